Context: an optimization exercise on an open-source flow, tuned for small area. The choices shown serve that exercise and are no tape-out recipe. In this exercise RTL edits were held to simulation tests only and were not proved equivalent to the original. Runs are listed by start time; runs that overlapped did not see each other's results, and the first one shown may already differ from the original design. Some runs may be left out. An edit can pass the tests and still lose a function that they never use. Power and IR drop assume default switching activity.

==> flow/config.mk <==
export PLATFORM = sky130hd
export DESIGN_NAME = rtype_regfile_wb
export DESIGN_NICKNAME = rtype_regfile_wb
export VERILOG_FILES = /design/flow/design.v
export SDC_FILE = /design/flow/constraint.sdc
export NUM_CORES = 4
export LEC_CHECK = 0
export CAP_MARGIN = 20
export CORE_MARGIN = 2
export CORE_UTILIZATION = 40
export SLEW_MARGIN = 20
==> flow/constraint.sdc <==
create_clock -name core_clock -period 5.0 [get_ports {clk}]
set_input_delay 1.0000 -clock core_clock [delete_from_list [all_inputs] [get_ports {clk}]]
set_output_delay 1.0000 -clock core_clock [all_outputs]
set_load 0.01 [all_outputs]
==> flow/design.v <==
module rtype_regfile_wb #(
   parameter int N = 32
) (
   input  logic              clk,
   input  logic              rst,
   input  logic              instr_valid,
   output logic              instr_ready,
   input  logic [31:0]       instruction_R,
   output logic [N-1:0]      Read_data1_R,
   output logic [N-1:0]      Read_data2_R,
   output logic              op_valid,
   input  logic [N-1:0]      ALUResult_R,
   output logic              wb_en,
   output logic [4:0]        wb_addr,
   output logic [N-1:0]      wb_data,
   output logic              illegal
);
   localparam logic [6:0] OP_RTYPE = 7'b0110011;
   logic [N-1:0] regs_q [32];
   logic [N-1:0] rd1_q, rd1_d;
   logic [N-1:0] rd2_q, rd2_d;
   logic         op_valid_q, op_valid_d;
   logic         illegal_q, illegal_d;
   logic [4:0]   rd_q, rd_d;
   logic [4:0]   rs1, rs2, rd;
   logic [6:0]   opcode;
   logic         legal, pend_wr, hazard, ready, accept;
   logic [N-1:0] opnd1, opnd2;
   logic         unused_bits;
   assign rs1         = instruction_R[19:15];
   assign rs2         = instruction_R[24:20];
   assign rd          = instruction_R[11:7];
   assign opcode      = instruction_R[6:0];
   assign unused_bits = ^{instruction_R[31:25], instruction_R[14:12]};
   assign legal       = (opcode == OP_RTYPE);
   assign pend_wr = op_valid_q && (rd_q != 5'd0);
   assign hazard  = instr_valid && pend_wr && ((rs1 == rd_q) || (rs2 == rd_q));
   assign ready = !rst && !hazard;
   assign accept = instr_valid && ready;
   always_comb begin
      opnd1 = (rs1 == 5'd0) ? '0 : regs_q[rs1];
      opnd2 = (rs2 == 5'd0) ? '0 : regs_q[rs2];
   end
   always_comb begin
      rd1_d      = rd1_q;
      rd2_d      = rd2_q;
      rd_d       = rd_q;
      op_valid_d = 1'b0;
      illegal_d  = 1'b0;
      if (accept) begin
         rd_d       = rd;
         op_valid_d = legal;
         illegal_d  = !legal;
         if (legal) begin
            rd1_d = opnd1;
            rd2_d = opnd2;
         end
      end
   end
   always_ff @(posedge clk or posedge rst) begin
      if (rst) begin
         for (int i = 0; i < 32; i++) regs_q[i] <= '0;
         rd1_q      <= '0;
         rd2_q      <= '0;
         rd_q       <= '0;
         op_valid_q <= 1'b0;
         illegal_q  <= 1'b0;
      end else begin
         if (pend_wr) regs_q[rd_q] <= ALUResult_R;
         rd1_q      <= rd1_d;
         rd2_q      <= rd2_d;
         rd_q       <= rd_d;
         op_valid_q <= op_valid_d;
         illegal_q  <= illegal_d;
      end
   end
   assign instr_ready  = ready;
   assign Read_data1_R = rd1_q;
   assign Read_data2_R = rd2_q;
   assign op_valid     = op_valid_q;
   assign illegal      = illegal_q;
   assign wb_en        = pend_wr;
   assign wb_addr      = op_valid_q ? rd_q : 5'd0;
   assign wb_data      = op_valid_q ? ALUResult_R : '0;
endmodule
==> flow/run.sh <==
#!/bin/bash
# synth_recipe.tcl (not shown) runs the flow's synth.tcl, then flattens the netlist and writes it again
# the make line also repeats each setting of config.mk as NAME=value (left out here)
make -C /OpenROAD-flow-scripts/flow DESIGN_CONFIG=/design/flow/config.mk WORK_HOME=/design/flow/orfs CLKGATE_MAP_FILE= SYNTH_SCRIPT=/design/flow/synth_recipe.tcl finish
==> impl_metrics.ini, run 1 <==
[run_status]
status = no timing/DRC/antenna violations

[cells_and_area]
layout.nets = 4871
final-seq-area_um2 = 26600
area_delta_synth_final_pct = 18.19
multi_input_area_um2 = 25660
drive_above_1_share_pct = 34.22
fillers = 12080

[timing]
setup_tns_ns = 0
fin_skew_ns = 0.02100
worstMarginPinSlew_ns = 1.259
setup_violations = 0
finalHoldViolations = 0
slew_headroom_pct = 15.27
fin_crit_sh_pct = 90.55
setup_ws_ns = 0.4724
grt_setup_unrepaired = false
layout_min_cycle_time_ns = 4.528
drv_slew = 0
max_freq_ghz = 0.2209

[worst_setup_path]
crit_chain = or2_1 -> o41ai_1 -> buf_4 -> inv_1 -> nand2b_1 -> inv_1 -> a21oi_1 -> buf_4 -> clkdlybuf4s50_1
end_kind = output port
slowest_stage = clkdlybuf4s50_1
r2r_slack_ns = 1.41
cp.required_ns = 4.00
worst-path-max-fanout = 5
r2r_cells = 5
critPathLaunchType = register
critPathArrivalTime_ns = 3.53
r2r_end = regs_q[20][3]$_DFFE_PP0P_
worst_path_largest_cell_delay_ns = 0.55
r2r_start = rd_q[4]$_DFFE_PP0P_
criticalPathCategory = reg -> out

[clock_tree]
hold_buffers = 0
clk_pin_slew_ns = 0.06
cts_setup_buffers = 0
clockBufferDepth = 3
cts_made_buffers = 115
cts-resized-gates = 0
clk_latency_ns = 0.77
root_buffer = clkbuf_16
cts_num_sinks = 1063
htreeDepth = 3
cts_tree = done

[hold_path]
min_from = rd1_q[29]$_DFFE_PP0P_
worstHoldEndpoint = rd1_q[29]$_DFFE_PP0P_
min_path_cells = 2
hold_path.class = reg -> reg

[detailed_routing]
avgViaCountPerCell = 7.491
drc = 0
wirelength_mm = 285.7
vias = 50220
wl_per_cell_um = 42.63
drtIter0Drc = 10340
dr.pass1.iters = 7
final_antenna_net_count = 0

[grt]
grt_pass1_vias = 47400
antenna_found_initial = 40
grt_max_degree = 160
grt_use_total_pct = 40.75
grt_pass1_wl_mm = 387.9
globalRouteOverflowTotal = 0

[power_and_ir_drop]
p_sw_share_pct = 26.14
power_density_nw_per_um2 = 318.8
clockPowerShare_pct = 46.5
peakVddDrop_uv = 285.8
p_seq_share_pct = 44.8
p_leak_nw = 28.34
combPwrFrac_pct = 8.7
switchingPower_mw = 5.281
p_int_mw = 14.92

[synthesis]
syn_avg_cell_area_um2 = 11.51
synth_top_area_share_pct = 49.61
yosysMostFrequentCell = dfrtp_1
synth-edff-count = 0
syn_nets = 4725
yosys.area.top_type = dfrtp_1
async_reset_ff_share_pct = 100.0
synthTopCellsByArea = dfrtp_1 50%, mux2_2 21%, a22oi_1 8.2%, and3_1 3.5%, clkbuf_1 2.3%
ys.flop_type = dfrtp_1
netlist_area_um2 = 53620
seq_area_frac_synth_pct = 49.61
synth_seq_cells = 1063
synth_commonest_cells = 1,063 x dfrtp_1, 1,011 x mux2_2, 589 x a22oi_1
ys.warnings.count = 2
synthCells = 4658
synth_cell_types = 73

[flow_run]
drv_cap = 0

[placed_design]
io_buffers = 161
dpl_worst_slack_ns = 0.6001
hpwl_mm = 173.9
routabilityCongestion = 1.046

[floorplanning]
rows = 134
core_um2 = 133300
die_area_um2 = 137000
initial_core_util_pct = 40.23
die_w_um = 370.1
io_pins = 172
die_h_um = 370.1
==> worst max-delay path, delay by kind of cell, from the launching register on <==
kind            cells  cell delay, ns
simple gates        2            0.53
flops               1            0.37
compound gates      2            0.67
buf+inv             5            1.17
==> logic make-up (layout without fill, tap and decap cells) <==
kind of cell,Yosys count,after routing,synth area share (%)
buffers and inverters,484,727,3.659
multiplexers,1026,1026,21.54
AND/OR/NAND/NOR,1136,1136,11.82
other,0,34,0
AO/OA/AOI/OAI,939,939,13.21
XOR/XNOR,10,10,0.1633
flip-flops,1063,1063,49.61
==> per-layer routing <==
| metal | routed length (um) | share of wire (%) | GRT usage, % | up-vias |
|---|---|---|---|---|
| met5 | 293 | 0.10 | 0.06993 | - |
| met2 | 110200 | 39 | 54.07 | 5230 |
| met1 | 102200 | 36 | 50.98 | 25050 |
| met3 | 46320 | 16 | 19.53 | 1751 |
| met4 | 26710 | 9.3 | 29.92 | 30 |
| li1 | - | - | - | 18150 |
==> power groups by stage <==
stage,clock [mW],combinational [mW],sequential (mW)
floorplan,0,0.814,9.15
CTS,9.38,1.65,9.04
global placement,0,1.63,9.19
global route,9.73,1.76,9.07
detailed placement,0,1.64,9.20
finish,9.39,1.75,9.06
==> flip-flops by register name, indices dropped and copies added, names as in the netlist <==
| signal | flops |
|---|---|
| regs_q | 992 |
| rd1_q | 32 |
| rd2_q | 32 |
| rd_q | 5 |
| illegal_q | 1 |
| op_valid_q | 1 |
==> worst max-delay path by stage <==
stage | start | end | slack (ns) | depth (start not counted)
after global placement | instruction_R[16] | rd1_q[11]$_DFFE_PP0P_ | 0.58 | 10
after detailed placement | instruction_R[15] | rd1_q[10]$_DFFE_PP0P_ | 0.60 | 10
after floorplan | rst | illegal_q$_DFF_PP0_ | -10.66 | 1
final | rd_q[2]$_DFFE_PP0P_ | instr_ready | 0.47 | 9
after global routing | rd_q[2]$_DFFE_PP0P_ | instr_ready | 0.46 | 9
after CTS | rd_q[2]$_DFFE_PP0P_ | instr_ready | 0.56 | 9
==> layout by cell type, fill, tap and decap left out, types with 34 or more instances in the layout <==
master and n:
and3_1 297, a2111oi_0 99, diode_2 34, clkdlybuf4s50_1 151, and2_1 42, nor2_1 85, o31ai_1 64, nor2_4 62
nand2_1 125, nand4_1 112, nand3_1 184, buf_4 300, mux2_2 1011, a21oi_1 62, nor4_1 60, a22oi_1 589
buf_12 38, clkbuf_16 119, dfrtp_1 1062
==> metrics by stage <==
| step | hold WS, ns | area (um2) | instances | utilization (%) | power, mW |
|---|---|---|---|---|---|
| 2_1_floorplan | 0.4794 | 53620 | 4658 | - | 9.964 |
| 3_3_place_gp | 0.4655 | 59030 | 6449 | 44.29 | 10.82 |
| 3_5_place_dp | 0.4680 | 59130 | 6452 | 44.36 | 10.84 |
| 4_1_cts | 0.4836 | 63210 | 6666 | 47.43 | 20.07 |
| 5_1_grt | 0.5015 | 63290 | 6669 | 47.48 | 20.57 |
| 6_report | 0.4759 | 63370 | 6703 | 47.54 | 20.20 |
==> final cells by class <==
| class | count | share of cell area, % |
|---|---|---|
| diodes | 34 | 0.1343 |
| clock buffers | 160 | 5.258 |
| clock inverters | 54 | 1.189 |
| inverters | 10 | 0.06516 |
| multi-input cells | 3111 | 40.49 |
| flip-flops and latches | 1063 | 41.98 |
| well taps | 1768 | 3.491 |
| repair buffers | 503 | 7.392 |
==> run 2, diff against run 1 <==
==> flow/design.v (replaced) <==
module rf_ao22 #(parameter int W = 1) (
   input  logic [W-1:0] a1, a2, b1, b2,
   output logic [W-1:0] y
);
   assign y = (a1 & a2) | (b1 & b2);
endmodule
module rf_aoi222 #(parameter int W = 1) (
   input  logic [W-1:0] a1, a2, b1, b2, c1, c2,
   output logic [W-1:0] y
);
   assign y = ~((a1 & a2) | (b1 & b2) | (c1 & c2));
endmodule
module rf_aoi22 #(parameter int W = 1) (
   input  logic [W-1:0] a1, a2, b1, b2,
   output logic [W-1:0] y
);
   assign y = ~((a1 & a2) | (b1 & b2));
endmodule
module rf_nand4 #(parameter int W = 1) (
   input  logic [W-1:0] a, b, c, d,
   output logic [W-1:0] y
);
   assign y = ~(a & b & c & d);
endmodule
module rf_nand3 #(parameter int W = 1) (
   input  logic [W-1:0] a, b, c,
   output logic [W-1:0] y
);
   assign y = ~(a & b & c);
endmodule
module rf_or3 #(parameter int W = 1) (
   input  logic [W-1:0] a, b, c,
   output logic [W-1:0] y
);
   assign y = a | b | c;
endmodule
module rf_rdport #(parameter int N = 32) (
   input  logic [31:1]       sel,
   input  logic [31:1][N-1:0] r,
   input  logic              hold,
   input  logic [N-1:0]      q,
   output logic [N-1:0]      y
);
   logic [10:0][N-1:0] t;
   logic [N-1:0] u0, u1, u2;
   for (genvar k = 0; k < 10; k++) begin : g_t
      rf_aoi222 #(N) u_t (
         .a1({N{sel[3*k+1]}}), .a2(r[3*k+1]),
         .b1({N{sel[3*k+2]}}), .b2(r[3*k+2]),
         .c1({N{sel[3*k+3]}}), .c2(r[3*k+3]),
         .y(t[k]));
   end
   rf_aoi22 #(N) u_t10 (.a1({N{sel[31]}}), .a2(r[31]), .b1({N{hold}}), .b2(q), .y(t[10]));
   rf_nand4 #(N) u_u0 (.a(t[0]), .b(t[1]), .c(t[2]), .d(t[3]), .y(u0));
   rf_nand4 #(N) u_u1 (.a(t[4]), .b(t[5]), .c(t[6]), .d(t[7]), .y(u1));
   rf_nand3 #(N) u_u2 (.a(t[8]), .b(t[9]), .c(t[10]), .y(u2));
   rf_or3   #(N) u_y  (.a(u0), .b(u1), .c(u2), .y(y));
endmodule
module rtype_regfile_wb #(
   parameter int N = 32
) (
   input  logic              clk,
   input  logic              rst,
   input  logic              instr_valid,
   output logic              instr_ready,
   input  logic [31:0]       instruction_R,
   output logic [N-1:0]      Read_data1_R,
   output logic [N-1:0]      Read_data2_R,
   output logic              op_valid,
   input  logic [N-1:0]      ALUResult_R,
   output logic              wb_en,
   output logic [4:0]        wb_addr,
   output logic [N-1:0]      wb_data,
   output logic              illegal
);
   localparam logic [6:0] OP_RTYPE = 7'b0110011;
   logic [31:1][N-1:0] regs_q;
   logic [31:1][N-1:0] regs_d;
   logic [31:1]  written_q;
   logic [N-1:0] rd1_q, rd1_d;
   logic [N-1:0] rd2_q, rd2_d;
   logic         op_valid_q;
   logic         illegal_q;
   logic [4:0]   rd_q;
   logic [4:0]   rs1, rs2, rd;
   logic [6:0]   opcode;
   logic         legal, pend_wr, hazard, ready, accept, load;
   logic [31:1]  we, sel1, sel2;
   assign rs1    = instruction_R[19:15];
   assign rs2    = instruction_R[24:20];
   assign rd     = instruction_R[11:7];
   assign opcode = instruction_R[6:0];
   assign legal  = (opcode == OP_RTYPE);
   assign pend_wr = op_valid_q && (rd_q != 5'd0);
   assign hazard  = instr_valid && pend_wr && ((rs1 == rd_q) || (rs2 == rd_q));
   assign ready   = !rst && !hazard;
   assign accept  = instr_valid && ready;
   assign load    = accept && legal;
   always_comb begin
      for (int i = 1; i < 32; i++) begin
         we[i]   = pend_wr && (rd_q == 5'(i));
         sel1[i] = load && written_q[i] && (rs1 == 5'(i));
         sel2[i] = load && written_q[i] && (rs2 == 5'(i));
      end
   end
   rf_rdport #(N) u_rd1 (.sel(sel1), .r(regs_q), .hold(!load), .q(rd1_q), .y(rd1_d));
   rf_rdport #(N) u_rd2 (.sel(sel2), .r(regs_q), .hold(!load), .q(rd2_q), .y(rd2_d));
   for (genvar i = 1; i < 32; i++) begin : g_reg
      rf_ao22 #(N) u_wr (.a1({N{we[i]}}), .a2(ALUResult_R), .b1({N{!we[i]}}), .b2(regs_q[i]),
                         .y(regs_d[i]));
      always_ff @(posedge clk) regs_q[i] <= regs_d[i];
   end
   always_ff @(posedge clk or posedge rst) begin
      if (rst) begin
         written_q  <= '0;
         rd1_q      <= '0;
         rd2_q      <= '0;
         rd_q       <= '0;
         op_valid_q <= 1'b0;
         illegal_q  <= 1'b0;
      end else begin
         written_q  <= written_q | we;
         rd1_q      <= rd1_d;
         rd2_q      <= rd2_d;
         if (accept) rd_q <= rd;
         op_valid_q <= accept && legal;
         illegal_q  <= accept && !legal;
      end
   end
   assign instr_ready  = ready;
   assign Read_data1_R = rd1_q;
   assign Read_data2_R = rd2_q;
   assign op_valid     = op_valid_q;
   assign illegal      = illegal_q;
   assign wb_en        = pend_wr;
   assign wb_addr      = op_valid_q ? rd_q : 5'd0;
   assign wb_data      = op_valid_q ? ALUResult_R : '0;
endmodule
--- a/flow/config.mk
+++ b/flow/config.mk
@@ -10,2 +10,4 @@
 export CORE_UTILIZATION = 40
 export SLEW_MARGIN = 20
+export SYNTH_HIERARCHICAL = 1
+export SYNTH_MINIMUM_KEEP_SIZE = 0
==> run 2 against run 1 <==
Net effect:
- critical path type is now in -> reg
- utilization grew 2.2 points
- maximum frequency grew 6.9%
- clock power shrank 5.8%
- sequential power shrank 2.8%
- via count shrank 19%
- routed wire length shrank 32%
- largest power group unchanged
- setup slack gained 0.29 ns
- global-route usage shrank 6.3 points
- count of clock-buffer cells in the layout grew 7
- sequential share of layout area grew 1.5 points
==> impl_metrics.ini, run 2 <==
[detailed_routing]
vias = 40780
wl_per_cell_um = 36.36
avgViaCountPerCell = 7.627
drc = 0
drtIter0Drc = 9927
final_antenna_net_count = 0
wirelength_mm = 194.4
dr.pass1.iters = 13

[placed_design]
dpl_worst_slack_ns = 0.2142
hpwl_mm = 115.0
io_buffers = 161
routabilityCongestion = 0.9225

[floorplanning]
die_h_um = 327.6
initial_core_util_pct = 40.42
io_pins = 172
die_w_um = 327.6
rows = 118
die_area_um2 = 107300
core_um2 = 103600

[worst_setup_path]
r2r_end = rd2_q[14]$_DFF_PP0_
r2r_cells = 10
end_kind = register
cp.required_ns = 5.63
r2r_slack_ns = 0.88
r2r_start = rd_q[3]$_DFFE_PP0P_
critPathLaunchType = primary input
critPathArrivalTime_ns = 4.87
worst-path-max-fanout = 22
criticalPathCategory = in -> reg

[cells_and_area]
layout_common_cells = 992 x a22o_1, 992 x dfxtp_1, 640 x a222oi_1
area_delta_synth_final_pct = 23.11
multi_input_area_um2 = 19680
largest_reg_flops = 992
largestRegisters = regs_q (992), rd1_q (32), rd2_q (32)
drive_above_1_share_pct = 14.42
top_register = regs_q
final-seq-area_um2 = 22410
layout.nets = 3927
fillers = 9302

[hold_path]
min_from = written_q[3]$_DFF_PP0_
hold_path.class = reg -> reg
worstHoldEndpoint = written_q[3]$_DFF_PP0_
min_path_cells = 1

[clock_tree]
hold_buffers = 0
clk_pin_slew_ns = 0.06
htreeDepth = 3
clk_latency_ns = 0.71
cts_tree = done
cts-resized-gates = 0
cts_made_buffers = 113
root_buffer = clkbuf_16
clockBufferDepth = 3
cts_setup_buffers = 0
cts_num_sinks = 1094

[power_and_ir_drop]
power_density_nw_per_um2 = 351.0
peakVddDrop_uv = 282.4
p_leak_nw = 19.38

[timing]
finalHoldViolations = 0
setup_violations = 0
grt_setup_unrepaired = false
layout_min_cycle_time_ns = 4.234
setup_tns_ns = 0
fin_crit_sh_pct = 84.68
fin_skew_ns = 0.02412
max_freq_ghz = 0.2362
worstMarginPinSlew_ns = 1.249
drv_slew = 0
slew_headroom_pct = 16.04
setup_ws_ns = 0.7659

[grt]
grt_use_total_pct = 34.47
grt_pass1_vias = 37880
grt_max_degree = 55
grt_pass1_wl_mm = 274.3
globalRouteOverflowTotal = 0
antenna_found_initial = 3

[synthesis]
synth_commonest_cells = 992 x a22o_1, 992 x dfxtp_1, 640 x a222oi_1
netlist_area_um2 = 41890
synth_top_area_share_pct = 47.40
synthTopCellsByArea = dfxtp_1 47%, a22o_1 21%, a222oi_1 15%, dfrtp_1 6.1%, a22oi_2 1.9%
syn_avg_cell_area_um2 = 12.30
seq_area_frac_synth_pct = 53.50
ys.flop_type = dfxtp_1
synth_cell_types = 34
synthCells = 3407
synth_seq_cells = 1094
ys.warnings.count = 7
syn_nets = 3474
async_reset_ff_share_pct = 9.324
yosys.area.top_type = dfxtp_1
synth-edff-count = 0

[run_status]
status = no timing/DRC/antenna violations

[flow_run]
drv_cap = 0
-- run 2: through the flow --
stage                     instance area [um2]  cells  hold WS [ns]  total power [mW]  util (%)
final                                   51570   5347        0.4907             18.10     49.76
after global routing                    51560   5340        0.5088             18.53     49.74
after CTS                               51530   5339        0.4931             18.15     49.72
after detailed placement                47600   5124        0.4747             9.435     45.93
after global placement                  47590   5124        0.4727             9.434     45.92
after floorplan                         41920   3407        0.4566             9.102         -
-- run 2: power breakdown --
part           internal, mW  leakage, nW  switching [mW]
Sequential             8.76         9.40          0.0435
Clock                  5.14         1.94            3.71
Combinational         0.123         8.04           0.323
Total                  14.0         19.4            4.08
-- run 2: critical path, cell delays in order --
cell             delay (ns)
clkdlybuf4s50_1        0.65
xor2_1                 0.18
nor3_1                 0.08
a32oi_2                0.33
o211ai_4               0.15
buf_12                 0.21
nor4_2                 1.03
buf_4                  0.53
a222oi_1               0.20
nand4_1                0.30
or3_1                  0.17
-- run 2: kinds of logic after synthesis --
kind of cell,after synthesis,synth area share (%)
DFF,1094,53.50
muxes,2,0.05376
AOI/OAI and AO/OA,1705,38.14
and+or+nand+nor,522,7.273
xor gates and xnor gates,10,0.2091
buffers and inverters,74,0.8243
-- run 2: worst max-delay path by stage --
stage	startpoint	end	slack, ns	cells after the start
2_1_floorplan	instruction_R[19]	rd1_q[30]$_DFF_PP0_	-0.12	9
3_3_place_gp	instruction_R[19]	rd2_q[27]$_DFF_PP0_	0.23	11
3_5_place_dp	instruction_R[19]	rd1_q[29]$_DFF_PP0_	0.21	11
4_1_cts	instruction_R[19]	rd1_q[29]$_DFF_PP0_	0.92	11
5_1_grt	instruction_R[19]	rd2_q[14]$_DFF_PP0_	0.77	11
6_report	instruction_R[19]	rd2_q[14]$_DFF_PP0_	0.77	11
-- run 2: metal layers --
metal | part of all wire (%) | up-vias | wire, um | global-route usage (%)
met5 | 0.0087 | - | 17 | 0.2218
met4 | 6.7 | 2 | 13070 | 21.23
met3 | 14 | 590 | 27980 | 9.801
met2 | 40 | 3669 | 77950 | 47.29
met1 | 39 | 20030 | 75410 | 47.50
li1 | - | 16490 | - | -
-- run 2: layout make-up --
class / count / area share [%]
Tap cell: 1380 / 3.348
Antenna cell: 7 / 0.03396
Multi-Input combinational cell: 2239 / 38.15
Clock inverter: 48 / 1.024
Timing Repair Buffer: 373 / 7.099
Inverter: 39 / 0.2887
Clock buffer: 167 / 6.601
Sequential cell: 1094 / 43.46
==> run 3, diff against run 2 <==
==> flow/flow/run.sh (new file) <==
#!/bin/bash
# Own layout flow: the standard flow (standard.sh) with three changes that only affect how
# the layout is built:
#  - the port buffers are the smallest buffer cell (buf_1) instead of ORFS's default choice;
#  - clock tree synthesis inserts no dummy loads;
#  - after global routing, non-critical gates are downsized (ORFS's RECOVER_POWER step).
# Each tool's full output goes to ORFS's own logs under orfs/logs; make's output to make.log.
set -euo pipefail
export BUFFER_PORTS_ARGS="-buffer_cell sky130_fd_sc_hd__buf_1"
export CTS_ARGS="-sink_clustering_enable -repair_clock_nets -dont_use_dummy_load"
export RECOVER_POWER=100
bash standard.sh > make.log 2>&1
==> flow/standard.sh (new file) <==
#!/bin/bash
# synth_recipe.tcl (not shown) runs the flow's synth.tcl, then flattens the netlist and writes it again
# the make line also repeats each setting of config.mk as NAME=value (left out here)
make -C /OpenROAD-flow-scripts/flow DESIGN_CONFIG=/design/flow/config.mk WORK_HOME=/design/flow/orfs CLKGATE_MAP_FILE= SYNTH_SCRIPT=/design/flow/synth_recipe.tcl "${@:-finish}"
removed: flow/run.sh
==> run 3 against run 2 <==
Net effect:
- largest cell class unchanged
- first-iteration DRC count is 2.4% higher
- combinational power is 12% lower
- critical endpoint is now rd2_q[12]$_DFF_PP0_
- critical path depth is 1 lower
- power is 9.0% lower
- now fails the layout checks on capacitance limit, slew limit
==> impl_metrics.ini, run 3 <==
[run_status]
status = complete, but fails checks
so_faults = capacitance limit, slew limit

[worst_setup_path]
crit_start = rd_q[4]$_DFFE_PP0P_
r2r_cells = 10
criticalPathCategory = reg -> reg
worst-path-max-fanout = 42
cp.required_ns = 5.54
end_kind = register
critPathArrivalTime_ns = 5.17
r2r_end = rd2_q[12]$_DFF_PP0_
critPathLaunchType = register
r2r_start = rd_q[4]$_DFFE_PP0P_
r2r_slack_ns = 0.37

[grt]
antenna_found_initial = 5
grt_pass1_vias = 37000
grt_pass1_wl_mm = 270.3
grt_use_total_pct = 34.10
grt_max_degree = 51
globalRouteOverflowTotal = 0

[power_and_ir_drop]
p_sw_share_pct = 22.27
p_seq_share_pct = 53.5
clockPowerShare_pct = 44.2
p_leak_nw = 18.05
peakVddDrop_uv = 290.5
power_density_nw_per_um2 = 338.2
power.total_mw = 16.48
combPwrFrac_pct = 2.4
p_int_mw = 12.81
switchingPower_mw = 3.670

[timing]
layout_min_cycle_time_ns = 4.632
max_freq_ghz = 0.2159
setup_tns_ns = 0
setup_ws_ns = 0.3684
fin_crit_sh_pct = 92.63
holdWs_ns = 0.4944
slew_headroom_pct = -97.73
drv_slew = 997
finalHoldViolations = 0
fin_skew_ns = 0.08040
grt_setup_unrepaired = false
setup_violations = 0
worstMarginPinSlew_ns = 2.966

[synthesis]
synth_commonest_cells = 992 x a22o_1, 992 x dfxtp_1, 640 x a222oi_1
syn_avg_cell_area_um2 = 12.30
synthCells = 3407
synth-edff-count = 0
synth_cell_types = 34
netlist_area_um2 = 41890
synthTopCellsByArea = dfxtp_1 47%, a22o_1 21%, a222oi_1 15%, dfrtp_1 6.1%, a22oi_2 1.9%
seq_area_frac_synth_pct = 53.50
ys.warnings.count = 7
async_reset_ff_share_pct = 9.324
yosys.area.top_type = dfxtp_1
syn_nets = 3474
ys.flop_type = dfxtp_1
synth_seq_cells = 1094
synth_top_area_share_pct = 47.40

[hold_path]
hold_path.class = reg -> reg
min_path_cells = 1
min_from = written_q[21]$_DFF_PP0_
worstHoldEndpoint = written_q[21]$_DFF_PP0_

[cells_and_area]
drive_above_1_share_pct = 11.12
top_register = regs_q
area_delta_synth_final_pct = 16.32
layout.nets = 3883
layout_common_cells = 992 x a22o_1, 992 x dfxtp_1, 640 x a222oi_1
largestRegisters = regs_q (992), rd1_q (32), rd2_q (32)
fillers = 9550
stdcell_count = 5201
largest_reg_flops = 992

[placed_design]
dpl_worst_slack_ns = 0.5039
hpwl_mm = 110.5
routabilityCongestion = 0.9666
dp_cells = 5079
io_buffers = 161

[clock_tree]
cts_num_sinks = 1094
htreeDepth = 3
clk_pin_slew_ns = 0.06
cts-resized-gates = 0
hold_buffers = 0
clk_latency_ns = 0.71
cts_tree = done
cts_made_buffers = 114
clockBufferDepth = 3
root_buffer = clkbuf_16
cts_setup_buffers = 0

[floorplanning]
rows = 118
io_pins = 172
initial_core_util_pct = 40.42
die_w_um = 327.6
core_um2 = 103600
die_h_um = 327.6
die_area_um2 = 107300

[detailed_routing]
avgViaCountPerCell = 7.802
dr.pass1.iters = 12
wl_per_cell_um = 37.24
vias = 40580
drtIter0Drc = 10170
final_antenna_net_count = 0
wirelength_mm = 193.7
drc = 0

[flow_run]
drv_cap = 33
-- run 3: changes by cell type in the layout (fill, tap and decap cells not counted), sizes merged --
cell and change:
clkdlybuf4s50 -161, clkbuf +23, inv -6, clkinvlp -6, clkinv -28, bufinv -8
buf +40
-- run 3: layout make-up --
| type | count | area [um2] | share of cell area [%] |
|---|---|---|---|
| flip-flops and latches | 1094 | 22410 | 45.99 |
| clock buffers | 114 | 2853 | 5.854 |
| repair buffers | 328 | 1947 | 3.995 |
| diodes | 7 | 17.52 | 0.03595 |
| multi-input cells | 2239 | 19630 | 40.28 |
| inverters | 39 | 147.6 | 0.3030 |
| well taps | 1380 | 1727 | 3.543 |
-- run 3: worst max-delay path: stages, from the launching register on --
cell      delay (ns)
dfrtp_1         0.55
xor2_1          0.24
nor3_1          0.24
a32oi_2         0.17
o211ai_1        0.46
buf_12          0.34
nor4_2          0.09
clkbuf_2        0.78
a222oi_1        0.69
nand4_1         0.39
or3_1           0.51
-- run 3: kinds of logic (layout without fill, tap and decap cells) --
group	after synthesis	in the layout	synth area share (%)
xor+xnor	10	10	0.2091
compound gates	1705	1705	38.14
simple gates	522	522	7.273
other cells	0	7	0
buf+inv	74	481	0.8243
mux	2	2	0.05376
flops	1094	1094	53.50
-- run 3: worst max-delay path by stage --
stage,end,cells after the start
2_1_floorplan,rd1_q[30]$_DFF_PP0_,9
3_3_place_gp,rd1_q[12]$_DFF_PP0_,11
3_5_place_dp,rd1_q[12]$_DFF_PP0_,11
4_1_cts,rd1_q[12]$_DFF_PP0_,10
5_1_grt,rd2_q[12]$_DFF_PP0_,10
6_report,rd2_q[12]$_DFF_PP0_,10
-- run 3: per-stage QoR --
stage / instance area (um2) / utilization, %
5_1_grt: 48710 / 47.00
6_report: 48730 / 47.02
3_3_place_gp: 46060 / 44.44
3_5_place_dp: 46060 / 44.44
2_1_floorplan: 41920 / -
4_1_cts: 48910 / 47.19
-- run 3: power groups by stage --
stage | logic, mW | registers (mW) | clock network (mW)
finish | 0.391 | 8.81 | 7.28
detailed placement | 0.391 | 8.99 | 0
floorplan | 0.129 | 8.97 | 0
global route | 0.406 | 8.81 | 7.63
global placement | 0.390 | 8.99 | 0
CTS | 0.391 | 8.81 | 7.30
-- run 3: metal layers --
metal | wire (um) | track usage, % | part of all wire, % | up-vias
li1 | - | - | - | 16280
met1 | 77660 | 49.01 | 40 | 20030
met2 | 77030 | 46.41 | 40 | 3731
met3 | 28180 | 9.052 | 15 | 537
met4 | 10770 | 17.65 | 5.6 | 2
met5 | 13 | 0 | 0.0067 | -
==> run 4, diff against run 3 <==
==> flow/flow/run.sh (replaced) <==
#!/bin/bash
# Own layout flow: the standard flow (standard.sh) with changes that only affect how the
# layout is built:
#  - after floorplan, combinational cells that synthesis sized up go back to their _1 variant
#    (downsize.tcl); placement's repair sizes up again where a load needs it;
#  - the port buffers are the smallest buffer cell (buf_1) instead of ORFS's default choice;
#  - clock tree synthesis uses clkbuf_4 leaf clusters of at most 8 sinks within 45 um and
#    inserts no dummy loads.
# Each tool's full output goes to ORFS's own logs under orfs/logs; make's output to make.log.
set -euo pipefail
export POST_FLOORPLAN_TCL="$PWD/flow/downsize.tcl"
export BUFFER_PORTS_ARGS="-buffer_cell sky130_fd_sc_hd__buf_1"
export CTS_ARGS="-sink_clustering_enable -repair_clock_nets -dont_use_dummy_load -buf_list sky130_fd_sc_hd__clkbuf_4 -sink_clustering_size 8 -sink_clustering_max_diameter 45"
bash standard.sh > make.log 2>&1
==> flow/flow/downsize.tcl (new file) <==
# Swap every combinational cell that synthesis sized up for its smallest drive strength
# (the _1 variant of the same function and pins); placement's repair steps then size up
# again only the cells whose loads need it.
set n 0
set db [ord::get_db]
foreach inst [[ord::get_db_block] getInsts] {
  set m [[$inst getMaster] getName]
  if { [regexp {^(sky130_fd_sc_hd__([a-z0-9]+))_([0-9]+)$} $m -> base fn size] } {
    if { $size > 1 && ![string match "df*" $fn] && ![string match "*buf*" $fn] && ![string match "clk*" $fn] } {
      set small [$db findMaster ${base}_1]
      if { $small ne "NULL" } {
        $inst swapMaster $small
        incr n
      }
    }
  }
}
puts "downsize.tcl: swapped $n cells to their _1 variant"
--- a/flow/config.mk
+++ b/flow/config.mk
@@ -8,5 +8,5 @@
 export CAP_MARGIN = 20
 export CORE_MARGIN = 2
-export CORE_UTILIZATION = 40
+export CORE_UTILIZATION = 60
 export SLEW_MARGIN = 20
 export SYNTH_HIERARCHICAL = 1
==> run 4 against run 3 <==
Net effect:
- the run now finishes clean
- non-clock buffer count increased by 12
- count of clock-buffer cells in the layout increased by 46
- critical path depth unchanged
- utilization increased by 20 points
- die area decreased by 33%
- global-route usage increased by 17 points
- sequential cell count unchanged
- clock power decreased by 39%
- design area decreased by 5.2%
- first-iteration DRC count increased by 19%
- routed wire length decreased by 1.4%
- critical endpoint is now rd2_q[18]$_DFF_PP0_
==> impl_metrics.ini, run 4 <==
[timing]
holdWs_ns = 0.1534
finalHoldViolations = 0
worstMarginPinSlew_ns = 1.143
fin_crit_sh_pct = 82.71
fin_skew_ns = 0.1310
max_freq_ghz = 0.2418
setup_tns_ns = 0
grt_setup_unrepaired = false
drv_slew = 0
setup_violations = 0
slew_headroom_pct = 23.69
layout_min_cycle_time_ns = 4.135

[floorplanning]
die_h_um = 268.2
initial_core_util_pct = 60.87
io_pins = 172
core_um2 = 68830
rows = 96
die_area_um2 = 71950
die_w_um = 268.2

[worst_setup_path]
r2r_slack_ns = 0.86
crit_chain = xor2_1 -> nor3_1 -> a32oi_1 -> o211ai_1 -> buf_12 -> nor4_2 -> buf_4 -> a222oi_1 -> nand4_1 -> or3_1
critPathLaunchType = register
r2r_cells = 10
end_kind = register
r2r_end = rd2_q[18]$_DFF_PP0_
r2r_start = rd_q[0]$_DFFE_PP0P_
worst-path-max-fanout = 26
criticalPathCategory = reg -> reg
worst_path_largest_cell_delay_ns = 0.97
slowest_stage = nor4_2
cp.required_ns = 5.99
critPathArrivalTime_ns = 5.12

[detailed_routing]
drtIter0Drc = 12120
drc = 0
dr.pass1.iters = 16
vias = 42970
wirelength_mm = 191.0
final_antenna_net_count = 0
wl_per_cell_um = 39.65
avgViaCountPerCell = 8.919

[grt]
grt_use_total_pct = 50.76
grt_pass1_wl_mm = 269.3
grt_max_degree = 72
grt_pass1_vias = 41090
grt_util_met2_pct = 69.87
globalRouteOverflowTotal = 0
grtUsageMet3_pct = 20.45
top_usage_layer = met2
met1_usage_pct = 63.38
antenna_found_initial = 12

[clock_tree]
clockBufferDepth = 3
cts_made_buffers = 160
hold_buffers = 0
root_buffer = clkbuf_4
cts_num_sinks = 1094
clk_latency_ns = 1.12
clk_pin_slew_ns = 0.08
cts_tree = done
htreeDepth = 4
cts-resized-gates = 0
cts_setup_buffers = 0

[synthesis]
synth_seq_cells = 1094
syn_nets = 3474
seq_area_frac_synth_pct = 53.50
netlist_area_um2 = 41890
ys.flop_type = dfxtp_1
async_reset_ff_share_pct = 9.324
yosys.area.top_type = dfxtp_1
synthTopCellsByArea = dfxtp_1 47%, a22o_1 21%, a222oi_1 15%, dfrtp_1 6.1%, a22oi_2 1.9%
ys.warnings.count = 7
synth_commonest_cells = 992 x a22o_1, 992 x dfxtp_1, 640 x a222oi_1
synth_cell_types = 34
synth_top_area_share_pct = 47.40
syn_avg_cell_area_um2 = 12.30
synth-edff-count = 0
synthCells = 3407

[power_and_ir_drop]
p_sw_share_pct = 24.44
switchingPower_mw = 3.334
peakVddDrop_uv = 221.5
p_leak_nw = 17.43
clockPowerShare_pct = 32.8
combPwrFrac_pct = 2.8
p_seq_share_pct = 64.5
power_density_nw_per_um2 = 295.2
p_int_mw = 10.31

[cells_and_area]
layout_common_cells = 992 x a22o_1, 992 x dfxtp_1, 640 x a222oi_1
largest_reg_flops = 992
fillers = 5303
largestRegisters = regs_q (992), rd1_q (32), rd2_q (32)
stdcell_area_um2 = 46200
top_register = regs_q
drive_above_1_share_pct = 10.72
area_delta_synth_final_pct = 10.27
stdcell_count = 4817
layout.nets = 3941

[hold_path]
hold_path.class = in -> reg
min_from = instruction_R[10]
min_path_cells = 2
worstHoldEndpoint = rd_q[3]$_DFFE_PP0P_

[placed_design]
dp_cells = 4643
io_buffers = 161
hpwl_mm = 108.8
place_area_um2 = 44940
routabilityCongestion = 0.9777

[flow_run]
drv_cap = 0

[run_status]
status = no timing/DRC/antenna violations
run 4: cell counts after synthesis:
Identical to the previous run, type by type.
run 4: power groups by stage:
stage | logic, mW | registers [mW] | clock network (mW)
after floorplan | 0.129 | 8.97 | 0
final | 0.377 | 8.79 | 4.47
after global routing | 0.385 | 8.80 | 4.78
after global placement | 0.347 | 8.99 | 0
after detailed placement | 0.361 | 8.99 | 0
after CTS | 0.361 | 8.79 | 4.42
run 4: worst max-delay path: cells and delay by family (launching register included):
| kind | cells | cell delay [ns] |
|---|---|---|
| XOR/XNOR | 1 | 0.22 |
| AO/OA/AOI/OAI | 3 | 0.87 |
| buffers and inverters | 2 | 0.85 |
| flip-flops | 1 | 0.62 |
| AND/OR/NAND/NOR | 4 | 1.54 |
run 4: kinds of logic (layout without fill, tap and decap cells):
kind of cell,count (synthesis),in the layout,synth area share [%]
simple gates,522,522,7.273
other cells,0,14,0
compound gates,1705,1705,38.14
mux,2,2,0.05376
xor+xnor,10,10,0.2091
buf+inv,74,539,0.8243
flops,1094,1094,53.50
run 4: metrics by stage:
step / worst slack, ns / util [%] / total power [mW]
global route: 0.8538 / 67.10 / 13.96
finish: 0.8645 / 67.12 / 13.64
floorplan: -0.1216 / - / 9.102
detailed placement: 0.4751 / 65.29 / 9.352
CTS: 1.078 / 67.04 / 13.57
global placement: 0.4917 / 65.26 / 9.334
run 4: layer usage:
metal | up-vias | part of all wire (%)
met3 | 1067 | 18
li1 | 16440 | -
met5 | - | 0.12
met4 | 12 | 8.8
met2 | 4883 | 40
met1 | 20560 | 33
run 4: worst max-delay path by stage:
| stage | startpoint | endpoint | slack [ns] |
|---|---|---|---|
| after floorplan | instruction_R[19] | rd1_q[30]$_DFF_PP0_ | -0.12 |
| after global placement | instruction_R[15] | rd2_q[15]$_DFF_PP0_ | 0.49 |
| after detailed placement | instruction_R[15] | rd1_q[31]$_DFF_PP0_ | 0.48 |
| after CTS | rd_q[4]$_DFFE_PP0P_ | rd1_q[13]$_DFF_PP0_ | 1.08 |
| after global routing | rd_q[0]$_DFFE_PP0P_ | rd1_q[25]$_DFF_PP0_ | 0.85 |
| final | rd_q[0]$_DFFE_PP0P_ | rd2_q[18]$_DFF_PP0_ | 0.86 |
run 4: area by class of cell:
class / instances / area, um2 / share of cell area, %
sequential: 1094 / 22410 / 48.51
multi-input combinational: 2239 / 19160 / 41.47
timing repair buffer: 340 / 2074 / 4.491
clock buffer: 160 / 1201 / 2.600
tap: 931 / 1165 / 2.522
inverter: 39 / 148.9 / 0.3223
antenna: 14 / 35.03 / 0.07584
==> run 5, diff against run 4 <==
--- a/flow/design.v
+++ b/flow/design.v
@@ -1,7 +1,7 @@
-module rf_ao22 #(parameter int W = 1) (
+module rf_oai22 #(parameter int W = 1) (
    input  logic [W-1:0] a1, a2, b1, b2,
    output logic [W-1:0] y
 );
-   assign y = (a1 & a2) | (b1 & b2);
+   assign y = ~((a1 | a2) & (b1 | b2));
 endmodule
 module rf_aoi222 #(parameter int W = 1) (
@@ -34,4 +34,28 @@
 );
    assign y = a | b | c;
+endmodule
+module rf_and3 #(parameter int W = 1) (
+   input  logic [W-1:0] a, b, c,
+   output logic [W-1:0] y
+);
+   assign y = a & b & c;
+endmodule
+module rf_and2 #(parameter int W = 1) (
+   input  logic [W-1:0] a, b,
+   output logic [W-1:0] y
+);
+   assign y = a & b;
+endmodule
+module rf_nand2 #(parameter int W = 1) (
+   input  logic [W-1:0] a, b,
+   output logic [W-1:0] y
+);
+   assign y = ~(a & b);
+endmodule
+module rf_or2 #(parameter int W = 1) (
+   input  logic [W-1:0] a, b,
+   output logic [W-1:0] y
+);
+   assign y = a | b;
 endmodule
 module rf_rdport #(parameter int N = 32) (
@@ -80,4 +104,6 @@
    logic [N-1:0] rd1_q, rd1_d;
    logic [N-1:0] rd2_q, rd2_d;
+   logic [N-1:0] wdata_enc;
+   logic         phase_q, dec1_q, dec1_d, dec2_q, dec2_d;
    logic         op_valid_q;
    logic         illegal_q;
@@ -97,16 +123,34 @@
    assign accept  = instr_valid && ready;
    assign load    = accept && legal;
+   logic [3:0]   pw_lo, pr1_lo, pr2_lo;
+   logic [7:0]   pw_hi, pr1_hi, pr2_hi;
+   logic [31:1]  nwe, written_d;
    always_comb begin
-      for (int i = 1; i < 32; i++) begin
-         we[i]   = pend_wr && (rd_q == 5'(i));
-         sel1[i] = load && written_q[i] && (rs1 == 5'(i));
-         sel2[i] = load && written_q[i] && (rs2 == 5'(i));
+      for (int k = 0; k < 4; k++) begin
+         pw_lo[k]  = op_valid_q && (rd_q[1:0] == 2'(k));
+         pr1_lo[k] = load && (rs1[1:0] == 2'(k));
+         pr2_lo[k] = load && (rs2[1:0] == 2'(k));
       end
+      for (int j = 0; j < 8; j++) begin
+         pw_hi[j]  = (rd_q[4:2] == 3'(j));
+         pr1_hi[j] = (rs1[4:2] == 3'(j));
+         pr2_hi[j] = (rs2[4:2] == 3'(j));
+      end
+   end
+   for (genvar i = 1; i < 32; i++) begin : g_dec
+      rf_and2  u_we   (.a(pw_lo[i%4]), .b(pw_hi[i/4]), .y(we[i]));
+      rf_nand2 u_nwe  (.a(pw_lo[i%4]), .b(pw_hi[i/4]), .y(nwe[i]));
+      rf_and3  u_sel1 (.a(pr1_lo[i%4]), .b(pr1_hi[i/4]), .c(written_q[i]), .y(sel1[i]));
+      rf_and3  u_sel2 (.a(pr2_lo[i%4]), .b(pr2_hi[i/4]), .c(written_q[i]), .y(sel2[i]));
+      rf_or2   u_wrt  (.a(written_q[i]), .b(we[i]), .y(written_d[i]));
    end
    rf_rdport #(N) u_rd1 (.sel(sel1), .r(regs_q), .hold(!load), .q(rd1_q), .y(rd1_d));
    rf_rdport #(N) u_rd2 (.sel(sel2), .r(regs_q), .hold(!load), .q(rd2_q), .y(rd2_d));
+   assign dec1_d = load ? (phase_q && (|sel1)) : dec1_q;
+   assign dec2_d = load ? (phase_q && (|sel2)) : dec2_q;
+   assign wdata_enc = ALUResult_R ^ {N{phase_q}};
    for (genvar i = 1; i < 32; i++) begin : g_reg
-      rf_ao22 #(N) u_wr (.a1({N{we[i]}}), .a2(ALUResult_R), .b1({N{!we[i]}}), .b2(regs_q[i]),
-                         .y(regs_d[i]));
+      rf_oai22 #(N) u_wr (.a1({N{we[i]}}), .a2(regs_q[i]), .b1({N{nwe[i]}}), .b2(wdata_enc),
+                          .y(regs_d[i]));
       always_ff @(posedge clk) regs_q[i] <= regs_d[i];
    end
@@ -114,4 +158,7 @@
       if (rst) begin
          written_q  <= '0;
+         phase_q    <= 1'b0;
+         dec1_q     <= 1'b0;
+         dec2_q     <= 1'b0;
          rd1_q      <= '0;
          rd2_q      <= '0;
@@ -120,5 +167,8 @@
          illegal_q  <= 1'b0;
       end else begin
-         written_q  <= written_q | we;
+         written_q  <= written_d;
+         phase_q    <= !phase_q;
+         dec1_q     <= dec1_d;
+         dec2_q     <= dec2_d;
          rd1_q      <= rd1_d;
          rd2_q      <= rd2_d;
@@ -129,6 +179,6 @@
    end
    assign instr_ready  = ready;
-   assign Read_data1_R = rd1_q;
-   assign Read_data2_R = rd2_q;
+   assign Read_data1_R = rd1_q ^ {N{dec1_q}};
+   assign Read_data2_R = rd2_q ^ {N{dec2_q}};
    assign op_valid     = op_valid_q;
    assign illegal      = illegal_q;
==> flow/flow/downsize.tcl (replaced) <==
# Swap every combinational cell that synthesis sized up for its _1 variant (same function and
# pins) when that variant is smaller; placement's repair steps then size up again only the
# cells whose loads need it.
set n 0
set db [ord::get_db]
foreach inst [[ord::get_db_block] getInsts] {
  set master [$inst getMaster]
  set m [$master getName]
  if { [regexp {^(sky130_fd_sc_hd__([a-z0-9]+))_([0-9]+)$} $m -> base fn size] } {
    if { $size > 1 && ![string match "df*" $fn] && ![string match "*buf*" $fn] && ![string match "clk*" $fn] } {
      set small [$db findMaster ${base}_1]
      if { $small ne "NULL" && [$small getWidth] < [$master getWidth] } {
        $inst swapMaster $small
        incr n
      }
    }
  }
}
puts "downsize.tcl: swapped $n cells to their smaller _1 variant"
==> run 5 against run 4 <==
Net effect:
- clock skew shrank 0.026 ns
- sequential power is 0.7% higher
- maximum frequency down 14%
- critical path type unchanged
- largest cell class unchanged
==> impl_metrics.ini, run 5 <==
[timing]
setup_tns_ns = 0
finalHoldViolations = 0
layout_min_cycle_time_ns = 4.802
worstMarginPinSlew_ns = 1.174
setup_violations = 0
fin_crit_sh_pct = 96.05
grt_setup_unrepaired = false
fin_skew_ns = 0.1053
max_freq_ghz = 0.2082
drv_slew = 0
slew_headroom_pct = 21.74

[cells_and_area]
layout_common_cells = 992 x o22ai_1, 992 x dfxtp_1, 640 x a222oi_1
stdcell_count = 4839
layout.nets = 4025
top_register = regs_q
area_delta_synth_final_pct = 11.18
drive_above_1_share_pct = 9.858
largest_reg_flops = 992
largestRegisters = regs_q (992), rd1_q (32), rd2_q (32)
stdcell_area_um2 = 44840

[power_and_ir_drop]
peakVddDrop_uv = 181.8
switchingPower_mw = 3.265
power.total_mw = 13.63
p_sw_share_pct = 23.95
power_density_nw_per_um2 = 304.1
clockPowerShare_pct = 32.3
combPwrFrac_pct = 2.8
p_int_mw = 10.37
p_seq_share_pct = 64.9
p_leak_nw = 16.86

[placed_design]
io_buffers = 161
place_area_um2 = 43620
hpwl_mm = 102.5
dp_cells = 4670
routabilityCongestion = 1.052

[floorplanning]
initial_core_util_pct = 60.37
io_pins = 172
die_area_um2 = 69300
die_w_um = 263.3
die_h_um = 263.3
core_um2 = 66800
rows = 95

[flow_run]
drv_cap = 0

[synthesis]
synth_top_area_share_pct = 49.24
netlist_area_um2 = 40330
async_reset_ff_share_pct = 9.572
seq_area_frac_synth_pct = 55.76
syn_avg_cell_area_um2 = 11.63
synthCells = 3469
synth_cell_types = 45
ys.warnings.count = 7
yosys.area.top_type = dfxtp_1
ys.flop_type = dfxtp_1
syn_nets = 3536
synth_commonest_cells = 992 x dfxtp_1, 992 x o22ai_1, 640 x a222oi_1
synth-edff-count = 0
synthTopCellsByArea = dfxtp_1 49%, a222oi_1 16%, o22ai_1 15%, dfrtp_1 6.5%, xor2_1 2.1%
synth_seq_cells = 1097

[grt]
grt_use_total_pct = 50.06
grt_max_degree = 66
grt_pass1_vias = 40920
globalRouteOverflowTotal = 0
grt_pass1_wl_mm = 260.6
antenna_found_initial = 2

[detailed_routing]
drtIter0Drc = 12680
wirelength_mm = 182.8
dr.pass1.iters = 15
avgViaCountPerCell = 8.923
drc = 0
final_antenna_net_count = 0
wl_per_cell_um = 37.77
vias = 43180

[worst_setup_path]
cp.required_ns = 5.92
critPathArrivalTime_ns = 5.72
end_kind = register
worst-path-max-fanout = 25
criticalPathCategory = reg -> reg
critPathLaunchType = register

[clock_tree]
hold_buffers = 0
cts_made_buffers = 159
cts-resized-gates = 0
clk_latency_ns = 1.06
clk_pin_slew_ns = 0.10
clockBufferDepth = 3
htreeDepth = 4
cts_setup_buffers = 0
cts_num_sinks = 1097
cts_tree = done
root_buffer = clkbuf_4

[hold_path]
hold_path.class = in -> async

[run_status]
status = no timing/DRC/antenna violations
run 5: worst paths after layout:
check	startpoint	to	slack, ns	cells after the start
setup reg to reg	rd_q[4]$_DFFE_PP0P_	rd1_q[30]$_DFF_PP0_	0.20	11
hold reg to reg	regs_q[662]$_DFF_P_	regs_q[662]$_DFF_P_	0.49	1
min in group core_clock	instruction_R[9]	rd_q[2]$_DFFE_PP0P_	0.26	2
max in group asynchronous	rst	phase_q$_DFF_PP0_	3.49	3
setup / recovery	rd_q[4]$_DFFE_PP0P_	rd1_q[30]$_DFF_PP0_	0.20	11
hold / removal	rst	written_q[27]$_DFF_PP0_	0.21	2
run 5: power groups by stage:
| stage | registers, mW | logic, mW | clock network (mW) |
|---|---|---|---|
| after floorplan | 9.02 | 0.257 | 0 |
| after global placement | 9.04 | 0.355 | 0 |
| after detailed placement | 9.05 | 0.368 | 0 |
| after CTS | 8.84 | 0.369 | 4.36 |
| after global routing | 8.85 | 0.396 | 4.71 |
| final | 8.85 | 0.381 | 4.40 |
run 5: kinds of logic after synthesis:
| group | share of synthesized area [%] |
|---|---|
| simple gates | 7.713 |
| compound gates | 33.68 |
| xor+xnor | 2.358 |
| flops | 55.76 |
| buf+inv | 0.4188 |
| mux | 0.07447 |
run 5: cell type report:
class | count | area [um2]
diodes | 10 | 25.02
clock buffers | 159 | 1194
fillers | 5201 | 21960
inverters | 4 | 17.52
multi-input cells | 2341 | 17490
flip-flops and latches | 1097 | 22490
well taps | 873 | 1092
repair buffers | 355 | 2524
run 5: through the flow:
stage	util (%)	worst slack (ns)	hold WS, ns
3_3_place_gp	65.30	0.4243	0.4574
4_1_cts	67.08	0.6748	0.1851
6_report	67.12	0.1977	0.2141
2_1_floorplan	-	-0.009192	0.4388
3_5_place_dp	65.30	0.3322	0.4574
5_1_grt	67.10	0.4063	0.2566
run 5: routing by layer:
metal | share of wire, % | vias to the layer above | routed length, um | global-route usage [%]
li1 | - | 16800 | - | -
met5 | 0 | - | 0 | 0.3465
met2 | 40 | 4877 | 73230 | 69.15
met1 | 33 | 20470 | 60170 | 61.67
met4 | 8.6 | 0 | 15760 | 38.15
met3 | 18 | 1032 | 33610 | 21.27
run 5: per-module statistics from Yosys, one instance, submodules excluded, excerpt:
module,flops+latches,cell area (um2),times used
rf_and3,0,6.256,62
rtype_regfile_wb,1097,24500,1
rf_nand2,0,3.754,31
rf_or2,0,6.256,31
rf_and2,0,6.256,31
run 5: worst max-delay path, cell delays in order, from the launching register on:
cell      delay (ns)
dfrtp_1         0.66
nor3_1          0.73
nand2_1         0.14
nand2_1         0.17
o211ai_1        0.15
nor3b_1         0.86
buf_4           0.30
and3_1          0.52
buf_4           0.55
a222oi_1        0.17
nand4_1         0.26
or3_1           0.20
==> run 6, diff against run 5 <==
--- a/flow/config.mk
+++ b/flow/config.mk
@@ -8,5 +8,6 @@
 export CAP_MARGIN = 20
 export CORE_MARGIN = 2
-export CORE_UTILIZATION = 60
+export CORE_UTILIZATION = 55
+export PLACE_DENSITY = 0.75
 export SLEW_MARGIN = 20
 export SYNTH_HIERARCHICAL = 1
==> run 6 against run 5 <==
Net effect:
- still clean on timing, DRC and antenna
- design area shrank 1.1%
- combinational power grew 4%
- critical path depth grew 3
- synthesized cell count is the same
- count of clock-buffer cells in the layout shrank 2
- sequential share of layout area grew 0.57 points
- non-clock buffer count shrank 43
- critical path type unchanged
- highest routed layer is now met5
==> impl_metrics.ini, run 6 <==
[run_status]
status = no timing/DRC/antenna violations

[synthesis]
yosys.area.top_type = dfxtp_1
ys.flop_type = dfxtp_1
synthSimpleGateAreaFrac_pct = 7.713
synth_xor_area_share_pct = 2.358
synth_compound_area_share_pct = 33.68
synth_seq_cells = 1097
syn_avg_cell_area_um2 = 11.63
synth-edff-count = 0
synth_top_area_share_pct = 49.24
synth_cell_types = 45
syn_nets = 3536
synthTopCellsByArea = dfxtp_1 49%, a222oi_1 16%, o22ai_1 15%, dfrtp_1 6.5%, xor2_1 2.1%
async_reset_ff_share_pct = 9.572
yosys.area_share.adder_pct = 0
synthCells = 3469
synth_comb_area_leader = compound AO/OA/AOI/OAI gates
synth_mux_area_share_pct = 0.07446
netlist_area_um2 = 40330
seq_area_frac_synth_pct = 55.76
ys.warnings.count = 7
synth_commonest_cells = 992 x dfxtp_1, 992 x o22ai_1, 640 x a222oi_1

[clock_tree]
cts_num_sinks = 1097
cts_setup_buffers = 0
cts_made_buffers = 157
root_buffer = clkbuf_4
htreeDepth = 4
clk_pin_slew_ns = 0.11
clockBufferDepth = 3
clk_latency_ns = 1.12
cts-resized-gates = 0
cts_tree = done
hold_buffers = 0

[cells_and_area]
layout_common_cells = 992 x o22ai_1, 992 x dfxtp_1, 640 x a222oi_1
largest_reg_flops = 992
stdcell_area_um2 = 44330
layout.nets = 3980
fillers = 6230
largestRegisters = regs_q (992), rd1_q (32), rd2_q (32)
drive_above_1_share_pct = 10.13
top_register = regs_q
stdcell_count = 4878
fin_util_pct = 60.87
area_delta_synth_final_pct = 9.935

[worst_setup_path]
r2r_start = rd_q[3]$_DFFE_PP0P_
r2r_cells = 14
critPathArrivalTime_ns = 5.28
worst-path-max-fanout = 33
crit_start = rd_q[3]$_DFFE_PP0P_
criticalPathCategory = reg -> reg
r2r_end = dec2_q$_DFFE_PP0P_
critPathLaunchType = register
r2r_slack_ns = 0.70
cp-endpoint = dec2_q$_DFFE_PP0P_
end_kind = register
cp.required_ns = 5.97

[detailed_routing]
vias = 41750
wl_per_cell_um = 35.64
final_antenna_net_count = 0
drtIter0Drc = 12930
dr.pass1.iters = 17
drc = 0
wirelength_mm = 173.8
avgViaCountPerCell = 8.558

[placed_design]
place_area_um2 = 43130
io_buffers = 161
dpl_worst_slack_ns = 0.3038
routabilityCongestion = 0.9691
hpwl_mm = 97.73
dp_cells = 4713

[floorplanning]
initial_core_util_pct = 55.37
io_pins = 172
die_area_um2 = 75500
core_um2 = 72830
rows = 99
die_h_um = 274.8
die_w_um = 274.8

[grt]
antenna_found_initial = 6
grt_max_degree = 57
globalRouteOverflowTotal = 0
grt_pass1_vias = 38350
grt_use_total_pct = 43.72
grt_pass1_wl_mm = 246.8

[timing]
grt_setup_unrepaired = false
worstMarginPinSlew_ns = 1.271
setup_violations = 0
max_freq_ghz = 0.2324
setup_ws_ns = 0.6964
slew_headroom_pct = 15.27
layout_min_cycle_time_ns = 4.304
drv_slew = 0
holdWs_ns = 0.04637
fin_skew_ns = 0.09397
setup_tns_ns = 0
finalHoldViolations = 0
fin_crit_sh_pct = 86.07

[flow_run]
drv_cap = 0

[hold_path]
hold_path.class = in -> async

[power_and_ir_drop]
power.total_mw = 13.60
power_density_nw_per_um2 = 306.7
p_leak_nw = 16.53
peakVddDrop_uv = 167.9
==> run 6: per-layer routing <==
layer,vias to the layer above,track usage [%],share of wire [%]
li1,16670,-,-
met1,19740,55.92,34
met2,4465,59.16,39
met3,869,17.78,18
met4,4,31.86,8.3
met5,-,0.6266,0.017
==> run 6: modules after synthesis, one instance, submodules excluded, excerpt <==
| module | cells | times used | cell area, um2 | flops+latches |
|---|---|---|---|---|
| rf_or2 | 1 | 31 | 6.256 | 0 |
| rf_and2 | 1 | 31 | 6.256 | 0 |
| rtype_regfile_wb | 1362 | 1 | 24500 | 1097 |
| rf_nand2 | 1 | 31 | 3.754 | 0 |
| rf_and3 | 1 | 62 | 6.256 | 0 |
==> run 6: cell families (layout without fill, tap and decap cells) <==
| logic type | count (synthesis) | after routing |
|---|---|---|
| buffers and inverters | 31 | 473 |
| xor gates and xnor gates | 106 | 106 |
| other | 0 | 8 |
| muxes | 2 | 2 |
| and+or+nand+nor | 521 | 521 |
| AOI/OAI and AO/OA | 1712 | 1712 |
| DFF | 1097 | 1097 |
==> run 6: cell type report <==
cell class              instances  area [um2]  share of cell area, %
diodes                          8       20.02                0.04516
clock buffers                 157        1179                  2.659
repair buffers                312        1863                  4.202
multi-input cells            2341       17560                  39.61
inverters                       4       17.52                0.03951
flip-flops and latches       1097       22500                  50.74
well taps                     959        1200                  2.707
==> run 6: power breakdown <==
group | leakage, nW | internal [mW] | switching [mW]
clock | 0.722 | 1.44 | 2.93
combinational | 5.26 | 0.126 | 0.269
sequential | 10.5 | 8.79 | 0.0423
total | 16.5 | 10.4 | 3.24
==> run 6: how the worst min path moves through the flow <==
| stage | cells after the start | endpoint | slack [ns] | startpoint |
|---|---|---|---|---|
| 6_report | 2 | written_q[12]$_DFF_PP0_ | 0.05 | rst |
| 5_1_grt | 2 | written_q[12]$_DFF_PP0_ | 0.13 | rst |
| 4_1_cts | 2 | written_q[12]$_DFF_PP0_ | 0.05 | rst |
| 3_5_place_dp | 1 | written_q[7]$_DFF_PP0_ | 0.46 | written_q[7]$_DFF_PP0_ |
| 3_3_place_gp | 1 | written_q[18]$_DFF_PP0_ | 0.45 | written_q[18]$_DFF_PP0_ |
| 2_1_floorplan | 1 | written_q[12]$_DFF_PP0_ | 0.44 | written_q[12]$_DFF_PP0_ |
==> run 6: worst max-delay path, cell delays in order, from the launching register on <==
cell and delay, ns:
dfrtp_1 0.45, buf_4 0.20, xnor2_1 0.13, nand3_1 0.10, o32a_1 0.19, o211ai_1 0.11, buf_4 0.24, nor3b_1 0.68
buf_4 0.27, and3_2 1.03, nor4_1 0.11, nand4_1 0.27, o2111ai_1 0.17, a21oi_1 0.17, a21o_1 0.10
==> run 7, diff against run 6 <==
--- a/flow/config.mk
+++ b/flow/config.mk
@@ -9,5 +9,5 @@
 export CORE_MARGIN = 2
 export CORE_UTILIZATION = 55
-export PLACE_DENSITY = 0.75
+export PLACE_DENSITY = 0.8
 export SLEW_MARGIN = 20
 export SYNTH_HIERARCHICAL = 1
==> run 7 against run 6 <==
Net effect:
- still clean
- utilization grew 0.29 points
- design area grew 0.47%
- global-route usage shrank 0.85 points
- critical path depth shrank 4
- highest routed layer unchanged
- maximum frequency shrank 8.8%
- routed wire length shrank 2.2%
- clock power is essentially flat
==> impl_metrics.ini, run 7 <==
[synthesis]
synth_top_area_share_pct = 49.24
synth_seq_cells = 1097
synthTopCellsByArea = dfxtp_1 49%, a222oi_1 16%, o22ai_1 15%, dfrtp_1 6.5%, xor2_1 2.1%
synth-edff-count = 0
synth_cell_types = 45
async_reset_ff_share_pct = 9.572
synth_commonest_cells = 992 x dfxtp_1, 992 x o22ai_1, 640 x a222oi_1
synthCells = 3469
seq_area_frac_synth_pct = 55.76
syn_nets = 3536
yosys.area.top_type = dfxtp_1
ys.warnings.count = 7
ys.flop_type = dfxtp_1
syn_avg_cell_area_um2 = 11.63
netlist_area_um2 = 40330

[worst_setup_path]
criticalPathCategory = reg -> reg
critPathLaunchType = register
r2r_end = rd1_q[31]$_DFF_PP0_
cp.required_ns = 5.97
r2r_cells = 10
worst-path-max-fanout = 33
end_kind = register
r2r_slack_ns = 0.28
cp-endpoint = rd1_q[31]$_DFF_PP0_
r2r_start = rd_q[4]$_DFFE_PP0P_
critPathArrivalTime_ns = 5.69
crit_start = rd_q[4]$_DFFE_PP0P_

[floorplanning]
die_h_um = 274.8
initial_core_util_pct = 55.37
core_um2 = 72830
die_w_um = 274.8
die_area_um2 = 75500
rows = 99
io_pins = 172

[power_and_ir_drop]
p_leak_nw = 16.71
p_seq_share_pct = 65.1
peakVddDrop_uv = 188.0
p_int_mw = 10.34
combPwrFrac_pct = 2.8
clockPowerShare_pct = 32.1
switchingPower_mw = 3.241
p_sw_share_pct = 23.86
power.total_mw = 13.58
power_density_nw_per_um2 = 305.0

[cells_and_area]
layout_common_cells = 992 x o22ai_1, 992 x dfxtp_1, 640 x a222oi_1
stdcell_area_um2 = 44540
largestRegisters = regs_q (992), rd1_q (32), rd2_q (32)
drive_above_1_share_pct = 9.769
fin_util_pct = 61.16
layout.nets = 4010
largest_reg_flops = 992
top_register = regs_q
area_delta_synth_final_pct = 10.45

[clock_tree]
hold_buffers = 0
cts_made_buffers = 156
root_buffer = clkbuf_4
clk_latency_ns = 1.11
clockBufferDepth = 3
clk_pin_slew_ns = 0.10
htreeDepth = 4
cts_num_sinks = 1097
cts-resized-gates = 0
cts_setup_buffers = 0
cts_tree = done

[timing]
holdWs_ns = 0.07343
fin_crit_sh_pct = 94.40
fin_skew_ns = 0.09132
grt_setup_unrepaired = false
worstMarginPinSlew_ns = 1.229
max_freq_ghz = 0.2119
setup_violations = 0
setup_ws_ns = 0.2801
slew_headroom_pct = 18.08
finalHoldViolations = 0
layout_min_cycle_time_ns = 4.720
drv_slew = 0

[detailed_routing]
final_antenna_net_count = 0
avgViaCountPerCell = 8.644
wirelength_mm = 170.1
vias = 42420
drtIter0Drc = 13420
wl_per_cell_um = 34.65
dr.pass1.iters = 14
drc = 0

[placed_design]
dpl_worst_slack_ns = 0.3083
place_area_um2 = 43350
hpwl_mm = 97.45
routabilityCongestion = 0.9959
io_buffers = 161

[grt]
grt_use_total_pct = 42.87
globalRouteOverflowTotal = 0
grt_max_degree = 65
grt_pass1_wl_mm = 243.2
grt_pass1_vias = 39140
antenna_found_initial = 5

[run_status]
status = no timing/DRC/antenna violations

[flow_run]
drv_cap = 0

[hold_path]
hold_path.class = in -> async
run 7: cell families (layout without fill, tap and decap cells):
logic type | after synthesis | count (layout) | share of synthesized area (%)
AO/OA/AOI/OAI | 1712 | 1712 | 33.68
XOR/XNOR | 106 | 106 | 2.358
buffers and inverters | 31 | 503 | 0.4188
flip-flops | 1097 | 1097 | 55.76
multiplexers | 2 | 2 | 0.07447
other | 0 | 8 | 0
AND/OR/NAND/NOR | 521 | 521 | 7.713
run 7: per-layer routing:
layer	vias up	share of wire [%]	track usage, %	wire length [um]
met5	-	0.0071	0	12
met3	1062	20	18.77	33640
met2	4880	38	56.64	65310
met4	2	8.7	30.47	14780
li1	16730	-	-	-
met1	19750	33	55.48	56310
run 7: critical path, cell delays in order, from the launching register on:
cell and delay [ns]:
dfrtp_1 0.66, nor3_1 0.49, nand2_1 0.10, nand2_1 0.15
o211ai_1 0.14, buf_4 0.24, nor3_1 0.91, and3_2 1.12
a222oi_1 0.30, nand4_1 0.34, or3_1 0.18
run 7: layout make-up:
cell class	count	area [um2]
Fill cell	6007	28290
Sequential cell	1097	22490
Clock buffer	156	1171
Multi-Input combinational cell	2341	17510
Antenna cell	8	20.02
Timing Repair Buffer	343	2133
Inverter	4	17.52
Tap cell	959	1200
run 7: Yosys stat by module (local to each module, per instance), excerpt:
module	times used	area (um2)	cells
rf_and2	31	6.256	1
rf_and3	62	6.256	1
rf_nand2	31	3.754	1
rf_or2	31	6.256	1
rtype_regfile_wb	1	24500	1362
run 7: power groups by stage:
stage | Sequential (mW) | Combinational, mW | Clock (mW)
global route | 8.85 | 0.392 | 4.70
detailed placement | 9.04 | 0.363 | 0
CTS | 8.84 | 0.364 | 4.29
finish | 8.85 | 0.375 | 4.36
global placement | 9.04 | 0.356 | 0
floorplan | 9.02 | 0.257 | 0
run 7: worst min path at each step:
stage	from	endpoint	slack [ns]	depth (start not counted)
2_1_floorplan	written_q[12]$_DFF_PP0_	written_q[12]$_DFF_PP0_	0.44	1
3_3_place_gp	written_q[27]$_DFF_PP0_	written_q[27]$_DFF_PP0_	0.45	1
3_5_place_dp	written_q[26]$_DFF_PP0_	written_q[26]$_DFF_PP0_	0.46	1
4_1_cts	rst	written_q[14]$_DFF_PP0_	0.04	2
5_1_grt	rst	written_q[23]$_DFF_PP0_	0.08	2
6_report	rst	written_q[14]$_DFF_PP0_	0.07	2
run 7: through the flow:
step,setup TNS [ns],std cells
2_1_floorplan,-0.2770,3469
3_3_place_gp,0,4744
3_5_place_dp,0,4744
4_1_cts,0,4900
5_1_grt,0,4908
6_report,0,4908
==> run 8, diff against run 7 <==
--- a/flow/design.v
+++ b/flow/design.v
@@ -29,9 +29,9 @@
    assign y = ~(a & b & c);
 endmodule
-module rf_or3 #(parameter int W = 1) (
+module rf_nor3 #(parameter int W = 1) (
    input  logic [W-1:0] a, b, c,
    output logic [W-1:0] y
 );
-   assign y = a | b | c;
+   assign y = ~(a | b | c);
 endmodule
 module rf_and3 #(parameter int W = 1) (
@@ -79,5 +79,5 @@
    rf_nand4 #(N) u_u1 (.a(t[4]), .b(t[5]), .c(t[6]), .d(t[7]), .y(u1));
    rf_nand3 #(N) u_u2 (.a(t[8]), .b(t[9]), .c(t[10]), .y(u2));
-   rf_or3   #(N) u_y  (.a(u0), .b(u1), .c(u2), .y(y));
+   rf_nor3  #(N) u_y  (.a(u0), .b(u1), .c(u2), .y(y));
 endmodule
 module rtype_regfile_wb #(
@@ -147,6 +147,6 @@
    rf_rdport #(N) u_rd1 (.sel(sel1), .r(regs_q), .hold(!load), .q(rd1_q), .y(rd1_d));
    rf_rdport #(N) u_rd2 (.sel(sel2), .r(regs_q), .hold(!load), .q(rd2_q), .y(rd2_d));
-   assign dec1_d = load ? (phase_q && (|sel1)) : dec1_q;
-   assign dec2_d = load ? (phase_q && (|sel2)) : dec2_q;
+   assign dec1_d = load ? !(phase_q && (|sel1)) : !dec1_q;
+   assign dec2_d = load ? !(phase_q && (|sel2)) : !dec2_q;
    assign wdata_enc = ALUResult_R ^ {N{phase_q}};
    for (genvar i = 1; i < 32; i++) begin : g_reg
--- a/flow/config.mk
+++ b/flow/config.mk
@@ -9,5 +9,5 @@
 export CORE_MARGIN = 2
 export CORE_UTILIZATION = 55
-export PLACE_DENSITY = 0.8
+export PLACE_DENSITY = 0.75
 export SLEW_MARGIN = 20
 export SYNTH_HIERARCHICAL = 1
==> run 8 against run 7 <==
Net effect:
- sequential cell count is the same
- synthesized cell count is the same
- critical endpoint is now rd2_q[28]$_DFF_PP0_
- still clean on timing, DRC and antenna
- die area grew 0.58%
- count of clock-buffer cells in the layout grew 1
==> impl_metrics.ini, run 8 <==
[run_status]
status = no timing/DRC/antenna violations

[hold_path]
min_path_cells = 2
hold_path.class = in -> reg

[synthesis]
synthCells = 3469
seq_area_frac_synth_pct = 55.43
syn_avg_cell_area_um2 = 11.69
synth_cell_types = 44
synth_commonest_cells = 992 x dfxtp_1, 992 x o22ai_1, 640 x a222oi_1
yosys.area.top_type = dfxtp_1
ys.flop_type = dfxtp_1
ys.warnings.count = 7
synthTopCellsByArea = dfxtp_1 49%, a222oi_1 16%, o22ai_1 15%, dfrtp_1 6.5%, xor2_1 2.1%
synth_seq_cells = 1097
netlist_area_um2 = 40560
synth-edff-count = 0
syn_nets = 3536
synth_top_area_share_pct = 48.96
async_reset_ff_share_pct = 9.572

[timing]
max_freq_ghz = 0.2275
slew_headroom_pct = 13.97
holdWs_ns = 0.1107
setup_tns_ns = 0
worstMarginPinSlew_ns = 1.290
layout_min_cycle_time_ns = 4.396
fin_skew_ns = 0.07467
drv_slew = 0
setup_violations = 0
grt_setup_unrepaired = false
fin_crit_sh_pct = 87.93
finalHoldViolations = 0

[clock_tree]
root_buffer = clkbuf_4
cts-resized-gates = 0
clk_pin_slew_ns = 0.09
clockBufferDepth = 3
clk_latency_ns = 1.10
cts_tree = done
cts_num_sinks = 1097
htreeDepth = 4
cts_made_buffers = 157

[cells_and_area]
area_delta_synth_final_pct = 8.846
layout_common_cells = 992 x o22ai_1, 992 x dfxtp_1, 640 x a222oi_1
drive_above_1_share_pct = 10.23
fin_util_pct = 60.52
layout.nets = 3969
largest_reg_flops = 992
largestRegisters = regs_q (992), rd1_q (32), rd2_q (32)
stdcell_count = 4866
top_register = regs_q

[placed_design]
hpwl_mm = 95.43
routabilityCongestion = 0.9974
dp_cells = 4701
io_buffers = 161

[power_and_ir_drop]
p_leak_nw = 16.08
peakVddDrop_uv = 202.5
power_density_nw_per_um2 = 312.5

[worst_setup_path]
worst_path_largest_cell_delay_ns = 0.82
criticalPathCategory = reg -> reg
slowest_stage = nor3b_1
crit_family = simple AND/OR/NAND/NOR gates
cp.depth = 11
r2r_cells = 11
critPathArrivalTime_ns = 5.37
crit_chain = nor3_1 -> nand2_1 -> nand2_1 -> o211ai_1 -> nor3b_1 -> buf_4 -> and3_2 -> buf_4 -> a222oi_1 -> nand4_1 -> nor3_1
critPathLaunchType = register
critical_path_buf_inv_count = 2
cp.required_ns = 5.98
worst-path-max-fanout = 21
end_kind = register

[grt]
grt_use_total_pct = 45.19
antenna_found_initial = 4
grt_max_degree = 66
grt_pass1_wl_mm = 253.3
globalRouteOverflowTotal = 0
grt_pass1_vias = 39910

[detailed_routing]
dr.pass1.iters = 22
vias = 42470
wirelength_mm = 179.3
final_antenna_net_count = 0
avgViaCountPerCell = 8.728
drc = 0
drtIter0Drc = 12650
wl_per_cell_um = 36.85

[floorplanning]
initial_core_util_pct = 55.60
die_w_um = 275.6
io_pins = 172
core_um2 = 72960
die_area_um2 = 75940
rows = 99
die_h_um = 275.6

[flow_run]
drv_cap = 0
[run 8: cell types whose count changed in the layout (fill, tap and decap cells not counted), sizes merged]
| cell | delta |
|---|---|
| nor3 | +64 |
| or3 | -64 |
| buf | -43 |
| a21o | -2 |
| a21oi | +2 |
| clkbuf | +1 |
| diode | -1 |
| dlygate4sd3 | +1 |
[run 8: logic make-up after synthesis]
logic type	after synthesis	synth area share (%)
AO/OA/AOI/OAI	1712	33.47
buffers and inverters	31	0.4164
XOR/XNOR	106	2.344
multiplexers	2	0.07403
AND/OR/NAND/NOR	521	8.263
flip-flops	1097	55.43
[run 8: where the power goes]
group	internal, mW	switching, mW	leakage (nW)
Combinational	0.175	0.338	4.79
Clock	1.44	2.94	0.722
Sequential	8.81	0.0894	10.6
Total	10.4	3.37	16.1
[run 8: per-module statistics from Yosys (local to each module, per instance), excerpt]
module	copies in the design	flip-flops and latches	cells	cell area [um2]
rtype_regfile_wb	1	1097	1362	24500
rf_and2	31	0	1	6.256
rf_and3	62	0	1	6.256
rf_or2	31	0	1	6.256
rf_nand2	31	0	1	3.754
[run 8: layout make-up]
class	instances	area, um2
fillers	6179	28810
diodes	7	17.52
flip-flops and latches	1097	22490
clock buffers	157	1179
repair buffers	301	1745
well taps	959	1200
inverters	4	17.52
multi-input cells	2341	17500
[run 8: path summary, 6_finish.rpt]
path | slack (ns) | end | start
min in group asynchronous | 0.40 | written_q[24]$_DFF_PP0_ | rst
setup reg to reg | 0.60 | rd2_q[28]$_DFF_PP0_ | rd_q[3]$_DFFE_PP0P_
hold / removal | 0.11 | rd_q[3]$_DFFE_PP0P_ | instruction_R[10]
max in group asynchronous | 3.48 | phase_q$_DFF_PP0_ | rst
setup / recovery | 0.60 | rd2_q[28]$_DFF_PP0_ | rd_q[3]$_DFFE_PP0P_
hold reg to reg | 0.48 | written_q[7]$_DFF_PP0_ | written_q[7]$_DFF_PP0_
[run 8: layer usage]
metal,vias up,global-route usage [%],part of all wire [%]
met2,4726,60.94,39
met4,6,32.23,8.1
met1,20000,55.96,34
met3,1096,21.78,19
met5,-,1.378,0.10
li1,16640,-,-
[run 8: stage by stage]
stage          power (mW)  setup WS [ns]  instance area (um2)
6_report            13.80         0.6037                44150
5_1_grt             14.15         0.5527                44150
4_1_cts             13.73         0.6673                44120
3_5_place_dp        9.591         0.1119                42930
3_3_place_gp        9.580         0.2641                42930
2_1_floorplan       9.412      0.0007261                40620
[run 8: what timing repair did]
item / in CTS / in global routing
endpoints found under the hold margin: 13 / 0
setup buffers: 0 / 0
hold buffers: 1 / 0
[run 8: worst register-to-register path: cells and delay by family (launching register included)]
family / cells / cell delay, ns
AOI/OAI and AO/OA: 2 / 0.38
buffers and inverters: 2 / 0.68
DFF: 1 / 0.57
and+or+nand+nor: 7 / 2.66

-- static timing again, ports no longer ideal --
How much do the figures lean on ideal ports? The routed layouts below were timed once more, with nothing changed but the port constraints.
Step 1, drivers: a clkbuf_16 drives clk and a buf_2 each remaining input, both assumed.
Step 2 also shifts input and output timing later by t, the mid clock arrival at the registers, as if the neighbouring blocks saw the same clock.
a / b / c = ideal ports / drivers / drivers and shift; a / b = the first two.
| run | t, ns | setup WS [ns] | clock arrival spread, ns |
|---|---|---|---|
| run 1 | 0.839 | 0.472 / 0.395 / 0.252 | 0.031 / 0.031 |
| run 2 | 0.768 | 0.766 / 0.798 / 0.030 | 0.024 / 0.025 |
| run 3 | 0.733 | 0.368 / 0.368 / -0.288 | 0.082 / 0.082 |
| run 4 | 1.123 | 0.865 / 0.865 / 0.204 | 0.138 / 0.137 |
| run 5 | 1.071 | 0.198 / 0.198 / 0.030 | 0.105 / 0.105 |
| run 6 | 1.139 | 0.696 / 0.696 / 0.037 | 0.103 / 0.103 |
| run 7 | 1.123 | 0.280 / 0.280 / -0.087 | 0.093 / 0.093 |
| run 8 | 1.131 | 0.604 / 0.604 / -0.215 | 0.092 / 0.092 |
The setup slack of run 8, which loses most, moves by 0.000 ns with the drivers and by -0.819 ns with both steps.
